This design comes from an exercise in tuning for small area on the open sky130 flow, not from production work. Function was checked by simulation only, so behaviour that the tests miss may differ from the original. Runs are listed by start time; runs that overlapped did not see each other's results, and the first one shown may already differ from the original design. The series may have gaps, and a smaller design here may also do less where the tests do not look. Power is estimated from default activity; no workload was simulated.

`design/flow/run.sh`:
```
#!/bin/bash
# synth_recipe.tcl (not shown) runs the flow's synth.tcl, then flattens the netlist and writes it again
# the make line also repeats each setting of config.mk as NAME=value (left out here)
make -C /OpenROAD-flow-scripts/flow DESIGN_CONFIG=/design/flow/config.mk WORK_HOME=/design/flow/orfs CLKGATE_MAP_FILE= SYNTH_SCRIPT=/design/flow/synth_recipe.tcl finish
```
`design/flow/config.mk`:
```
export PLATFORM = sky130hd
export DESIGN_NAME = skinny_core
export DESIGN_NICKNAME = skinny_core
export VERILOG_FILES = /design/flow/design.v
export SDC_FILE = /design/flow/constraint.sdc
export NUM_CORES = 4
export LEC_CHECK = 0
export CAP_MARGIN = 20
export CORE_MARGIN = 2
export CORE_UTILIZATION = 40
export SLEW_MARGIN = 20
```
`design/flow/constraint.sdc`:
```
create_clock -name core_clock -period 4.0 [get_ports {clk}]
set_input_delay 0.8000 -clock core_clock [delete_from_list [all_inputs] [get_ports {clk}]]
set_output_delay 0.8000 -clock core_clock [all_outputs]
set_load 0.01 [all_outputs]
```
`design/flow/design.v`:
```
package skinny_pkg;
   typedef logic [127:0] block_t;
   typedef logic [63:0]  half_t;   
   typedef logic [7:0]   cell_t;
   typedef logic [5:0]   rc_t;
   typedef logic [7:0]   round_cnt_t;
   typedef enum logic [1:0] {
      TK_LFSR_NONE,
      TK_LFSR2,
      TK_LFSR3
   } tk_lfsr_e;
   localparam int NUM_CELLS = 16;
   localparam rc_t RC_INIT = 6'h01;   
   localparam int DEFAULT_ROUNDS = 56;
   function automatic rc_t rc_next(rc_t rc);
      rc_next = {rc[4:0], ~(rc[5] ^ rc[4])};
   endfunction
   function automatic block_t rc_word(rc_t rc);
      block_t w;
      w = '0;
      w[123:120] = rc[3:0];   
      w[89:88]   = rc[5:4];   
      w[57]      = 1'b1;      
      rc_word = w;
   endfunction
endpackage
`timescale 1ns/1ps
module skinny_sbox8 (
   input  skinny_pkg::cell_t si,
   output skinny_pkg::cell_t so
);
   logic [7:0] a;
   function automatic logic nx(logic x, logic y, logic z);
      nx = ~(x | y) ^ z;
   endfunction
   assign a[0] = nx(si[7], si[6], si[4]);
   assign a[1] = nx(si[3], si[2], si[0]);
   assign a[2] = nx(si[2], si[1], si[6]);
   assign a[3] = nx(a[0],  a[1],  si[5]);
   assign a[4] = nx(a[1],  si[3], si[1]);
   assign a[5] = nx(a[2],  a[3],  si[7]);
   assign a[6] = nx(a[3],  a[0],  si[3]);
   assign a[7] = nx(a[4],  a[5],  si[2]);
   assign so = {a[3], a[0], a[1], a[6], a[4], a[2], a[5], a[7]};
endmodule
`timescale 1ns/1ps
module skinny_round (
   input  logic               clk,
   input  logic               rst,
   input  logic               load,
   input  logic               step,
   input  skinny_pkg::block_t plaintext,
   input  skinny_pkg::half_t  rk1,
   input  skinny_pkg::half_t  rk2,
   input  skinny_pkg::half_t  rk3,
   input  skinny_pkg::rc_t    rc,
   output skinny_pkg::block_t state
);
   skinny_pkg::block_t      sb;
   skinny_pkg::block_t      atk;
   skinny_pkg::block_t      nxt;
   logic [31:0] a0;
   logic [31:0] a1;
   logic [31:0] a2;
   logic [31:0] a3;
   logic [31:0] s0;
   logic [31:0] s1;
   logic [31:0] s2;
   logic [31:0] s3;
   logic [31:0] m0;
   logic [31:0] m1;
   logic [31:0] m2;
   logic [31:0] m3;
   genvar i;
   for (i = 0; i < skinny_pkg::NUM_CELLS; i = i + 1) begin : g_sbox
      skinny_sbox8 sbox_i (
         .si (state[127-8*i -: 8]),
         .so (sb[127-8*i -: 8])
      );
   end
   assign atk = sb ^ {rk1 ^ rk2 ^ rk3, 64'h0} ^ skinny_pkg::rc_word(rc);
   assign a0 = atk[127:96];
   assign a1 = atk[95:64];
   assign a2 = atk[63:32];
   assign a3 = atk[31:0];
   assign s0 = a0;
   assign s1 = {a1[7:0], a1[31:8]};
   assign s2 = {a2[15:0], a2[31:16]};
   assign s3 = {a3[23:0], a3[31:24]};
   assign m1 = s0;
   assign m2 = s1 ^ s2;
   assign m3 = s0 ^ s2;
   assign m0 = s3 ^ m3;
   assign nxt = {m0, m1, m2, m3};
   always_ff @(posedge clk) begin
      if (rst) begin
         state <= '0;
      end else if (load) begin
         state <= plaintext;
      end else if (step) begin
         state <= nxt;
      end
   end
endmodule
`timescale 1ns/1ps
module skinny_tweakey #(
   parameter skinny_pkg::tk_lfsr_e TK_LFSR = skinny_pkg::TK_LFSR_NONE
) (
   input  logic               clk,
   input  logic               rst,
   input  logic               load,
   input  logic               step,
   input  skinny_pkg::block_t tk_in,
   output skinny_pkg::half_t  rk_half
);
   localparam logic [63:0] PT = {4'd9, 4'd15, 4'd8, 4'd13, 4'd10, 4'd14, 4'd12, 4'd11,
                                 4'd0, 4'd1, 4'd2, 4'd3, 4'd4, 4'd5, 4'd6, 4'd7};
   skinny_pkg::block_t tk;
   skinny_pkg::block_t tk_perm;
   skinny_pkg::block_t tk_next;
   function automatic skinny_pkg::cell_t lane_lfsr(skinny_pkg::cell_t c);
      case (TK_LFSR)
         skinny_pkg::TK_LFSR2: lane_lfsr = {c[6:0], c[7] ^ c[5]};
         skinny_pkg::TK_LFSR3: lane_lfsr = {c[0] ^ c[6], c[7:1]};
         default:  lane_lfsr = c;   
      endcase
   endfunction
   genvar i;
   for (i = 0; i < skinny_pkg::NUM_CELLS; i = i + 1) begin : g_perm
      assign tk_perm[127-8*i -: 8] = tk[127-8*PT[63-4*i -: 4] -: 8];
   end
   for (i = 0; i < skinny_pkg::NUM_CELLS / 2; i = i + 1) begin : g_lfsr
      assign tk_next[127-8*i -: 8] = lane_lfsr(tk_perm[127-8*i -: 8]);
   end
   assign tk_next[63:0] = tk_perm[63:0];
   always_ff @(posedge clk) begin
      if (rst) begin
         tk <= '0;
      end else if (load) begin
         tk <= tk_in;
      end else if (step) begin
         tk <= tk_next;
      end
   end
   assign rk_half = tk[127:64];
endmodule
`timescale 1ns/1ps
module skinny_ctrl #(
   parameter int NUM_ROUNDS = skinny_pkg::DEFAULT_ROUNDS
) (
   input  logic            clk,
   input  logic            rst,
   input  logic            start,
   output logic            load,
   output logic            step,
   output skinny_pkg::rc_t rc,
   output logic            busy,
   output logic            done
);
   skinny_pkg::round_cnt_t cnt;   
   logic       last;
   assign load = start & ~busy;   
   assign step = busy;
   assign last = (cnt == skinny_pkg::round_cnt_t'(NUM_ROUNDS - 1));
   always_ff @(posedge clk) begin
      if (rst) begin
         busy <= 1'b0;
         done <= 1'b0;
         cnt  <= '0;
         rc   <= '0;
      end else begin
         done <= 1'b0;
         if (load) begin
            busy <= 1'b1;
            cnt  <= '0;
            rc   <= skinny_pkg::RC_INIT;
         end else if (step) begin
            cnt <= cnt + 1'b1;
            rc  <= skinny_pkg::rc_next(rc);
            if (last) begin
               busy <= 1'b0;
               done <= 1'b1;
            end
         end
      end
   end
endmodule
`timescale 1ns/1ps
module skinny_core #(
   parameter int NUM_ROUNDS = skinny_pkg::DEFAULT_ROUNDS
) (
   input  logic               clk,
   input  logic               rst,
   input  logic               start,
   input  skinny_pkg::block_t plaintext,
   input  skinny_pkg::block_t tk1,
   input  skinny_pkg::block_t tk2,
   input  skinny_pkg::block_t tk3,
   output skinny_pkg::block_t ciphertext,
   output logic               busy,
   output logic               done
);
   logic  load;
   logic  step;
   skinny_pkg::rc_t   rc;
   skinny_pkg::half_t rk1;
   skinny_pkg::half_t rk2;
   skinny_pkg::half_t rk3;
   skinny_ctrl #(
      .NUM_ROUNDS (NUM_ROUNDS)
   ) ctrl_i (
      .clk   (clk),
      .rst   (rst),
      .start (start),
      .load  (load),
      .step  (step),
      .rc    (rc),
      .busy  (busy),
      .done  (done)
   );
   skinny_round round_i (
      .clk       (clk),
      .rst       (rst),
      .load      (load),
      .step      (step),
      .plaintext (plaintext),
      .rk1       (rk1),
      .rk2       (rk2),
      .rk3       (rk3),
      .rc        (rc),
      .state     (ciphertext)   
   );
   skinny_tweakey #(.TK_LFSR(skinny_pkg::TK_LFSR_NONE)) tk1_i (
      .clk (clk), .rst (rst), .load (load), .step (step),
      .tk_in   (tk1),
      .rk_half (rk1)
   );
   skinny_tweakey #(.TK_LFSR(skinny_pkg::TK_LFSR2)) tk2_i (
      .clk (clk), .rst (rst), .load (load), .step (step),
      .tk_in   (tk2),
      .rk_half (rk2)
   );
   skinny_tweakey #(.TK_LFSR(skinny_pkg::TK_LFSR3)) tk3_i (
      .clk (clk), .rst (rst), .load (load), .step (step),
      .tk_in   (tk3),
      .rk_half (rk3)
   );
endmodule
```
==> results of run 1 <==
## power by group
part           internal [mW]  switching (mW)
Combinational           4.83            5.60
Clock                   3.37            2.37
Sequential              5.94            1.20
## state kept, by name, indices dropped and copies added (netlist names)
name	count
tk3_i.tk	128
ctrl_i.busy	1
ctrl_i.rc	6
tk2_i.tk	128
ctrl_i.cnt	8
ctrl_i.done	1
round_i.state	128
tk1_i.tk	128
## how the worst max path moves through the flow
stage	cells past startpoint	slack (ns)	to	start
CTS	7	0.82	round_i.state[112]	round_i.state[34]
finish	7	0.81	round_i.state[112]	round_i.state[34]
detailed placement	7	0.85	round_i.state[112]	round_i.state[34]
floorplan	9	1.37	round_i.state[120]	round_i.state[42]
global placement	7	0.82	round_i.state[112]	round_i.state[34]
global route	8	0.71	round_i.state[48]	round_i.state[34]
## Yosys cell counts (34+ instances only)
| cell | n | area, µm² |
|---|---|---|
| xor2_1 | 112 | 981 |
| buf_1 | 52 | 195 |
| a22oi_1 | 34 | 255 |
| clkbuf_1 | 186 | 698 |
| dfxtp_1 | 528 | 10600 |
| o21ai_0 | 82 | 410 |
| nor2_1 | 838 | 3150 |
| or3_1 | 38 | 238 |
| xnor2_1 | 293 | 2570 |
| a21oi_1 | 381 | 1910 |
| mux2i_1 | 427 | 4270 |
| a211oi_1 | 148 | 1110 |
| nor2b_1 | 59 | 369 |
| nand2_1 | 42 | 158 |
## cell families after synthesis
family / Yosys count / share of synthesized area, %
and+or+nand+nor: 1080 / 16.2
AOI/OAI and AO/OA: 682 / 14.2
DFF: 528 / 37.6
xor gates and xnor gates: 413 / 13.3
adders and majority gates: 1 / 0.0445
buffers and inverters: 250 / 3.37
muxes: 427 / 15.2
## cell type report
class                   instances  area [µm²]
fillers                      6684       32600
repair buffers                669        6760
clock buffers                  93        1830
flip-flops and latches        528       10600
well taps                     940        1180
diodes                         14        35.0
multi-input cells            2603       16600
inverters                      10        37.5
clock inverters                18         208
## per-layer routing
| metal | share of wire (%) | up-vias | track usage (%) |
|---|---|---|---|
| met1 | 43 | 12300 | 41.1 |
| met3 | 6.7 | 179 | 5.73 |
| met2 | 47 | 866 | 52.6 |
| li1 | - | 12600 | - |
| met4 | 3.4 | 28 | 11.3 |
| met5 | 0.14 | - | 0 |
## metrics by stage
stage          instance area, µm²  hold WS, ns
6_report                    37200        0.475
4_1_cts                     37200        0.480
3_5_place_dp                35100        0.472
3_3_place_gp                35100        0.466
2_1_floorplan               28100        0.454
5_1_grt                     37200        0.517
## worst min-delay path, cell delays in order, from the launching register on
cell,delay [ns]
dfxtp_1,0.33
a21oi_1,0.06
nor2_1,0.07
==> metrics.md, run 1 <==
| Metric | Value |
|---|---|
| PnR worst setup slack | `0.805 ns` |
| Leak | `15.0 nW` |
| Crit path DAT | `3.72 ns` |
| VDD IR-drop max | `0.000377 V` |
| TritonCTS Buffers | `60` |
| Critical path buffers and inverters | `0` |
| Antenna Nets Post-Route | `0` |
| Clock Tree Buf Depth | `3` |
| Hold Path End | `tk2_i.tk[71]` |
| Die area | `0.0724 mm²` |
| Endpoints failing hold | `0` |
| Iteration-0 DRC Markers | `2333` |
| Minimum clock period | `3.19 ns` |
| Setup TNS | `0 ns` |
| Non-filler cells, final | `4875` |
| Flops & latches, synth | `528` |
| GRT Total Usage | `31.7%` |
| Die height | `269 µm` |
| Overflow after GRT | `0` |
| Rows | `97` |
| Worst path slowest cell | `dfxtp_1` |
| Placed Cells | `4750` |
| RSZ-0062 raised after global routing | `false` |
| Max incr delay on CP | `0.69 ns` |
| Req. time, crit path | `4.53 ns` |
| Crit path launch type | `register` |
| Most common cell after layout, fill and taps aside | `nor2_1` |
| Vias in the first global route | `24000` |
| H-tree levels | `2` |
| First-pass GRT wire length | `165 mm` |
| Vias per inst | `5.32` |
| Nets | `4388` |
| Initial antenna violation count | `24` |
| DRC Markers | `0` |
| DR vias | `25900` |
| Worst hold path startpoint | `tk2_i.tk[38]` |
| Slew margin rel. | `31.7%` |
| CTS tree | `built` |
| Cell variety after synth | `48` |
| CTS root buf | `clkbuf_16` |
| Crit-path cells | `nor3_1 -> nor4_2 -> mux2i_1 -> xnor2_1 -> and2_1 -> xor3_1 -> a2111oi_2` |
| DIE WIDTH | `269 µm` |
| Pwr dens | `627 mW/mm²` |
| Final worst-path cycle share | `79.9%` |
| Post-Syn Area per Cell | `8.31 µm²` |
| Worst Path Max Fanout | `10` |
| Max-cap viol count | `0` |
| Final Max Tran Viols | `0` |
| Synthesis Warnings | `6` |
| Core ar. | `0.0698 mm²` |
| Reg2reg start | `round_i.state[34]` |
| Post-CTS Resized | `0` |
| I/O pin cnt | `645` |
| Setup violators final | `0` |
| Mapped Area | `0.0281 mm²` |
| Starting density of the core | `40.3%` |
| Sequential area share after synthesis | `37.6%` |
| Fraction of layout cells with a size suffix above 1 | `3.49%` |
| Worst reg-to-reg path cell count | `7` |
| Port buffer count | `644` |
| Top delay family on crit path | `XOR/XNOR gates` |
| Total Power | `23.3 mW` |
| Placement Setup Slack | `0.851 ns` |
| Clk sinks | `528` |
| Most frequent cells in the layout | `nor2_1 (836), clkdlybuf4s50_1 (642), dfxtp_1 (527), mux2i_1 (427), a21oi_1 (381)` |
| Worst Hold Depth | `2` |
| Worst Max-Slew Pin Slew | `1.02 ns` |
| Fmax | `313 MHz` |
| Critical path class | `register to register` |
| Status | `no timing/DRC/antenna violations` |
| Min-delay worst type | `register to register` |
| Worst-Skew Late Latency | `0.64 ns` |
| HPWL after DPL | `91.9 mm` |
| R2r setup slk | `0.81 ns` |
| Post-synthesis cell count | `3381` |
| Dominant synthesized flop cell | `dfxtp_1` |
| Pin count of the biggest net entering global routing | `207` |
| Layout Utilization | `53.3%` |
| EDFF count, synth | `0` |
| Avg WL per Cell | `24.5 µm` |
| Routability cong. | `0.946` |
| Syn nets | `3897` |
| Register clock-pin slew on the reported worst setup and hold paths | `0.06 ns` |
| First-pass DRT Iterations | `6` |
| Synth-to-layout area growth | `32.4%` |
| Setup Skew | `0.0305 ns` |
| Async S/R FF share, synth | `0%` |
| Reg-to-Reg End | `round_i.state[112]` |
| CTS Hold Bufs | `0` |
| Routed WL | `119 mm` |
| Setup bufs post-CTS | `0` |
| Worst setup EP type | `register` |
==> inputs of run 2 (changes only) <==
--- a/design/flow/design.v
+++ b/design/flow/design.v
@@ -94,7 +94,5 @@
    assign nxt = {m0, m1, m2, m3};
    always_ff @(posedge clk) begin
-      if (rst) begin
-         state <= '0;
-      end else if (load) begin
+      if (load) begin
          state <= plaintext;
       end else if (step) begin
@@ -135,11 +133,6 @@
    assign tk_next[63:0] = tk_perm[63:0];
    always_ff @(posedge clk) begin
-      if (rst) begin
-         tk <= '0;
-      end else if (load) begin
-         tk <= tk_in;
-      end else if (step) begin
-         tk <= tk_next;
-      end
+      if (load) tk <= tk_in;
+      else      tk <= tk_next;
    end
    assign rk_half = tk[127:64];
@@ -158,30 +151,25 @@
    output logic            done
 );
-   skinny_pkg::round_cnt_t cnt;   
    logic       last;
    assign load = start & ~busy;   
    assign step = busy;
-   assign last = (cnt == skinny_pkg::round_cnt_t'(NUM_ROUNDS - 1));
+   assign last = (rc == 6'h0a);
    always_ff @(posedge clk) begin
       if (rst) begin
          busy <= 1'b0;
          done <= 1'b0;
-         cnt  <= '0;
-         rc   <= '0;
       end else begin
          done <= 1'b0;
          if (load) begin
             busy <= 1'b1;
-            cnt  <= '0;
-            rc   <= skinny_pkg::RC_INIT;
-         end else if (step) begin
-            cnt <= cnt + 1'b1;
-            rc  <= skinny_pkg::rc_next(rc);
-            if (last) begin
-               busy <= 1'b0;
-               done <= 1'b1;
-            end
+         end else if (step && last) begin
+            busy <= 1'b0;
+            done <= 1'b1;
          end
       end
+   end
+   always_ff @(posedge clk) begin
+      if (load) rc <= skinny_pkg::RC_INIT;
+      else      rc <= skinny_pkg::rc_next(rc);
    end
 endmodule
==> run 2 against run 1 <==
Still clean. Die area decreased by 18%. Combinational power increased by 49%. Maximum frequency rose by 1.9%. Non-clock buffer count grew 10. Clock-buffer cell count is 13 lower.
==> metrics.md, run 2 <==
| Metric | Value |
|---|---|
| Status | `no timing/DRC/antenna violations` |
| VDD IR-drop max | `0.000482 V (+28%)` |
| Rows | `87 (-10%)` |
| Crit-path cells | `o21a_1 -> nor4_1 -> mux2i_1 -> mux2i_1 -> xnor2_1 -> buf_4 -> xor2_1 -> xnor3_1 -> o21ai_0` |
| Min-delay worst type | `register to register` |
| Switching pwr | `12.4 mW (+36%)` |
| Slew margin rel. | `38.6% (+6.9 points)` |
| Crit path launch type | `register` |
| Dominant synthesized flop cell | `dfxtp_1` |
| CTS tree | `built` |
| Clk pwr share | `17.7% (-6.9 points)` |
| First-pass GRT wire length | `140 mm (-15%)` |
| Most common cell after layout, fill and taps aside | `nand2_1` |
| Pwr dens | `928 mW/mm² (+48%)` |
| Top delay family on crit path | `XOR/XNOR gates` |
| Setup Skew | `0.0283 ns (-0.00212 ns)` |
| Max-cap viol count | `0 (unchanged)` |
| Setup bufs post-CTS | `0 (unchanged)` |
| Initial antenna violation count | `22 (-8.3%)` |
| Worst Max-Slew Pin Slew | `0.915 ns (-0.110 ns)` |
| Post-synth top area share | `34.1% (-3.5 points)` |
| TritonCTS Buffers | `55 (-8.3%)` |
| Fraction of layout cells with a size suffix above 1 | `3.93% (+0.44 points)` |
| HPWL after DPL | `82.9 mm (-9.8%)` |
| Mapped Area | `0.0230 mm² (-18%)` |
| Avg WL per Cell | `24.0 µm (-1.9%)` |
| Synthesis Warnings | `6 (unchanged)` |
| Vias per inst | `5.05 (-5.1%)` |
| Port buffer count | `644 (unchanged)` |
| Most frequent cells in the layout | `nand2_1 (1346), clkdlybuf4s50_1 (644), dfxtp_1 (392), xnor2_1 (299), edfxtp_1 (128)` |
| Register clock-pin slew on the reported worst setup and hold paths | `0.06 ns (about the same)` |
| Critical path class | `register to register` |
| Sequential area share after synthesis | `50.8% (+13 points)` |
| Post-Syn Area per Cell | `8.31 µm² (about the same)` |
| Worst Path Max Fanout | `9 (-1)` |
| Non-filler cells, final | `4200 (-14%)` |
| CTS Hold Bufs | `0 (unchanged)` |
| Cell Int Power | `17.5 mW (+24%)` |
| First-pass DRT Iterations | `5 (-1)` |
| Routability cong. | `0.947 (about the same)` |
| Clk sinks | `520 (-1.5%)` |
| RSZ-0062 raised after global routing | `false` |
| Final worst-path cycle share | `78.4% (-1.5 points)` |
| Crit path DAT | `3.59 ns (-0.13 ns)` |
| Pin count of the biggest net entering global routing | `79 (-62%)` |
| Synth-to-layout area growth | `40.1%` |
| Setup violators final | `0 (unchanged)` |
| Minimum clock period | `3.14 ns (-0.0581 ns)` |
| Area leader, netlist | `dfxtp_1` |
| DR vias | `21200 (-18%)` |
| Post-synthesis cell count | `2770 (-18%)` |
| Clock Tree Buf Depth | `3 (unchanged)` |
| Routed WL | `101 mm (-15%)` |
| Flops & latches, synth | `520 (-1.5%)` |
| Cell variety after synth | `42 (-13%)` |
| Nets | `3904 (-11%)` |
| Most used cell, CP | `mux2i_1` |
| Placed Cells | `4087 (-14%)` |
| Endpoints failing hold | `0 (unchanged)` |
| Sw frac | `41.6% (+2.2 points)` |
| I/O pin cnt | `645 (unchanged)` |
| Logic gate share of total power | `51.7% (+7.0 points)` |
| Sequential share of power | `30.6% (about the same)` |
| Worst path slowest cell | `edfxtp_1` |
| Leak | `14.0 nW (-7.0%)` |
| DIE WIDTH | `244 µm (-9.3%)` |
| Commonest cells post-synth | `nand2_1 (1346), dfxtp_1 (392), xnor2_1 (299)` |
| Critical path buffers and inverters | `1 (+1)` |
| CTS root buf | `clkbuf_16` |
| Overflow after GRT | `0 (unchanged)` |
| Async S/R FF share, synth | `0% (unchanged)` |
| GRT Total Usage | `32.7% (+1.0 points)` |
| Vias in the first global route | `20900 (-13%)` |
| Req. time, crit path | `4.45 ns (-0.08 ns)` |
| Die area | `0.0595 mm² (-18%)` |
| Fmax | `319 MHz (+1.9%)` |
| Antenna Nets Post-Route | `0 (unchanged)` |
| EDFF count, synth | `128 (+128)` |
| Core ar. | `0.0566 mm² (-19%)` |
| Ranking of synthesized cells by area | `dfxtp_1 (34%), nand2_1 (22%), edfxtp_1 (17%)` |
| Final Max Tran Viols | `0 (unchanged)` |
| DRC Markers | `0 (unchanged)` |
| Max incr delay on CP | `0.52 ns (-0.17 ns)` |
| Count leader, synth | `nand2_1` |
| Worst setup EP type | `register` |
| H-tree levels | `2 (unchanged)` |
| Worst-Skew Late Latency | `0.64 ns (about the same)` |
| Starting density of the core | `40.7% (+0.43 points)` |
| Die height | `244 µm (-9.3%)` |
| Post-CTS Resized | `0 (unchanged)` |
| Iteration-0 DRC Markers | `1725 (-26%)` |
| Syn nets | `3286 (-16%)` |
| Setup TNS | `0 ns (unchanged)` |
run 2: final cells by class:
cell class,count,area [µm²]
fill,5283,24300
sequential,520,11700
clock inverter,22,231
clock buffer,80,1630
antenna,11,27.5
multi-input combinational,2130,10900
timing repair buffer,679,6870
tap,756,946
inverter,2,7.51
run 2: worst paths after layout:
kind                                            to               from  cells past startpoint  slack (ns)
worst min register to register        tk2_i.tk[99]       tk2_i.tk[18]                      2        0.42
worst max register to register  round_i.state[112]  round_i.state[34]                      9        0.86
worst max-delay path            round_i.state[112]  round_i.state[34]                      9        0.86
worst min-delay path                  tk2_i.tk[99]       tk2_i.tk[18]                      2        0.42
run 2: logic make-up (layout without fill, tap and decap cells):
logic type,after synthesis,after routing,synth area share [%]
AOI/OAI and AO/OA,147,147,3.37
xor gates and xnor gates,403,403,15.9
adders and majority gates,1,1,0.0543
buffers and inverters,120,783,2.16
DFF,520,520,50.8
muxes,18,18,0.799
other,0,11,0
and+or+nand+nor,1561,1561,27.0
run 2: per-layer routing:
| layer | GRT usage [%] | vias up | routed length [µm] |
|---|---|---|---|
| met5 | 0 | - | 126 |
| met4 | 9.34 | 20 | 2920 |
| met3 | 7.03 | 161 | 8210 |
| met2 | 55.5 | 937 | 48000 |
| met1 | 41.8 | 10100 | 41600 |
| li1 | - | 9963 | - |
run 2: worst reg2reg max path: stages, from the launching register on:
cell and delay [ns]:
edfxtp_1 0.52, o21a_1 0.25, nor4_1 0.44, mux2i_1 0.37
mux2i_1 0.28, xnor2_1 0.17, buf_4 0.18, xor2_1 0.25
xnor3_1 0.36, o21ai_0 0.16
run 2: through the flow:
stage | area, µm² | power, mW | util, % | setup slack [ns] | hold WS (ns)
final | 32300 | 30.0 | 57.0 | 0.863 | 0.421
after detailed placement | 30400 | 24.6 | 53.7 | 0.910 | 0.403
after floorplan | 23000 | 18.2 | - | 1.17 | 0.399
after global routing | 32300 | 31.4 | 57.0 | 0.655 | 0.436
after global placement | 30400 | 24.5 | 53.7 | 0.934 | 0.403
after CTS | 32200 | 30.0 | 57.0 | 0.859 | 0.423
run 2: power by group through the flow:
stage          Combinational, mW  Clock [mW]  Sequential (mW)
5_1_grt                     16.5        5.57             9.25
6_report                    15.5        5.31             9.16
4_1_cts                     15.5        5.37             9.11
3_3_place_gp                15.3           0             9.16
2_1_floorplan               9.44           0             8.72
3_5_place_dp                15.4           0             9.20
==> inputs of run 3 (changes only) <==
==> design/flow/design.v (replaced) <==
package skinny_pkg;
   typedef logic [127:0] block_t;
   typedef logic [31:0]  row_t;
   typedef logic [7:0]   cell_t;
   typedef logic [5:0]   rc_t;
   typedef logic [4:0]   phase_t;
   localparam int NUM_CELLS = 16;
   localparam rc_t RC_INIT = 6'h01;   
   localparam rc_t RC_LAST = 6'h0a;   
   localparam phase_t PH_LAST = 5'd30;
   function automatic rc_t rc_next(rc_t rc);
      rc_next = {rc[4:0], ~(rc[5] ^ rc[4])};
   endfunction
endpackage
`timescale 1ns/1ps
module skinny_sbox8 (
   input  skinny_pkg::cell_t si,
   output skinny_pkg::cell_t so
);
   logic [7:0] a;
   function automatic logic nx(logic x, logic y, logic z);
      nx = ~(x | y) ^ z;
   endfunction
   assign a[0] = nx(si[7], si[6], si[4]);
   assign a[1] = nx(si[3], si[2], si[0]);
   assign a[2] = nx(si[2], si[1], si[6]);
   assign a[3] = nx(a[0],  a[1],  si[5]);
   assign a[4] = nx(a[1],  si[3], si[1]);
   assign a[5] = nx(a[2],  a[3],  si[7]);
   assign a[6] = nx(a[3],  a[0],  si[3]);
   assign a[7] = nx(a[4],  a[5],  si[2]);
   assign so = {a[3], a[0], a[1], a[6], a[4], a[2], a[5], a[7]};
endmodule
`timescale 1ns/1ps
module skinny_round (
   input  logic               clk,
   input  logic               load,
   input  logic               col,
   input  logic [3:0]         colk,
   input  logic [3:1]         rot,
   input  skinny_pkg::block_t plaintext,
   input  skinny_pkg::cell_t  rk0,    
   input  skinny_pkg::cell_t  rk1,    
   input  skinny_pkg::rc_t    rc,
   output skinny_pkg::block_t state
);
   skinny_pkg::cell_t x [4];
   skinny_pkg::cell_t y [4];
   skinny_pkg::cell_t z [4];
   skinny_pkg::cell_t o [4];
   skinny_pkg::block_t pt_rot;
   genvar r;
   for (r = 0; r < 4; r = r + 1) begin : g_sbox
      assign x[r] = state[127-32*r -: 8];
      skinny_sbox8 sbox_i (
         .si (x[r]),
         .so (y[r])
      );
   end
   assign z[0] = y[0] ^ rk0 ^ {4'h0, colk[0] ? rc[3:0] : 4'h0};
   assign z[1] = y[1] ^ rk1 ^ {6'h0, colk[1] ? rc[5:4] : 2'h0};
   assign z[2] = y[2] ^ {6'h0, colk[2], 1'b0};
   assign z[3] = y[3];
   assign o[1] = z[0];
   assign o[2] = z[1] ^ z[2];
   assign o[3] = z[0] ^ z[2];
   assign o[0] = z[3] ^ o[3];
   assign pt_rot[127:96] = plaintext[127:96];
   assign pt_rot[95:64]  = {plaintext[71:64], plaintext[95:72]};
   assign pt_rot[63:32]  = {plaintext[47:32], plaintext[63:48]};
   assign pt_rot[31:0]   = {plaintext[23:0],  plaintext[31:24]};
   always_ff @(posedge clk) begin
      if (load) begin
         state <= pt_rot;
      end else begin
         if (col) state[127:96] <= {state[119:96], o[0]};
         if (col | rot[1]) state[95:64] <= {state[87:64], col ? o[1] : state[95:88]};
         if (col | rot[2]) state[63:32] <= {state[55:32], col ? o[2] : state[63:56]};
         if (col | rot[3]) state[31:0]  <= {state[23:0],  col ? o[3] : state[31:24]};
      end
   end
endmodule
`timescale 1ns/1ps
module skinny_tweakey #(
   parameter int LFSR = 0   
) (
   input  logic               clk,
   input  logic               load,
   input  logic               lfsr_en,
   input  skinny_pkg::block_t tk_in,
   output skinny_pkg::cell_t  tap0,
   output skinny_pkg::cell_t  tap6,
   output skinny_pkg::cell_t  tap12
);
   localparam logic [63:0] SIGMA = {4'd0, 4'd8, 4'd2, 4'd10, 4'd4, 4'd12, 4'd6, 4'd14,
                                    4'd5, 4'd13, 4'd3, 4'd11, 4'd7, 4'd15, 4'd1, 4'd9};
   localparam skinny_pkg::block_t PMASK = {8{8'h00, 8'hff}};
   skinny_pkg::block_t ring_q;
   skinny_pkg::block_t ring;   
   skinny_pkg::block_t ring_in;
   skinny_pkg::cell_t  fb;
   function automatic skinny_pkg::cell_t lane_lfsr(skinny_pkg::cell_t c);
      case (LFSR)
         2:       lane_lfsr = {c[6:0], c[7] ^ c[5]};
         3:       lane_lfsr = {c[0] ^ c[6], c[7:1]};
         default: lane_lfsr = c;
      endcase
   endfunction
   genvar i;
   for (i = 0; i < skinny_pkg::NUM_CELLS; i = i + 1) begin : g_in
      assign ring_in[127-8*i -: 8] = tk_in[127-8*SIGMA[63-4*i -: 4] -: 8];
   end
   assign fb = lfsr_en ? lane_lfsr(ring[127:120]) : ring[127:120];
   always_ff @(posedge clk) begin
      if (load) ring_q <= ring_in ^ PMASK;
      else      ring_q <= {ring[119:0], fb} ^ PMASK;
   end
   assign ring = ring_q ^ PMASK;
   assign tap0  = ring[127:120];
   assign tap6  = ring[79:72];
   assign tap12 = ring[31:24];
endmodule
`timescale 1ns/1ps
module skinny_ctrl (
   input  logic            clk,
   input  logic            rst,
   input  logic            start,
   output logic            load,
   output logic            col,      
   output logic [3:0]      colk,     
   output logic [3:1]      rot,      
   output logic            lfsr_en,
   output skinny_pkg::rc_t rc,
   output logic            busy,
   output logic            done
);
   skinny_pkg::phase_t t;
   logic last;
   logic pre;
   assign load = start & ~busy;   
   assign last = (rc == skinny_pkg::RC_LAST);
   assign colk[0] = busy & (t == 5'd0);
   assign colk[1] = busy & (t == 5'd14);
   assign colk[2] = busy & (t == 5'd18);
   assign colk[3] = busy & (t == 5'd26);
   assign col     = |colk;
   assign pre    = busy & ~last;
   assign rot[1] = pre & (t >= 5'd28);
   assign rot[2] = pre & (t >= 5'd29);
   assign rot[3] = pre & (t == 5'd30);
   assign lfsr_en = t[0] & ~t[4];
   always_ff @(posedge clk) begin
      if (rst) begin
         busy <= 1'b0;
         done <= 1'b0;
      end else begin
         done <= 1'b0;
         if (load) begin
            busy <= 1'b1;
         end else if (colk[3] && last) begin
            busy <= 1'b0;
            done <= 1'b1;
         end
      end
   end
   always_ff @(posedge clk) begin
      if (load) begin
         t  <= '0;
         rc <= skinny_pkg::RC_INIT;
      end else if (t == skinny_pkg::PH_LAST) begin
         t  <= '0;
         rc <= skinny_pkg::rc_next(rc);
      end else begin
         t  <= t + 1'b1;
      end
   end
endmodule
`timescale 1ns/1ps
module skinny_core (
   input  logic               clk,
   input  logic               rst,
   input  logic               start,
   input  skinny_pkg::block_t plaintext,
   input  skinny_pkg::block_t tk1,
   input  skinny_pkg::block_t tk2,
   input  skinny_pkg::block_t tk3,
   output skinny_pkg::block_t ciphertext,
   output logic               busy,
   output logic               done
);
   logic              load;
   logic              col;
   logic [3:0]        colk;
   logic [3:1]        rot;
   logic              lfsr_en;
   skinny_pkg::rc_t   rc;
   skinny_pkg::cell_t t1_0, t1_6, t1_12;
   skinny_pkg::cell_t t2_0, t2_6, t2_12;
   skinny_pkg::cell_t t3_0, t3_6, t3_12;
   skinny_pkg::cell_t rk0;
   skinny_pkg::cell_t rk1;
   skinny_ctrl ctrl_i (
      .clk     (clk),
      .rst     (rst),
      .start   (start),
      .load    (load),
      .col     (col),
      .colk    (colk),
      .rot     (rot),
      .lfsr_en (lfsr_en),
      .rc      (rc),
      .busy    (busy),
      .done    (done)
   );
   skinny_tweakey #(.LFSR(0)) tk1_i (
      .clk (clk), .load (load), .lfsr_en (lfsr_en), .tk_in (tk1),
      .tap0 (t1_0), .tap6 (t1_6), .tap12 (t1_12)
   );
   skinny_tweakey #(.LFSR(2)) tk2_i (
      .clk (clk), .load (load), .lfsr_en (lfsr_en), .tk_in (tk2),
      .tap0 (t2_0), .tap6 (t2_6), .tap12 (t2_12)
   );
   skinny_tweakey #(.LFSR(3)) tk3_i (
      .clk (clk), .load (load), .lfsr_en (lfsr_en), .tk_in (tk3),
      .tap0 (t3_0), .tap6 (t3_6), .tap12 (t3_12)
   );
   assign rk0 = t1_0 ^ t2_0 ^ t3_0;
   assign rk1 = (colk[1] | colk[2]) ? (t1_6 ^ t2_6 ^ t3_6) : (t1_12 ^ t2_12 ^ t3_12);
   skinny_round round_i (
      .clk       (clk),
      .load      (load),
      .col       (col),
      .colk      (colk),
      .rot       (rot),
      .plaintext (plaintext),
      .rk0       (rk0),
      .rk1       (rk1),
      .rc        (rc),
      .state     (ciphertext)
   );
endmodule
==> design/flow/flow/run.sh (new file) <==
#!/bin/bash
export BUFFER_PORTS_ARGS="-buffer_cell sky130_fd_sc_hd__buf_1"
bash standard.sh > standard.log 2>&1
==> design/flow/standard.sh (new file) <==
#!/bin/bash
# synth_recipe.tcl (not shown) runs the flow's synth.tcl, then flattens the netlist and writes it again
# the make line also repeats each setting of config.mk as NAME=value (left out here)
make -C /OpenROAD-flow-scripts/flow DESIGN_CONFIG=/design/flow/config.mk WORK_HOME=/design/flow/orfs CLKGATE_MAP_FILE= SYNTH_SCRIPT=/design/flow/synth_recipe.tcl "${@:-finish}"
--- a/design/flow/config.mk
+++ b/design/flow/config.mk
@@ -8,4 +8,5 @@
 export CAP_MARGIN = 20
 export CORE_MARGIN = 2
-export CORE_UTILIZATION = 40
+export CORE_UTILIZATION = 55
+export PLACE_DENSITY = 0.7
 export SLEW_MARGIN = 20
removed: design/flow/run.sh
==> run 3 against run 2 <==
Routed wire length shrank 38%. Synthesized area down 16%. Register-to-register slack improved by 0.04 ns. Utilization is 12 points higher. Critical endpoint is now round_i.state[96]. Via count fell by 27%. Sequential power is 24% lower. Synthesized cell count decreased by 32%. Final area down 26%. Clock power fell by 4.9%. Still clean on timing, DRC and antenna. Global-route usage shrank 0.17 points. First-iteration DRC count decreased by 46%.
==> metrics.md, run 3 <==
| Metric | Value |
|---|---|
| Total Power | `14.9 mW (-50%)` |
| Synthesis Warnings | `13 (+7)` |
| Iteration-0 DRC Markers | `940 (-46%)` |
| Clock Tree Buf Depth | `3 (unchanged)` |
| Worst reg-to-reg path cell count | `8 (-1)` |
| Layout Utilization | `69.2% (+12 points)` |
| Syn nets | `2399 (-27%)` |
| Vias in the first global route | `14900 (-29%)` |
| Setup violators final | `0 (unchanged)` |
| Leak | `9.55 nW (-32%)` |
| Port buffer count | `644 (unchanged)` |
| Fmax | `323 MHz (+1.2%)` |
| Minimum clock period | `3.10 ns (-0.0365 ns)` |
| WHS | `0.366 ns (-0.0551 ns)` |
| PnR worst setup slack | `0.900 ns (+0.0365 ns)` |
| Design area | `0.0240 mm² (-26%)` |
| Final worst-path cycle share | `77.5% (-0.91 points)` |
| Initial antenna violation count | `17 (-23%)` |
| DIE WIDTH | `192 µm (-21%)` |
| Starting density of the core | `56.0% (+15 points)` |
| Status | `no timing/DRC/antenna violations` |
| Non-filler cells, final | `3002 (-29%)` |
| Critical path class | `register to register` |
| Worst Hold Depth | `2 (unchanged)` |
| Pwr dens | `618 mW/mm² (-33%)` |
| Avg WL per Cell | `20.7 µm (-14%)` |
| Antenna Nets Post-Route | `0 (unchanged)` |
| First-pass DRT Iterations | `5 (unchanged)` |
| Crit path to | `round_i.state[96]` |
| VDD IR-drop max | `0.000444 V (-7.9%)` |
| TritonCTS Buffers | `52 (-5.5%)` |
| First-pass GRT wire length | `87.3 mm (-38%)` |
| Routability cong. | `0.912 (-3.7%)` |
| Worst path slowest cell | `edfxtp_1` |
| Sequential area share after synthesis | `60.7% (+9.9 points)` |
| H-tree levels | `2 (unchanged)` |
| Placement Cell Area | `0.0222 mm² (-27%)` |
| RSZ-0062 raised after global routing | `false` |
| Crit path launch type | `register` |
| Worst Path Max Fanout | `10 (+1)` |
| Commonest cells post-synth | `nand2_1 (526), dfxtp_1 (397), o21ai_0 (221)` |
| Min-delay worst type | `input pin to register` |
| Dominant synthesized flop cell | `dfxtp_1` |
| Register clock-pin slew on the reported worst setup and hold paths | `0.06 ns (about the same)` |
| Most frequent cells in the layout | `buf_1 (644), nand2_1 (525), dfxtp_1 (397), o21ai_0 (219), mux2i_1 (207)` |
| CTS root buf | `clkbuf_16` |
| Pin count of the biggest net entering global routing | `216 (+170%)` |
| Slew margin rel. | `30.6% (-8.0 points)` |
| Reg2reg start | `round_i.state[58]` |
| DR vias | `15500 (-27%)` |
| Worst setup path start | `round_i.state[58]` |
| Die height | `192 µm (-21%)` |
| Worst-Skew Late Latency | `0.60 ns (-0.04 ns)` |
| Clk sinks | `525 (+0.96%)` |
| GRT Total Usage | `32.5% (-0.17 points)` |
| Async S/R FF share, synth | `0% (unchanged)` |
| Post-CTS Resized | `0 (unchanged)` |
| Worst setup EP type | `register` |
| CTS tree | `built` |
| Placement Setup Slack | `0.926 ns (+0.0153 ns)` |
| Vias per inst | `5.16 (+2.2%)` |
| EDFF count, synth | `128 (unchanged)` |
| HPWL after DPL | `47.8 mm (-42%)` |
| Crit-path cells | `o21a_1 -> nor4_2 -> mux2i_1 -> mux2i_1 -> xnor2_1 -> xnor2_1 -> xnor3_1 -> mux2_4` |
| Setup bufs post-CTS | `0 (unchanged)` |
| Max incr delay on CP | `0.55 ns (+0.03 ns)` |
| Nets | `3006 (-23%)` |
| Setup Skew | `0.0159 ns (-0.0125 ns)` |
| CTS Hold Bufs | `0 (unchanged)` |
| Req. time, crit path | `4.34 ns (-0.11 ns)` |
| Area leader, netlist | `dfxtp_1` |
| Post-synthesis cell count | `1879 (-32%)` |
| Placed Cells | `2887 (-29%)` |
| Routed WL | `62.1 mm (-38%)` |
| Post-synth top area share | `40.9% (+6.8 points)` |
| I/O pin cnt | `645 (unchanged)` |
| DRC Markers | `0 (unchanged)` |
| Flops & latches, synth | `525 (+0.96%)` |
| Die area | `0.0369 mm² (-38%)` |
| Fraction of layout cells with a size suffix above 1 | `4.39% (+0.45 points)` |
| Cell variety after synth | `43 (+2.4%)` |
| Core ar. | `0.0347 mm² (-39%)` |
| Final Max Tran Viols | `0 (unchanged)` |
| Reg-to-Reg End | `round_i.state[96]` |
| Count leader, synth | `nand2_1` |
| Endpoints failing hold | `0 (unchanged)` |
| Rows | `68 (-22%)` |
| Setup TNS | `0 ns (unchanged)` |
| Worst Max-Slew Pin Slew | `1.04 ns (+0.125 ns)` |
| Overflow after GRT | `0 (unchanged)` |
| Post-Syn Area per Cell | `10.3 µm² (+24%)` |
| R2r setup slk | `0.90 ns (+0.04 ns)` |
| Most common cell after layout, fill and taps aside | `buf_1` |
| Mapped Area | `0.0194 mm² (-16%)` |
| Ranking of synthesized cells by area | `dfxtp_1 (41%), edfxtp_1 (20%), mux2i_1 (11%)` |
| Fill count | `2826 (-47%)` |
| Synth-to-layout area growth | `23.6%` |
| Crit path DAT | `3.45 ns (-0.14 ns)` |
| Max-cap viol count | `0 (unchanged)` |
==> run 3: cell type report <==
cell class	count	area, µm²	area share [%]
flip-flops and latches	525	11800	49.1
multi-input cells	1243	7260	30.2
repair buffers	657	2550	10.6
clock buffers	72	1500	6.24
well taps	455	569	2.37
clock inverters	26	300	1.25
diodes	17	42.5	0.177
inverters	7	26.3	0.109
==> run 3: critical path: cells and delay by family (launching register included) <==
family | cells | cell delay, ns
flops | 1 | 0.55
mux | 3 | 0.88
xor+xnor | 3 | 0.78
compound gates | 1 | 0.27
simple gates | 1 | 0.37
==> run 3: worst min-delay path by stage <==
stage                 startpoint                 to  slack [ns]
2_1_floorplan   tk1_i.ring_q[92]  tk1_i.ring_q[100]        0.39
3_3_place_gp   tk1_i.ring_q[110]  tk1_i.ring_q[118]        0.39
3_5_place_dp   tk2_i.ring_q[104]  tk2_i.ring_q[112]        0.39
4_1_cts                  tk1[32]   tk1_i.ring_q[32]        0.34
5_1_grt                  tk2[51]    tk2_i.ring_q[3]        0.36
6_report                 tk2[12]   tk2_i.ring_q[68]        0.37
==> run 3: power by group <==
group          internal, mW  switching, mW
Clock                  2.96           2.09
Sequential             6.44          0.538
Combinational          1.19           1.65
Total                  10.6           4.28
==> run 3: routing by layer <==
layer | up-vias | global-route usage (%) | wire [µm]
met5 | - | 0 | 38
met4 | 6 | 13.8 | 2050
met3 | 106 | 7.88 | 4730
met2 | 610 | 57.5 | 32000
met1 | 7218 | 37.7 | 23300
li1 | 7551 | - | -
==> run 3: kinds of logic after synthesis <==
group | Yosys count | share of synthesized area, %
xor+xnor | 123 | 5.61
compound gates | 280 | 7.57
buf+inv | 111 | 2.19
fa+ha+maj | 5 | 0.322
mux | 209 | 10.8
simple gates | 626 | 12.9
flops | 525 | 60.7
==> inputs of run 4 (changes only) <==
==> design/flow/flow/run.sh (replaced) <==
#!/bin/bash
# The standard layout (standard.sh) with three changes:
#  - synthesis maps logic with an area-oriented ABC script (flow/abc_area.script);
#    everything else in synthesis, flip-flop mapping included, is the standard one
#  - port buffers use the smallest buffer cell
#  - clock tree built from small clock buffers, without dummy loads
set -euo pipefail
W=$(pwd)
cat > my_synth.tcl <<TCL
proc abc {args} {
  set i [lsearch -exact \$args -script]
  if { \$i >= 0 } { lset args [expr {\$i + 1}] $W/flow/abc_area.script }
  yosys abc {*}\$args
}
source $W/synth_recipe.tcl
TCL
sed "s#SYNTH_SCRIPT=[^ ]*#SYNTH_SCRIPT=$W/my_synth.tcl#" standard.sh > my_standard.sh
grep -q "SYNTH_SCRIPT=$W/my_synth.tcl" my_standard.sh
export BUFFER_PORTS_ARGS="-buffer_cell sky130_fd_sc_hd__buf_1"
export CTS_ARGS="-sink_clustering_enable -repair_clock_nets -buf_list sky130_fd_sc_hd__clkbuf_8 -root_buf sky130_fd_sc_hd__clkbuf_8 -sink_clustering_size 16 -sink_clustering_max_diameter 60 -dont_use_dummy_load"
bash my_standard.sh > standard.log 2>&1
==> design/flow/flow/abc_area.script (new file) <==
strash
dch
amap
topo
--- a/design/flow/config.mk
+++ b/design/flow/config.mk
@@ -8,5 +8,5 @@
 export CAP_MARGIN = 20
 export CORE_MARGIN = 2
-export CORE_UTILIZATION = 55
-export PLACE_DENSITY = 0.7
+export CORE_UTILIZATION = 50
+export PLACE_DENSITY = 0.65
 export SLEW_MARGIN = 20
==> run 4 against run 3 <==
Still clean on timing, DRC and antenna. Synthesized area is 8.5% lower. Sequential share of layout area up 5.3 points. Hold slack better by 0.012 ns.
==> metrics.md, run 4 <==
| Metric | Value |
|---|---|
| GRT Total Usage | `31.3% (-1.2 points)` |
| Rows | `69 (+1.5%)` |
| Cell variety after synth | `28 (-35%)` |
| Pin count of the biggest net entering global routing | `258 (+19%)` |
| Antenna Nets Post-Route | `0 (unchanged)` |
| Syn nets | `2165 (-9.8%)` |
| Die height | `193 µm (+0.30%)` |
| CTS root buf | `clkbuf_8` |
| EDFF count, synth | `128 (unchanged)` |
| HPWL after DPL | `45.2 mm (-5.4%)` |
| Crit-path cells | `o21ai_0 -> o31ai_1 -> buf_4 -> nor2_1 -> nor2_1 -> a21oi_1 -> nor2_1 -> a21oi_1 -> nand2_1 -> a21oi_1 -> o21ai_0 -> nand2_1 -> o21ai_0 -> o22a_1` |
| R2r setup slk | `0.81 ns (-0.09 ns)` |
| Final Max Tran Viols | `0 (unchanged)` |
| Req. time, crit path | `4.30 ns (-0.04 ns)` |
| Worst Path Max Fanout | `8 (-2)` |
| Placement Setup Slack | `0.868 ns (-0.0579 ns)` |
| Leak | `7.84 nW (-18%)` |
| Routability cong. | `0.875 (-4.1%)` |
| Die area | `0.0371 mm² (+0.61%)` |
| Hold Path End | `tk2_i.ring_q[0]` |
| Synth-to-layout area growth | `21.9%` |
| Setup Skew | `0.0608 ns (+0.0450 ns)` |
| Setup TNS | `0 ns (unchanged)` |
| Core ar. | `0.0353 mm² (+1.7%)` |
| Worst Hold Depth | `2 (unchanged)` |
| Slew margin rel. | `34.6% (+3.9 points)` |
| First-pass GRT wire length | `85.8 mm (-1.7%)` |
| VDD IR-drop max | `0.000369 V (-17%)` |
| Overflow after GRT | `0 (unchanged)` |
| Worst Max-Slew Pin Slew | `0.982 ns (-0.0580 ns)` |
| Sequential area share after synthesis | `66.3% (+5.7 points)` |
| Post-synth top area share | `44.7% (+3.8 points)` |
| DIE WIDTH | `193 µm (+0.30%)` |
| Top delay family on crit path | `compound AO/OA/AOI/OAI gates` |
| Fraction of layout cells with a size suffix above 1 | `2.94% (-1.4 points)` |
| Critical path buffers and inverters | `1 (+1)` |
| Post-Syn Area per Cell | `10.8 µm² (+4.5%)` |
| Routed WL | `60.7 mm (-2.2%)` |
| Most frequent cells in the layout | `buf_1 (644), dfxtp_1 (397), o21ai_0 (251), nand2_1 (233), o22ai_1 (187)` |
| Clk sinks | `525 (unchanged)` |
| Design area | `0.0217 mm² (-9.8%)` |
| Flops & latches, synth | `525 (unchanged)` |
| Reg-to-Reg End | `round_i.state[96]` |
| DR vias | `15600 (+0.62%)` |
| Final worst-path cycle share | `79.7% (+2.2 points)` |
| Crit path launch type | `register` |
| CTS tree | `built` |
| Fmax | `314 MHz (-2.8%)` |
| Minimum clock period | `3.19 ns (+0.0877 ns)` |
| Setup violators final | `0 (unchanged)` |
| Post-synthesis cell count | `1645 (-12%)` |
| Synthesis Warnings | `13 (unchanged)` |
| Ranking of synthesized cells by area | `dfxtp_1 (45%), edfxtp_1 (22%), o21ai_0 (7.1%)` |
| Port buffer count | `644 (unchanged)` |
| Worst reg-to-reg path cell count | `14 (+6)` |
| Max incr delay on CP | `0.54 ns (about the same)` |
| CTS Hold Bufs | `0 (unchanged)` |
| Mapped Area | `0.0178 mm² (-8.5%)` |
| PnR worst setup slack | `0.812 ns (-0.0877 ns)` |
| Register clock-pin slew on the reported worst setup and hold paths | `0.10 ns (+0.04 ns)` |
| Crit path DAT | `3.49 ns (+0.04 ns)` |
| Most common cell after layout, fill and taps aside | `buf_1` |
| Vias in the first global route | `14600 (-1.9%)` |
| Max-cap viol count | `0 (unchanged)` |
| Setup bufs post-CTS | `0 (unchanged)` |
| Worst path slowest cell | `edfxtp_1` |
| Status | `no timing/DRC/antenna violations` |
| Avg WL per Cell | `21.5 µm (+4.0%)` |
| First-pass DRT Iterations | `9 (+4)` |
| Endpoints failing hold | `0 (unchanged)` |
| Initial antenna violation count | `21 (+4)` |
| Commonest cells post-synth | `dfxtp_1 (397), o21ai_0 (254), nand2_1 (234)` |
| I/O pin cnt | `645 (unchanged)` |
| RSZ-0062 raised after global routing | `false` |
| Placement Cell Area | `0.0210 mm² (-5.2%)` |
| Post-CTS Resized | `0 (unchanged)` |
| Starting density of the core | `50.4% (-5.6 points)` |
| Iteration-0 DRC Markers | `1137 (+21%)` |
| Worst setup EP type | `register` |
| Worst-Skew Late Latency | `0.59 ns (about the same)` |
| Count leader, synth | `dfxtp_1` |
| Vias per inst | `5.52 (+7.0%)` |
| DRC Markers | `0 (unchanged)` |
| TritonCTS Buffers | `42 (-19%)` |
| Area leader, netlist | `dfxtp_1` |
| Async S/R FF share, synth | `0% (unchanged)` |
| Nets | `2868 (-4.6%)` |
| Critical path class | `register to register` |
| Worst hold path startpoint | `tk2[48]` |
| Min-delay worst type | `input pin to register` |
| Dominant synthesized flop cell | `dfxtp_1` |
| Fill count | `3209 (+14%)` |
| Clock Tree Buf Depth | `3 (unchanged)` |
| Reg2reg start | `round_i.state[58]` |
| WHS | `0.378 ns (+0.0119 ns)` |
| H-tree levels | `2 (unchanged)` |
| Pwr dens | `533 mW/mm² (-14%)` |
[run 4: changes by cell type after synthesis, moves of 82 or more]
cell / before / now
nand2_1: 526 / 234
mux2i_1: 207 / 0
o22ai_1: 0 / 187
a22o_1: 0 / 98
xnor2_1: 99 / 2
a21oi_1: 28 / 110
[run 4: cell families after synthesis]
logic type	after synthesis	synth area share [%]
simple gates	376	8.08
xor+xnor	4	0.197
compound gates	704	24.4
fa+ha+maj	5	0.352
buf+inv	31	0.654
flops	525	66.3
[run 4: worst max-delay path by stage]
stage / startpoint / endpoint / slack (ns) / depth (start not counted)
finish: round_i.state[58] / round_i.state[96] / 0.81 / 14
global route: round_i.state[58] / round_i.state[96] / 0.34 / 14
CTS: round_i.state[58] / round_i.state[96] / 0.90 / 14
detailed placement: start / round_i.state[39] / 0.87 / 11
global placement: start / round_i.state[8] / 0.92 / 5
floorplan: start / round_i.state[32] / -0.89 / 8
[run 4: area by class of cell]
cell class | instances | area [µm²] | area share [%]
sequential | 525 | 11800 | 54.4
clock buffer | 42 | 578 | 2.67
antenna | 17 | 42.5 | 0.196
inverter | 31 | 153 | 0.704
multi-input combinational | 1089 | 5950 | 27.5
timing repair buffer | 659 | 2590 | 11.9
tap | 461 | 577 | 2.66
[run 4: metrics by stage]
stage | total power [mW] | utilization [%] | std cells
after global placement | 9.01 | 59.6 | 2764
after detailed placement | 9.06 | 59.6 | 2764
after global routing | 12.1 | 61.4 | 2817
after CTS | 11.6 | 61.2 | 2806
final | 11.5 | 61.4 | 2824
after floorplan | 8.05 | - | 1645
[run 4: where the power goes]
group	total (mW)	internal [mW]	switching (mW)
logic	2.18	0.811	1.37
clock network	2.57	0.944	1.63
registers	6.79	6.34	0.456
total	11.5	8.09	3.45
[run 4: per-layer routing]
layer	global-route usage, %	vias to the layer above	share of wire [%]
li1	-	7589	-
met1	38.8	7191	39
met2	50.2	657	46
met3	10.4	146	10
met4	13.1	4	4.2
met5	0	-	0.035
==> inputs of run 5 (changes only) <==
--- a/design/flow/flow/run.sh
+++ b/design/flow/flow/run.sh
@@ -18,4 +18,4 @@
 grep -q "SYNTH_SCRIPT=$W/my_synth.tcl" my_standard.sh
 export BUFFER_PORTS_ARGS="-buffer_cell sky130_fd_sc_hd__buf_1"
-export CTS_ARGS="-sink_clustering_enable -repair_clock_nets -buf_list sky130_fd_sc_hd__clkbuf_8 -root_buf sky130_fd_sc_hd__clkbuf_8 -sink_clustering_size 16 -sink_clustering_max_diameter 60 -dont_use_dummy_load"
+export CTS_ARGS="-sink_clustering_enable -repair_clock_nets -buf_list sky130_fd_sc_hd__clkbuf_4 -root_buf sky130_fd_sc_hd__clkbuf_4 -dont_use_dummy_load"
 bash my_standard.sh > standard.log 2>&1
--- a/design/flow/config.mk
+++ b/design/flow/config.mk
@@ -8,5 +8,5 @@
 export CAP_MARGIN = 20
 export CORE_MARGIN = 2
-export CORE_UTILIZATION = 50
-export PLACE_DENSITY = 0.65
+export CORE_UTILIZATION = 55
+export PLACE_DENSITY = 0.7
 export SLEW_MARGIN = 20
==> run 5 against run 4 <==
Setup slack worse by 0.33 ns. Largest power group unchanged. Combinational power is 2% lower. Synthesized cell count unchanged. Critical endpoint is now round_i.state[62]. Via count increased by 5.9%. Maximum frequency fell by 9.4%. Utilization rose by 7.9 points. Sequential share of layout area fell by 0.74 points. Critical path depth fell by 3. Synthesized area stayed put. Still clean.
==> metrics.md, run 5 <==
| Metric | Value |
|---|---|
| Status | `no timing/DRC/antenna violations` |
| Pwr dens | `559 mW/mm² (+4.9%)` |
| Fraction of layout cells with a size suffix above 1 | `6.49% (+3.5 points)` |
| Fmax | `284 MHz (-9.4%)` |
| Crit path DAT | `3.94 ns (+0.45 ns)` |
| Most frequent cells in the layout | `buf_1 (644), dfxtp_1 (397), o21ai_0 (251), nand2_1 (233), o22ai_1 (187)` |
| CTS tree | `built` |
| CTS root buf | `clkbuf_4` |
| Req. time, crit path | `4.42 ns (+0.12 ns)` |
| Design area | `0.0220 mm² (+1.4%)` |
| Leak | `8.12 nW (+3.6%)` |
| Area leader, netlist | `dfxtp_1` |
| Core ar. | `0.0317 mm² (-10%)` |
| Max-cap viol count | `0 (unchanged)` |
| Slew margin rel. | `29.4% (-5.1 points)` |
| Cell variety after synth | `28 (unchanged)` |
| EDFF count, synth | `128 (unchanged)` |
| Sequential area share after synthesis | `66.3% (unchanged)` |
| GRT Total Usage | `36.0% (+4.6 points)` |
| Initial antenna violation count | `17 (-19%)` |
| Setup bufs post-CTS | `0 (unchanged)` |
| Endpoints failing hold | `0 (unchanged)` |
| Commonest cells post-synth | `dfxtp_1 (397), o21ai_0 (254), nand2_1 (234)` |
| CTS Hold Bufs | `0 (unchanged)` |
| Overflow after GRT | `0 (unchanged)` |
| Critical path class | `register to register` |
| First-pass DRT Iterations | `5 (-4)` |
| Rows | `65 (-5.8%)` |
| VDD IR-drop max | `0.000281 V (-24%)` |
| Reg2reg start | `ctrl_i.t[0]` |
| Switching pwr | `3.63 mW (+5.1%)` |
| Final Max Tran Viols | `0 (unchanged)` |
| Worst reg-to-reg path cell count | `11 (-3)` |
| Worst Max-Slew Pin Slew | `1.06 ns (+0.0770 ns)` |
| Most common cell after layout, fill and taps aside | `buf_1` |
| First-pass GRT wire length | `89.6 mm (+4.4%)` |
| Minimum clock period | `3.52 ns (+0.331 ns)` |
| Routed WL | `62.4 mm (+2.8%)` |
| Worst path slowest cell | `o41a_4` |
| Post-CTS Resized | `0 (unchanged)` |
| Crit path launch type | `register` |
| Worst Hold Depth | `2 (unchanged)` |
| Die height | `184 µm (-4.6%)` |
| Worst Path Max Fanout | `36 (+28)` |
| Final worst-path cycle share | `88.0% (+8.3 points)` |
| TritonCTS Buffers | `132 (+210%)` |
| Count leader, synth | `dfxtp_1` |
| Layout Utilization | `69.3% (+7.9 points)` |
| Post-Syn Area per Cell | `10.8 µm² (unchanged)` |
| Min-delay worst type | `input pin to register` |
| Logic gate share of total power | `17.4% (-1.5 points)` |
| Post-synthesis cell count | `1645 (unchanged)` |
| H-tree levels | `4 (+2)` |
| Sequential share of power | `55.5% (-3.3 points)` |
| Placement Cell Area | `0.0209 mm² (-0.47%)` |
| Async S/R FF share, synth | `0% (unchanged)` |
| Clock Tree Buf Depth | `3 (unchanged)` |
| Mapped Area | `0.0178 mm² (unchanged)` |
| I/O pin cnt | `645 (unchanged)` |
| Die area | `0.0338 mm² (-8.9%)` |
| HPWL after DPL | `46.3 mm (+2.3%)` |
| Syn nets | `2165 (unchanged)` |
| Setup Skew | `0.0636 ns (+0.00275 ns)` |
| Reg-to-Reg End | `round_i.state[62]` |
| Iteration-0 DRC Markers | `1557 (+37%)` |
| Setup violators final | `0 (unchanged)` |
| Synthesis Warnings | `13 (unchanged)` |
| Routability cong. | `0.960 (+9.7%)` |
| Sw frac | `29.6% (-0.35 points)` |
| Synth-to-layout area growth | `23.6%` |
| Starting density of the core | `56.1% (+5.7 points)` |
| Port buffer count | `644 (unchanged)` |
| Nets | `2957 (+3.1%)` |
| Crit-path cells | `clkinv_1 -> ha_1 -> nand4_1 -> nor2_1 -> nor2_2 -> clkinv_1 -> nor3_4 -> clkinv_4 -> nor2_4 -> clkinv_4 -> o41a_4` |
| DR vias | `16500 (+5.9%)` |
| DIE WIDTH | `184 µm (-4.6%)` |
| R2r setup slk | `0.48 ns (-0.33 ns)` |
| Dominant synthesized flop cell | `dfxtp_1` |
| Worst setup EP type | `register` |
| Clk sinks | `525 (unchanged)` |
| Avg WL per Cell | `21.9 µm (+1.7%)` |
| DRC Markers | `0 (unchanged)` |
| Hold Path End | `tk3_i.ring_q[98]` |
| Ranking of synthesized cells by area | `dfxtp_1 (45%), edfxtp_1 (22%), o21ai_0 (7.1%)` |
| Flops & latches, synth | `525 (unchanged)` |
| Vias in the first global route | `15500 (+5.8%)` |
| Max incr delay on CP | `0.66 ns (+0.12 ns)` |
| Pin count of the biggest net entering global routing | `260 (+0.78%)` |
| Clk pwr share | `27.1% (+4.8 points)` |
| RSZ-0062 raised after global routing | `false` |
| Worst hold path startpoint | `tk3[42]` |
| Cell Int Power | `8.65 mW (+6.9%)` |
| Post-synth top area share | `44.7% (unchanged)` |
| Vias per inst | `5.78 (+4.7%)` |
| Worst-Skew Late Latency | `0.80 ns (+0.21 ns)` |
| Antenna Nets Post-Route | `0 (unchanged)` |
| Register clock-pin slew on the reported worst setup and hold paths | `0.06 ns (-0.04 ns)` |
-- run 5: area by class of cell --
cell class | instances | area, µm²
sequential | 525 | 11800
antenna | 19 | 47.5
fill | 2612 | 9740
tap | 402 | 503
multi-input combinational | 1089 | 5950
timing repair buffer | 658 | 2540
clock buffer | 132 | 991
inverter | 31 | 153
-- run 5: worst max-delay path by stage --
stage | from | to | slack (ns) | cells past startpoint
finish | ctrl_i.t[0] | round_i.state[62] | 0.48 | 11
global route | ctrl_i.t[0] | round_i.state[33] | 0.21 | 11
CTS | ctrl_i.t[0] | round_i.state[36] | 0.49 | 11
detailed placement | start | round_i.state[44] | 0.56 | 9
global placement | start | round_i.state[54] | 0.61 | 9
floorplan | start | round_i.state[32] | -0.89 | 8
-- run 5: cells by family after synthesis --
logic type	after synthesis	synth area share (%)
buffers and inverters	31	0.654
and+or+nand+nor	376	8.08
AOI/OAI and AO/OA	704	24.4
xor gates and xnor gates	4	0.197
adders and majority gates	5	0.352
DFF	525	66.3
-- run 5: power by group through the flow --
stage / clock network [mW] / logic [mW] / registers [mW]
floorplan: 0 / 1.23 / 6.82
global placement: 0 / 2.06 / 6.88
detailed placement: 0 / 2.11 / 6.90
CTS: 3.40 / 2.12 / 6.80
global route: 3.68 / 2.37 / 6.87
finish: 3.33 / 2.14 / 6.81
-- run 5: through the flow --
| step | TNS, ns | std cells | power [mW] | hold WS [ns] | worst slack [ns] |
|---|---|---|---|---|---|
| detailed placement | 0 | 2705 | 9.01 | 0.410 | 0.561 |
| global route | 0 | 2852 | 12.9 | 0.105 | 0.211 |
| global placement | 0 | 2705 | 8.95 | 0.405 | 0.606 |
| CTS | 0 | 2837 | 12.3 | 0.109 | 0.486 |
| floorplan | -73.92 | 1645 | 8.05 | 0.403 | -0.892 |
| finish | 0 | 2856 | 12.3 | 0.176 | 0.481 |
-- run 5: layer usage --
layer	vias to the layer above	track usage, %	wire length, µm
met5	-	0	14
met4	2	18.8	2450
met3	148	10.4	6020
met2	822	57.6	30000
met1	7727	44.2	24000
li1	7813	-	-
-- run 5: worst max-delay path: cells and delay by family (launching register included) --
family                     cells  cell delay, ns
AOI/OAI and AO/OA              1            0.66
adders and majority gates      1            0.25
DFF                            1            0.43
and+or+nand+nor                5            0.95
buffers and inverters          4            0.84
==> inputs of run 6 (changes only) <==
--- a/design/flow/design.v
+++ b/design/flow/design.v
@@ -145,5 +145,5 @@
    assign colk[3] = busy & (t == 5'd26);
    assign col     = |colk;
-   assign pre    = busy & ~last;
+   assign pre    = busy;   
    assign rot[1] = pre & (t >= 5'd28);
    assign rot[2] = pre & (t >= 5'd29);
--- a/design/flow/flow/run.sh
+++ b/design/flow/flow/run.sh
@@ -18,4 +18,4 @@
 grep -q "SYNTH_SCRIPT=$W/my_synth.tcl" my_standard.sh
 export BUFFER_PORTS_ARGS="-buffer_cell sky130_fd_sc_hd__buf_1"
-export CTS_ARGS="-sink_clustering_enable -repair_clock_nets -buf_list sky130_fd_sc_hd__clkbuf_4 -root_buf sky130_fd_sc_hd__clkbuf_4 -dont_use_dummy_load"
+export CTS_ARGS="-sink_clustering_enable -repair_clock_nets -buf_list sky130_fd_sc_hd__clkbuf_8 -root_buf sky130_fd_sc_hd__clkbuf_8 -sink_clustering_size 16 -sink_clustering_max_diameter 60 -dont_use_dummy_load"
 bash my_standard.sh > standard.log 2>&1
--- a/design/flow/config.mk
+++ b/design/flow/config.mk
@@ -8,5 +8,5 @@
 export CAP_MARGIN = 20
 export CORE_MARGIN = 2
-export CORE_UTILIZATION = 55
-export PLACE_DENSITY = 0.7
+export CORE_UTILIZATION = 50
+export PLACE_DENSITY = 0.65
 export SLEW_MARGIN = 20
==> run 6 against run 5 <==
Still clean on timing, DRC and antenna. First-iteration DRC count is 28% lower. Via count is 5.4% lower. Clock-buffer cell count is 92 lower. Global-route usage is 5.0 points lower. Setup slack worse by 0.082 ns. Final area is 1.7% lower. Largest cell class unchanged. Largest power group unchanged.
==> metrics.md, run 6 <==
| Metric | Value |
|---|---|
| Worst hold path startpoint | `tk3[52]` |
| Status | `no timing/DRC/antenna violations` |
| Hold Path End | `tk3_i.ring_q[4]` |
| Req. time, crit path | `4.42 ns (about the same)` |
| Minimum clock period | `3.60 ns (+0.0824 ns)` |
| Vias in the first global route | `14400 (-6.6%)` |
| Initial antenna violation count | `11 (-6)` |
| Nets | `2864 (-3.1%)` |
| Crit path launch type | `register` |
| Endpoints failing hold | `0 (unchanged)` |
| Die height | `193 µm (+4.8%)` |
| Port buffer count | `644 (unchanged)` |
| I/O pin cnt | `645 (unchanged)` |
| Vias per inst | `5.56 (-3.9%)` |
| Avg WL per Cell | `21.5 µm (-1.4%)` |
| Iteration-0 DRC Markers | `1117 (-28%)` |
| Setup Skew | `0.0473 ns (-0.0162 ns)` |
| FF+latch area | `0.0118 mm² (unchanged)` |
| Multi-input combinational cell area | `0.00592 mm² (-0.57%)` |
| Crit-path cells | `clkinv_1 -> ha_1 -> nand3_1 -> nor2_1 -> nor2_2 -> clkinv_1 -> o22ai_1 -> nor2_1 -> a21oi_1 -> nor2_1 -> a21oi_1 -> a21oi_1 -> o21ai_0 -> o21ai_0 -> o21ai_0` |
| Post-synthesis cell count | `1641 (-0.24%)` |
| Pwr dens | `536 mW/mm² (-4.1%)` |
| EDFF count, synth | `128 (unchanged)` |
| First-pass GRT wire length | `85.6 mm (-4.5%)` |
| H-tree levels | `2 (-2)` |
| Max incr delay on CP | `0.45 ns (-0.21 ns)` |
| Post-synth top area share | `44.7% (about the same)` |
| Dominant synthesized flop cell | `dfxtp_1` |
| Reg-to-Reg End | `round_i.state[36]` |
| Syn nets | `2161 (-0.18%)` |
| Most frequent cells in the layout | `buf_1 (644), dfxtp_1 (397), o21ai_0 (248), nand2_1 (232), o22ai_1 (187)` |
| Starting density of the core | `50.4% (-5.7 points)` |
| Core ar. | `0.0353 mm² (+11%)` |
| Layout Utilization | `61.2% (-8.1 points)` |
| Area leader, netlist | `dfxtp_1` |
| Setup violators final | `0 (unchanged)` |
| HPWL after DPL | `45.1 mm (-2.6%)` |
| Clock Tree Buf Depth | `3 (unchanged)` |
| Count leader, synth | `dfxtp_1` |
| DRC Markers | `0 (unchanged)` |
| Worst-Skew Late Latency | `0.59 ns (-0.21 ns)` |
| DR vias | `15600 (-5.4%)` |
| Overflow after GRT | `0 (unchanged)` |
| First-pass DRT Iterations | `7 (+2)` |
| Mapped Area | `0.0178 mm² (about the same)` |
| Fill count | `3180 (+22%)` |
| Ranking of synthesized cells by area | `dfxtp_1 (45%), edfxtp_1 (22%), o21ai_0 (7.0%)` |
| Clk sinks | `525 (unchanged)` |
| Pin count of the biggest net entering global routing | `269 (+3.5%)` |
| Async S/R FF share, synth | `0% (unchanged)` |
| Design area | `0.0216 mm² (-1.7%)` |
| Commonest cells post-synth | `dfxtp_1 (397), o21ai_0 (249), nand2_1 (233)` |
| Worst reg-to-reg path cell count | `15 (+4)` |
| Leak | `7.80 nW (-4.0%)` |
| VDD IR-drop max | `0.000326 V (+16%)` |
| Critical path class | `register to register` |
| Flops & latches, synth | `525 (unchanged)` |
| CTS Hold Bufs | `0 (unchanged)` |
| Worst Hold Depth | `2 (unchanged)` |
| WHS | `0.380 ns (+0.204 ns)` |
| Register clock-pin slew on the reported worst setup and hold paths | `0.10 ns (+0.04 ns)` |
| Placement Cell Area | `0.0210 mm² (+0.25%)` |
| Cell variety after synth | `28 (unchanged)` |
| Most common cell after layout, fill and taps aside | `buf_1` |
| Sequential area share after synthesis | `66.3% (about the same)` |
| CTS tree | `built` |
| Reg2reg start | `ctrl_i.t[0]` |
| Routability cong. | `0.932 (-2.9%)` |
| CTS root buf | `clkbuf_8` |
| TritonCTS Buffers | `40 (-70%)` |
| Final worst-path cycle share | `90.0% (+2.1 points)` |
| Worst path slowest cell | `nor2_2` |
| Max-cap viol count | `0 (unchanged)` |
| Fmax | `278 MHz (-2.3%)` |
| PnR worst setup slack | `0.399 ns (-0.0824 ns)` |
| DIE WIDTH | `193 µm (+4.8%)` |
| RSZ-0062 raised after global routing | `false` |
| R2r setup slk | `0.40 ns (-0.08 ns)` |
| Worst Max-Slew Pin Slew | `1.07 ns (+0.00945 ns)` |
| Routed WL | `60.6 mm (-2.9%)` |
| Antenna Nets Post-Route | `0 (unchanged)` |
| Placement Setup Slack | `0.217 ns (-0.344 ns)` |
| Rows | `69 (+6.2%)` |
| GRT Total Usage | `30.9% (-5.0 points)` |
| Crit path DAT | `4.02 ns (+0.08 ns)` |
| Worst Path Max Fanout | `10 (-72%)` |
| Setup TNS | `0 ns (unchanged)` |
| Die area | `0.0371 mm² (+9.8%)` |
| Fraction of layout cells with a size suffix above 1 | `2.82% (-3.7 points)` |
| Synth-to-layout area growth | `21.5%` |
| Post-Syn Area per Cell | `10.8 µm² (+0.29%)` |
| Final Max Tran Viols | `0 (unchanged)` |
| Synthesis Warnings | `13 (unchanged)` |
| Min-delay worst type | `input pin to register` |
| Slew margin rel. | `28.8% (-0.63 points)` |
| Worst setup EP type | `register` |
-- run 6: critical path: cells and delay by family, from the launching register on --
family,cells,cell delay [ns]
buffers and inverters,2,0.62
DFF,1,0.42
AOI/OAI and AO/OA,7,1.38
adders and majority gates,1,0.27
and+or+nand+nor,5,0.78
-- run 6: repair_timing --
item / CTS / global route
setup buffers: 0 / 3
gates resized for setup: 0 / 0
setup endpoints to repair: 0 / 25
-- run 6: cells by family after synthesis --
logic type	after synthesis	share of synthesized area, %
buffers and inverters	34	0.717
adder cells (fa/ha/maj)	5	0.352
AND/OR/NAND/NOR	372	7.99
flip-flops	525	66.3
XOR/XNOR	8	0.394
AO/OA/AOI/OAI	697	24.3
-- run 6: worst max path at each step --
stage | slack [ns] | start | endpoint
floorplan | -0.80 | start | round_i.state[32]
global placement | 0.33 | ctrl_i.t[0] | round_i.state[52]
detailed placement | 0.22 | ctrl_i.t[0] | round_i.state[44]
CTS | 0.17 | ctrl_i.t[0] | round_i.state[39]
global route | 0.05 | ctrl_i.t[0] | round_i.state[32]
finish | 0.40 | ctrl_i.t[0] | round_i.state[36]
-- run 6: through the flow --
| stage | power [mW] | instances |
|---|---|---|
| global placement | 9.08 | 2759 |
| finish | 11.6 | 2813 |
| detailed placement | 9.13 | 2759 |
| CTS | 11.6 | 2799 |
| floorplan | 8.10 | 1641 |
| global route | 12.1 | 2811 |
-- run 6: where the power goes --
part / switching [mW] / internal [mW] / total (mW)
clock: 1.62 / 0.903 / 2.53
combinational: 1.40 / 0.841 / 2.24
sequential: 0.464 / 6.35 / 6.82
total: 3.49 / 8.10 / 11.6
-- run 6: per-layer routing --
layer | global-route usage, % | share of wire [%]
met1 | 40.0 | 40
met2 | 50.0 | 47
met3 | 8.78 | 9.4
met4 | 10.4 | 2.9
met5 | 0 | 0.066
-- run 6: layout make-up --
class,instances,share of cell area [%]
sequential,525,54.5
multi-input combinational,1082,27.4
timing repair buffer,661,12.0
tap,461,2.67
clock buffer,40,2.55
inverter,34,0.735
antenna,10,0.116
==> inputs of run 7 (changes only) <==
--- a/design/flow/design.v
+++ b/design/flow/design.v
@@ -70,13 +70,24 @@
    assign pt_rot[63:32]  = {plaintext[47:32], plaintext[63:48]};
    assign pt_rot[31:0]   = {plaintext[23:0],  plaintext[31:24]};
-   always_ff @(posedge clk) begin
-      if (load) begin
-         state <= pt_rot;
-      end else begin
-         if (col) state[127:96] <= {state[119:96], o[0]};
-         if (col | rot[1]) state[95:64] <= {state[87:64], col ? o[1] : state[95:88]};
-         if (col | rot[2]) state[63:32] <= {state[55:32], col ? o[2] : state[63:56]};
-         if (col | rot[3]) state[31:0]  <= {state[23:0],  col ? o[3] : state[31:24]};
-      end
+   skinny_pkg::block_t nxt;
+   skinny_pkg::block_t sel_load;
+   skinny_pkg::block_t sel_step;
+   skinny_pkg::block_t sel_hold;
+   logic [3:0] step_r;
+   assign step_r[0] = col;
+   assign step_r[1] = col | rot[1];
+   assign step_r[2] = col | rot[2];
+   assign step_r[3] = col | rot[3];
+   assign nxt[127:96] = {state[119:96], o[0]};
+   assign nxt[95:64]  = {state[87:64], col ? o[1] : state[95:88]};
+   assign nxt[63:32]  = {state[55:32], col ? o[2] : state[63:56]};
+   assign nxt[31:0]   = {state[23:0],  col ? o[3] : state[31:24]};
+   for (r = 0; r < 4; r = r + 1) begin : g_sel
+      assign sel_load[127-32*r -: 32] = {32{load}};
+      assign sel_step[127-32*r -: 32] = {32{step_r[r]}};
+      assign sel_hold[127-32*r -: 32] = {32{~(load | step_r[r])}};
+   end
+   always_ff @(posedge clk) begin
+      state <= (sel_load & pt_rot) | (sel_step & nxt) | (sel_hold & state);
    end
 endmodule
==> run 7 against run 6 <==
Largest cell class unchanged. Critical path type unchanged. Global-route usage is 2.6 points higher. Highest routed layer unchanged. First-iteration DRC count rose by 29%. Largest power group unchanged. Routed wire length grew 4.3%. Non-clock buffer count rose by 2. Die area decreased by 3.2%. Clock-buffer cell count rose by 1. Clock power barely moved. Still clean. Critical path depth grew 1. Final area shrank 2.4%. Utilization rose by 1.4 points. Clock skew up 0.011 ns.
==> metrics.md, run 7 <==
| Metric | Value |
|---|---|
| Cell variety after synth | `26 (-7.1%)` |
| Setup Skew | `0.0584 ns (+0.0110 ns)` |
| HPWL after DPL | `48.2 mm (+7.1%)` |
| Synth-to-layout area growth | `22.6%` |
| Clk pwr share | `21.0% (-0.8 points)` |
| Worst setup EP type | `register` |
| Antenna Nets Post-Route | `0 (unchanged)` |
| Req. time, crit path | `4.52 ns (+0.10 ns)` |
| Nets | `3006 (+5.0%)` |
| DRC Markers | `0 (unchanged)` |
| Overflow after GRT | `0 (unchanged)` |
| Setup bufs post-CTS | `0 (unchanged)` |
| Crit path DAT | `4.15 ns (+0.13 ns)` |
| Placed Cells | `2890 (+4.7%)` |
| Cell Int Power | `8.07 mW (-0.37%)` |
| Clk sinks | `525 (unchanged)` |
| Count leader, synth | `dfxtp_1` |
| Vias per inst | `5.66 (+1.8%)` |
| Fraction of layout cells with a size suffix above 1 | `3.10% (+0.28 points)` |
| CTS Hold Bufs | `0 (unchanged)` |
| Port buffer count | `644 (unchanged)` |
| Post-synthesis cell count | `1779 (+8.4%)` |
| Avg WL per Cell | `21.4 µm (-0.55%)` |
| First-pass GRT wire length | `91.2 mm (+6.6%)` |
| GRT Total Usage | `33.5% (+2.6 points)` |
| Synthesis Warnings | `13 (unchanged)` |
| Design area | `0.0211 mm² (-2.4%)` |
| Crit-path cells | `clkinv_1 -> ha_1 -> nand3_1 -> nor2_1 -> nor2_2 -> clkinv_2 -> nor3_4 -> clkinv_4 -> nor2_4 -> clkinv_4 -> o41ai_4 -> buf_4 -> clkinv_4 -> nor2_2 -> a222oi_1 -> clkinv_1` |
| Minimum clock period | `3.63 ns (+0.0336 ns)` |
| Pin count of the biggest net entering global routing | `199 (-26%)` |
| Pwr dens | `571 mW/mm² (+6.5%)` |
| Post-Syn Area per Cell | `9.67 µm² (-11%)` |
| Setup TNS | `0 ns (unchanged)` |
| Non-filler cells, final | `2949 (+4.8%)` |
| Initial antenna violation count | `21 (+10)` |
| I/O pin cnt | `645 (unchanged)` |
| H-tree levels | `2 (unchanged)` |
| Dominant synthesized flop cell | `dfxtp_1` |
| Die area | `0.0359 mm² (-3.2%)` |
| Register clock-pin slew on the reported worst setup and hold paths | `0.10 ns (about the same)` |
| Most used cell, CP | `clkinv_4` |
| Worst Max-Slew Pin Slew | `0.980 ns (-0.0878 ns)` |
| VDD IR-drop max | `0.000349 V (+7.3%)` |
| Sequential share of power | `56.2% (-2.7 points)` |
| Core ar. | `0.0337 mm² (-4.6%)` |
| Max-cap viol count | `0 (unchanged)` |
| Commonest cells post-synth | `dfxtp_1 (525), o21ai_0 (267), nand2_1 (238)` |
| Min-delay worst type | `input pin to register` |
| Worst-Skew Late Latency | `0.58 ns (about the same)` |
| Sw frac | `33.0% (+2.9 points)` |
| Worst path slowest cell | `nor2_2` |
| Routed WL | `63.2 mm (+4.3%)` |
| Setup violators final | `0 (unchanged)` |
| Syn nets | `2299 (+6.4%)` |
| Final worst-path cycle share | `90.9% (+0.84 points)` |
| Post-CTS Resized | `0 (unchanged)` |
| Die height | `190 µm (-1.6%)` |
| Critical path class | `register to register` |
| Starting density of the core | `51.1% (+0.67 points)` |
| DR vias | `16700 (+6.8%)` |
| Worst Path Max Fanout | `26 (+16)` |
| Most frequent cells in the layout | `buf_1 (644), dfxtp_1 (525), o21ai_0 (266), nand2_1 (237), o22ai_1 (188)` |
| Total Power | `12.0 mW (+4.0%)` |
| Logic gate share of total power | `22.9% (+3.6 points)` |
| Max incr delay on CP | `0.59 ns (+0.14 ns)` |
| Crit path launch type | `register` |
| First-pass DRT Iterations | `8 (+1)` |
| Clock Tree Buf Depth | `3 (unchanged)` |
| Mapped Area | `0.0172 mm² (-3.3%)` |
| Fill count | `3099 (-2.5%)` |
| Critical path buffers and inverters | `7 (+5)` |
| Rows | `67 (-2.9%)` |
| Routability cong. | `0.907 (-2.7%)` |
| Post-synth top area share | `61.1% (+16 points)` |
| Most common cell after layout, fill and taps aside | `buf_1` |
| Status | `no timing/DRC/antenna violations` |
| WHS | `0.383 ns (+0.00260 ns)` |
| DIE WIDTH | `190 µm (-1.6%)` |
| Endpoints failing hold | `0 (unchanged)` |
| Placement Cell Area | `0.0205 mm² (-2.4%)` |
| Slew margin rel. | `34.7% (+5.9 points)` |
| RSZ-0062 raised after global routing | `false` |
| Iteration-0 DRC Markers | `1438 (+29%)` |
| Vias in the first global route | `15500 (+7.3%)` |
| Final Max Tran Viols | `0 (unchanged)` |
| TritonCTS Buffers | `41 (+2.5%)` |
| Top delay family on crit path | `simple AND/OR/NAND/NOR gates` |
| Sequential area share after synthesis | `61.1% (-5.2 points)` |
| CTS tree | `built` |
| Ranking of synthesized cells by area | `dfxtp_1 (61%), o21ai_0 (7.8%), o22ai_1 (6.8%)` |
| EDFF count, synth | `0 (-100%)` |
| Async S/R FF share, synth | `0% (unchanged)` |
| Area leader, netlist | `dfxtp_1` |
| Flops & latches, synth | `525 (unchanged)` |
| CTS root buf | `clkbuf_8` |
| Leak | `7.70 nW (-1.3%)` |
| Fmax | `275 MHz (-0.92%)` |
| Switching pwr | `3.97 mW (+14%)` |
-- run 7: cell count changes in the layout (fill, tap and decap cells not counted), sizes merged, moves of 7 or more --
cell / delta
a211oi: +11
a21oi: -7
a221o: +12
a222oi: +83
a22o: -98
a22oi: +15
clkinv: +91
dfxtp: +128
diode: +7
edfxtp: -128
nor2: +16
o21ai: +18
o22a: -8
-- run 7: per-stage QoR --
stage,utilization (%),setup slack [ns]
finish,62.6,0.365
floorplan,-,0.00185
detailed placement,60.8,0.299
global placement,60.8,0.516
CTS,62.5,0.245
global route,62.6,0.153
-- run 7: final cells by class --
cell class,instances,area (µm²),share of cell area [%]
Timing Repair Buffer,663,2600,12.3
Inverter,125,512,2.43
Antenna cell,17,42.5,0.202
Clock buffer,41,564,2.67
Sequential cell,525,10500,49.8
Multi-Input combinational cell,1130,6310,29.9
Tap cell,448,561,2.66
-- run 7: path summary, 6_finish.rpt --
kind | slack (ns) | from | depth (start not counted) | endpoint
setup / recovery | 0.37 | ctrl_i.t[0] | 16 | round_i.state[56]
hold / removal | 0.38 | tk3[51] | 2 | tk3_i.ring_q[3]
setup reg to reg | 0.37 | ctrl_i.t[0] | 16 | round_i.state[56]
hold reg to reg | 0.41 | tk2_i.ring_q[112] | 1 | tk2_i.ring_q[120]
-- run 7: routing by layer --
metal,vias to the layer above,global-route usage (%),share of wire (%)
met5,-,0,0.078
met1,7753,40.4,39
met3,142,9.01,9.2
met4,8,14.4,3.8
met2,751,56.5,48
li1,8028,-,-
-- run 7: worst register-to-register path, cell delays in order (launching register included) --
cell and delay (ns):
dfxtp_1 0.45, clkinv_1 0.19, ha_1 0.26, nand3_1 0.12, nor2_1 0.08, nor2_2 0.12, clkinv_2 0.18, nor3_4 0.23
clkinv_4 0.11, nor2_4 0.17, clkinv_4 0.21, o41ai_4 0.10, buf_4 0.23, clkinv_4 0.21, nor2_2 0.60, a222oi_1 0.26
clkinv_1 0.07
-- run 7: cells by family (layout without fill, tap and decap cells) --
group / count (synthesis) / in the layout / synth area share (%)
xor gates and xnor gates: 3 / 3 / 0.153
adders and majority gates: 5 / 5 / 0.364
and+or+nand+nor: 398 / 399 / 8.89
buffers and inverters: 125 / 829 / 2.73
DFF: 525 / 525 / 61.1
AOI/OAI and AO/OA: 723 / 723 / 26.8
other: 0 / 17 / 0
-- run 7: power groups by stage --
stage / registers (mW) / clock network [mW] / logic (mW)
after global routing: 6.84 / 2.78 / 3.06
after global placement: 6.85 / 0 / 2.68
after CTS: 6.75 / 2.58 / 2.74
final: 6.77 / 2.52 / 2.75
after detailed placement: 6.86 / 0 / 2.73
after floorplan: 6.77 / 0 / 1.56
==> inputs of run 8 (changes only) <==
==> design/flow/design.v (replaced) <==
package skinny_pkg;
   typedef logic [127:0] block_t;
   typedef logic [31:0]  row_t;
   typedef logic [7:0]   cell_t;
   typedef logic [5:0]   rc_t;
   typedef logic [5:0]   phase_t;
   localparam int NUM_CELLS = 16;
   localparam rc_t RC_INIT = 6'h01;   
   localparam rc_t RC_LAST = 6'h0a;   
   localparam phase_t PH_LAST = 6'd62;
   function automatic rc_t rc_next(rc_t rc);
      rc_next = {rc[4:0], ~(rc[5] ^ rc[4])};
   endfunction
endpackage
`timescale 1ns/1ps
module skinny_sbox8 (
   input  skinny_pkg::cell_t si,
   output skinny_pkg::cell_t so
);
   logic [7:0] a;
   function automatic logic nx(logic x, logic y, logic z);
      nx = ~(x | y) ^ z;
   endfunction
   assign a[0] = nx(si[7], si[6], si[4]);
   assign a[1] = nx(si[3], si[2], si[0]);
   assign a[2] = nx(si[2], si[1], si[6]);
   assign a[3] = nx(a[0],  a[1],  si[5]);
   assign a[4] = nx(a[1],  si[3], si[1]);
   assign a[5] = nx(a[2],  a[3],  si[7]);
   assign a[6] = nx(a[3],  a[0],  si[3]);
   assign a[7] = nx(a[4],  a[5],  si[2]);
   assign so = {a[3], a[0], a[1], a[6], a[4], a[2], a[5], a[7]};
endmodule
`timescale 1ns/1ps
module skinny_round (
   input  logic               clk,
   input  logic               load,
   input  logic               chain,
   input  logic               keyon,
   input  logic [2:0]         cst,
   input  logic               mc,
   input  logic [3:1]         rot,
   input  skinny_pkg::block_t plaintext,
   input  skinny_pkg::cell_t  rk,     
   input  skinny_pkg::rc_t    rc,
   output skinny_pkg::block_t ciphertext
);
   skinny_pkg::block_t state;
   skinny_pkg::block_t pt_rot;
   skinny_pkg::cell_t x [4];
   skinny_pkg::cell_t o [4];
   skinny_pkg::cell_t sb;
   skinny_pkg::cell_t f;
   skinny_pkg::cell_t in3 [4];
   skinny_pkg::block_t nxt;
   skinny_pkg::block_t sel_load;
   skinny_pkg::block_t sel_step;
   skinny_pkg::block_t sel_hold;
   logic [3:0] step_r;
   genvar r;
   for (r = 0; r < 4; r = r + 1) begin : g_x
      assign x[r] = state[127-32*r -: 8];
   end
   skinny_sbox8 sbox_i (
      .si (x[0]),
      .so (sb)
   );
   assign f = sb ^ (keyon ? rk : 8'h00)
                 ^ {4'h0, cst[0] ? rc[3:0] : 4'h0}
                 ^ {6'h0, cst[1] ? rc[5:4] : 2'h0}
                 ^ {6'h0, cst[2], 1'b0};
   assign o[1] = x[0];
   assign o[2] = x[1] ^ x[2];
   assign o[3] = x[0] ^ x[2];
   assign o[0] = x[3] ^ o[3];
   assign in3[0] = chain ? x[1] : o[0];
   for (r = 1; r < 4; r = r + 1) begin : g_in3
      if (r < 3) begin : g_mid
         assign in3[r] = chain ? x[r+1] : (mc ? o[r] : x[r]);
      end else begin : g_last
         assign in3[r] = chain ? f : (mc ? o[r] : x[r]);
      end
   end
   assign step_r[0] = chain | mc;
   assign step_r[1] = chain | mc | rot[1];
   assign step_r[2] = chain | mc | rot[2];
   assign step_r[3] = chain | mc | rot[3];
   for (r = 0; r < 4; r = r + 1) begin : g_sel
      assign nxt[127-32*r -: 32]      = {state[119-32*r -: 24], in3[r]};
      assign sel_load[127-32*r -: 32] = {32{load}};
      assign sel_step[127-32*r -: 32] = {32{step_r[r]}};
      assign sel_hold[127-32*r -: 32] = {32{~(load | step_r[r])}};
   end
   assign pt_rot[127:96] = {plaintext[119:96], plaintext[127:120]};
   assign pt_rot[95:64]  = {plaintext[79:64],  plaintext[95:80]};
   assign pt_rot[63:32]  = {plaintext[55:32],  plaintext[63:56]};
   assign pt_rot[31:0]   = {plaintext[23:0],   plaintext[31:24]};
   for (r = 0; r < 4; r = r + 1) begin : g_ct
      assign ciphertext[127-32*r -: 32] = {state[103-32*r -: 8], state[127-32*r -: 24]};
   end
   always_ff @(posedge clk) begin
      state <= (sel_load & pt_rot) | (sel_step & nxt) | (sel_hold & state);
   end
endmodule
`timescale 1ns/1ps
module skinny_tweakey #(
   parameter int LFSR = 0   
) (
   input  logic               clk,
   input  logic               load,
   input  logic               lfsr_en,
   input  skinny_pkg::block_t tk_in,
   output skinny_pkg::cell_t  tap
);
   localparam logic [63:0] SIGMA = {4'd0, 4'd8, 4'd2, 4'd10, 4'd4, 4'd12, 4'd6, 4'd14,
                                    4'd5, 4'd13, 4'd3, 4'd11, 4'd7, 4'd15, 4'd1, 4'd9};
   localparam skinny_pkg::block_t PMASK = {8{8'h00, 8'hff}};
   skinny_pkg::block_t ring_q;
   skinny_pkg::block_t ring;   
   skinny_pkg::block_t ring_in;
   skinny_pkg::cell_t  fb;
   function automatic skinny_pkg::cell_t lane_lfsr(skinny_pkg::cell_t c);
      case (LFSR)
         2:       lane_lfsr = {c[6:0], c[7] ^ c[5]};
         3:       lane_lfsr = {c[0] ^ c[6], c[7:1]};
         default: lane_lfsr = c;
      endcase
   endfunction
   genvar i;
   for (i = 0; i < skinny_pkg::NUM_CELLS; i = i + 1) begin : g_in
      assign ring_in[127-8*i -: 8] = tk_in[127-8*SIGMA[63-4*i -: 4] -: 8];
   end
   assign fb = lfsr_en ? lane_lfsr(ring[127:120]) : ring[127:120];
   always_ff @(posedge clk) begin
      if (load) ring_q <= ring_in ^ PMASK;
      else      ring_q <= {ring[119:0], fb} ^ PMASK;
   end
   assign ring = ring_q ^ PMASK;
   assign tap = ring[15:8];   
endmodule
`timescale 1ns/1ps
module skinny_ctrl (
   input  logic            clk,
   input  logic            rst,
   input  logic            start,
   output logic            load,
   output logic            chain,    
   output logic            keyon,    
   output logic [2:0]      cst,      
   output logic            mc,       
   output logic [3:1]      rot,      
   output logic            lfsr_en,
   output skinny_pkg::rc_t rc,
   output logic            busy,
   output logic            done
);
   skinny_pkg::phase_t t;
   logic last;
   logic kstep;
   assign load = start & ~busy;   
   assign last = (rc == skinny_pkg::RC_LAST);
   assign kstep  = (t == 6'd0)  | (t == 6'd4)  | (t == 6'd12) | (t == 6'd18) |
                   (t == 6'd24) | (t == 6'd30) | (t == 6'd38) | (t == 6'd42);
   assign keyon  = (t <= 6'd42);
   assign chain  = busy & (kstep | ((t >= 6'd43) & (t <= 6'd50)));
   assign cst[0] = (t == 6'd18);   
   assign cst[1] = (t == 6'd38);   
   assign cst[2] = (t == 6'd46);   
   assign rot[1] = busy & (((t >= 6'd51) & (t <= 6'd52)) | (t == 6'd57));
   assign rot[2] = busy & (t >= 6'd51) & (t <= 6'd52);
   assign rot[3] = busy & (t == 6'd52);
   assign mc     = busy & (t >= 6'd53) & (t <= 6'd56);
   assign lfsr_en = t[0] & (t < 6'd16);
   always_ff @(posedge clk) begin
      if (rst) begin
         busy <= 1'b0;
         done <= 1'b0;
      end else begin
         done <= 1'b0;
         if (load) begin
            busy <= 1'b1;
         end else if (mc && (t == 6'd56) && last) begin
            busy <= 1'b0;
            done <= 1'b1;
         end
      end
   end
   always_ff @(posedge clk) begin
      if (load) begin
         t  <= '0;
         rc <= skinny_pkg::RC_INIT;
      end else if (t == skinny_pkg::PH_LAST) begin
         t  <= '0;
         rc <= skinny_pkg::rc_next(rc);
      end else begin
         t  <= t + 1'b1;
      end
   end
endmodule
`timescale 1ns/1ps
module skinny_core (
   input  logic               clk,
   input  logic               rst,
   input  logic               start,
   input  skinny_pkg::block_t plaintext,
   input  skinny_pkg::block_t tk1,
   input  skinny_pkg::block_t tk2,
   input  skinny_pkg::block_t tk3,
   output skinny_pkg::block_t ciphertext,
   output logic               busy,
   output logic               done
);
   logic              load;
   logic              chain;
   logic              keyon;
   logic [2:0]        cst;
   logic              mc;
   logic [3:1]        rot;
   logic              lfsr_en;
   skinny_pkg::rc_t   rc;
   skinny_pkg::cell_t t1_0;
   skinny_pkg::cell_t t2_0;
   skinny_pkg::cell_t t3_0;
   skinny_pkg::cell_t rk;
   skinny_ctrl ctrl_i (
      .clk     (clk),
      .rst     (rst),
      .start   (start),
      .load    (load),
      .chain   (chain),
      .keyon   (keyon),
      .cst     (cst),
      .mc      (mc),
      .rot     (rot),
      .lfsr_en (lfsr_en),
      .rc      (rc),
      .busy    (busy),
      .done    (done)
   );
   skinny_tweakey #(.LFSR(0)) tk1_i (
      .clk (clk), .load (load), .lfsr_en (lfsr_en), .tk_in (tk1),
      .tap (t1_0)
   );
   skinny_tweakey #(.LFSR(2)) tk2_i (
      .clk (clk), .load (load), .lfsr_en (lfsr_en), .tk_in (tk2),
      .tap (t2_0)
   );
   skinny_tweakey #(.LFSR(3)) tk3_i (
      .clk (clk), .load (load), .lfsr_en (lfsr_en), .tk_in (tk3),
      .tap (t3_0)
   );
   assign rk = t1_0 ^ t2_0 ^ t3_0;
   skinny_round round_i (
      .clk       (clk),
      .load      (load),
      .chain     (chain),
      .keyon     (keyon),
      .cst       (cst),
      .mc        (mc),
      .rot       (rot),
      .plaintext (plaintext),
      .rk        (rk),
      .rc        (rc),
      .ciphertext (ciphertext)
   );
endmodule
==> run 8 against run 7 <==
Sequential share of layout area grew 0.85 points. Clock power about the same. Hold slack worse by 0.0091 ns. Non-clock buffer count is 5 lower. Clock skew grew 0.011 ns. Critical path type unchanged. Power shrank 3.8%. Synthesized area fell by 1.9%. Combinational power is 16% lower. Critical path depth down 5. Sequential power about the same. First-iteration DRC count is 8.6% higher. Sequential cell count up 1.
==> metrics.md, run 8 <==
| Metric | Value |
|---|---|
| Worst Max-Slew Pin Slew | `0.955 ns (-0.0248 ns)` |
| XOR/XNOR share of the synthesized area | `0.104% (-0.049 points)` |
| Port buffer count | `644 (unchanged)` |
| Minimum clock period | `3.67 ns (+0.0337 ns)` |
| H-tree levels | `2 (unchanged)` |
| Fraction of layout cells with a size suffix above 1 | `3.00% (-0.10 points)` |
| TritonCTS Buffers | `41 (unchanged)` |
| Compound-Gate Fraction of Synth Area | `27.1% (+0.29 points)` |
| DRC Markers | `0 (unchanged)` |
| Final worst-path cycle share | `91.7% (+0.84 points)` |
| Req. time, crit path | `4.44 ns (-0.08 ns)` |
| Placement Setup Slack | `0.422 ns (+0.123 ns)` |
| Nets | `2893 (-3.8%)` |
| Clk sinks | `526 (+0.19%)` |
| First-pass DRT Iterations | `9 (+1)` |
| Fmax | `273 MHz (-0.92%)` |
| Critical path class | `register to register` |
| Design area | `0.0208 mm² (-1.5%)` |
| Status | `no timing/DRC/antenna violations` |
| Cell variety after synth | `31 (+19%)` |
| Worst reg-to-reg path cell count | `11 (-5)` |
| Most used cell, CP | `nor2_4` |
| Ranking of synthesized cells by area | `dfxtp_1 (62%), o22ai_1 (7.8%), o21ai_0 (7.3%)` |
| Post-synth top area share | `62.4% (+1.3 points)` |
| Die area | `0.0353 mm² (-1.8%)` |
| Flops & latches, synth | `526 (+0.19%)` |
| Final Max Tran Viols | `0 (unchanged)` |
| Worst hold path startpoint | `tk3[48]` |
| Reg-to-Reg End | `round_i.state[58]` |
| Worst path slowest cell | `nor2_4` |
| Most common cell after layout, fill and taps aside | `buf_1` |
| Vias per inst | `5.59 (-1.2%)` |
| Crit path DAT | `4.11 ns (-0.04 ns)` |
| Setup bufs post-CTS | `0 (unchanged)` |
| Synth-to-layout area growth | `23.1%` |
| I/O pin cnt | `645 (unchanged)` |
| Total Power | `11.6 mW (-3.8%)` |
| Iteration-0 DRC Markers | `1562 (+8.6%)` |
| Post-Syn Area per Cell | `10.1 µm² (+4.5%)` |
| Rows | `67 (unchanged)` |
| Area leader, netlist | `dfxtp_1` |
| Most frequent cells in the layout | `buf_1 (644), dfxtp_1 (526), o21ai_0 (246), nand2_1 (220), o22ai_1 (211)` |
| Syn nets | `2192 (-4.7%)` |
| Multi-input combinational cell area | `0.00599 mm² (-5.1%)` |
| Max incr delay on CP | `0.51 ns (-0.08 ns)` |
| Simple-Gate Fraction of Synth Area | `7.15% (-1.7 points)` |
| Register clock-pin slew on the reported worst setup and hold paths | `0.10 ns (about the same)` |
| Setup TNS | `0 ns (unchanged)` |
| Multiplexer area fraction after synthesis | `0% (unchanged)` |
| Hold Path End | `tk3_i.ring_q[0]` |
| Clock Tree Buf Depth | `3 (unchanged)` |
| GRT Total Usage | `31.7% (-1.8 points)` |
| Placement Cell Area | `0.0202 mm² (-1.6%)` |
| Post-synthesis adder-cell area fraction | `0.445% (+0.081 points)` |
| Count leader, synth | `dfxtp_1` |
| R2r setup slk | `0.33 ns (-0.03 ns)` |
| Avg WL per Cell | `20.7 µm (-3.4%)` |
| CTS tree | `built` |
| DIE WIDTH | `188 µm (-0.92%)` |
| Largest family of logic cells by synthesized area | `compound AO/OA/AOI/OAI gates` |
| Die height | `188 µm (-0.92%)` |
| Starting density of the core | `50.6% (-0.45 points)` |
| Initial antenna violation count | `23 (+9.5%)` |
| Slew margin rel. | `36.3% (+1.7 points)` |
| Setup violators final | `0 (unchanged)` |
| CTS root buf | `clkbuf_8` |
| Worst setup path start | `ctrl_i.t[0]` |
| Async S/R FF share, synth | `0% (unchanged)` |
| Synthesis Warnings | `12 (-1)` |
| Worst setup EP type | `register` |
| Antenna Nets Post-Route | `0 (unchanged)` |
| Mapped Area | `0.0169 mm² (-1.9%)` |
| Routability cong. | `0.924 (+1.9%)` |
| Setup Skew | `0.0689 ns (+0.0105 ns)` |
| First-pass GRT wire length | `85.7 mm (-6.1%)` |
| Overflow after GRT | `0 (unchanged)` |
| EDFF count, synth | `0 (unchanged)` |
| Vias in the first global route | `14900 (-3.8%)` |
| Post-synthesis cell count | `1671 (-6.1%)` |
| Max-cap viol count | `0 (unchanged)` |
| Worst Path Max Fanout | `25 (-3.8%)` |
| Commonest cells post-synth | `dfxtp_1 (526), o21ai_0 (247), nand2_1 (222)` |
| RSZ-0062 raised after global routing | `false` |
| Routed WL | `58.8 mm (-6.9%)` |
| Fill count | `3137 (+1.2%)` |
| Worst Hold Depth | `2 (unchanged)` |
| Crit-path cells | `clkinv_2 -> ha_1 -> nand3_1 -> o311ai_0 -> o41ai_4 -> nand2_4 -> nor2_4 -> clkinv_4 -> nor2_4 -> clkinv_1 -> o21ai_0` |
| DR vias | `15900 (-4.7%)` |
| PnR worst setup slack | `0.331 ns (-0.0337 ns)` |
| Endpoints failing hold | `0 (unchanged)` |
| Dominant synthesized flop cell | `dfxtp_1` |
| CTS Hold Bufs | `0 (unchanged)` |
| Critical path buffers and inverters | `3 (-4)` |
| Post-CTS Resized | `0 (unchanged)` |
| Pwr dens | `557 mW/mm² (-2.4%)` |
| Sequential area share after synthesis | `62.4% (+1.3 points)` |
| Worst-Skew Late Latency | `0.58 ns (about the same)` |
| Pin count of the biggest net entering global routing | `231 (+16%)` |
| VDD IR-drop max | `0.000343 V (-1.7%)` |
| Top delay family on crit path | `simple AND/OR/NAND/NOR gates` |
| Leak | `7.52 nW (-2.3%)` |
| Crit path launch type | `register` |
| Core ar. | `0.0334 mm² (-0.99%)` |
| Reg2reg start | `ctrl_i.t[0]` |
| HPWL after DPL | `44.4 mm (-7.9%)` |
| FF+latch area | `0.0105 mm² (+0.19%)` |
| Min-delay worst type | `input pin to register` |
run 8: worst max-delay path by stage:
stage / endpoint / slack (ns) / cells after the start
after floorplan: round_i.state[120] / 0.05 / 6
after global placement: round_i.state[126] / 0.55 / 10
after detailed placement: round_i.state[125] / 0.42 / 10
after CTS: round_i.state[123] / 0.33 / 10
after global routing: round_i.state[59] / 0.02 / 11
final: round_i.state[58] / 0.33 / 11
run 8: area by class of cell:
cell class | instances | area share [%]
well taps | 448 | 2.70
clock buffers | 41 | 2.72
diodes | 25 | 0.301
repair buffers | 658 | 12.3
inverters | 129 | 2.50
flip-flops and latches | 526 | 50.7
multi-input cells | 1016 | 28.8
run 8: metrics by stage:
stage | utilization [%] | cells | hold WS (ns)
final | 62.3 | 2843 | 0.374
after detailed placement | 60.4 | 2777 | 0.410
after floorplan | - | 1671 | 0.403
after global routing | 62.3 | 2839 | 0.354
after CTS | 62.1 | 2818 | 0.343
after global placement | 60.4 | 2777 | 0.406
run 8: where the power goes:
part / switching [mW] / internal [mW]
clock: 1.59 / 0.922
combinational: 1.40 / 0.922
sequential: 0.576 / 6.17
run 8: cell families after synthesis:
kind of cell,Yosys count
xor gates and xnor gates,2
adders and majority gates,6
DFF,526
and+or+nand+nor,314
AOI/OAI and AO/OA,694
buffers and inverters,129
run 8: worst register-to-register path: cells and delay by family, from the launching register on:
| kind | cells | cell delay, ns |
|---|---|---|
| flops | 1 | 0.47 |
| buf+inv | 3 | 0.76 |
| compound gates | 3 | 0.90 |
| fa+ha+maj | 1 | 0.23 |
| simple gates | 4 | 1.17 |
run 8: layer usage:
metal	GRT usage (%)	share of wire (%)	vias up
li1	-	-	7692
met3	9.41	9.0	155
met4	16.4	4.7	2
met5	0	0.022	-
met2	52.6	48	679
met1	37.3	38	7365
==> inputs of run 9 (changes only) <==
--- a/design/flow/flow/run.sh
+++ b/design/flow/flow/run.sh
@@ -18,4 +18,4 @@
 grep -q "SYNTH_SCRIPT=$W/my_synth.tcl" my_standard.sh
 export BUFFER_PORTS_ARGS="-buffer_cell sky130_fd_sc_hd__buf_1"
-export CTS_ARGS="-sink_clustering_enable -repair_clock_nets -buf_list sky130_fd_sc_hd__clkbuf_8 -root_buf sky130_fd_sc_hd__clkbuf_8 -sink_clustering_size 16 -sink_clustering_max_diameter 60 -dont_use_dummy_load"
+export CTS_ARGS="-sink_clustering_enable -repair_clock_nets -buf_list sky130_fd_sc_hd__clkbuf_8 -root_buf sky130_fd_sc_hd__clkbuf_8 -sink_clustering_size 20 -sink_clustering_max_diameter 60 -dont_use_dummy_load"
 bash my_standard.sh > standard.log 2>&1
==> run 9 against run 8 <==
Clock skew is 0.0085 ns higher. Final cell count about the same. Combinational power is essentially flat. Register-to-register slack hardly changed. Maximum frequency increased by 0.20%. Via count is 0.18% lower. Utilization fell by 0.12 points. Synthesized cell count unchanged. Final area fell by 0.19%. Die area did not move. Sequential cell count is the same.
==> metrics.md, run 9 <==
| Metric | Value |
|---|---|
| Status | `no timing/DRC/antenna violations` |
| PnR worst setup slack | `0.339 ns (+0.00734 ns)` |
| Most common cell after layout, fill and taps aside | `buf_1` |
| Worst Max-Slew Pin Slew | `0.992 ns (+0.0367 ns)` |
| Mapped Area | `0.0169 mm² (unchanged)` |
| Count leader, synth | `dfxtp_1` |
| VDD IR-drop max | `0.000370 V (+7.6%)` |
| Post-synthesis cell count | `1671 (unchanged)` |
| Pwr dens | `554 mW/mm² (-0.60%)` |
| Initial antenna violation count | `24 (+4.3%)` |
| Final worst-path cycle share | `91.5% (-0.18 points)` |
| Vias per inst | `5.58 (-0.11%)` |
| Placement Setup Slack | `0.422 ns (unchanged)` |
| Port buffer count | `644 (unchanged)` |
| HPWL after DPL | `44.4 mm (unchanged)` |
| Most used cell, CP | `nor2_4` |
| Synth-to-layout area growth | `22.9%` |
| Syn nets | `2192 (unchanged)` |
| H-tree levels | `2 (unchanged)` |
| Sequential area share after synthesis | `62.4% (unchanged)` |
| Pin count of the biggest net entering global routing | `231 (unchanged)` |
| CTS Hold Bufs | `0 (unchanged)` |
| Overflow after GRT | `0 (unchanged)` |
| Flops & latches, synth | `526 (unchanged)` |
| Reg-to-Reg End | `round_i.state[58]` |
| Max incr delay on CP | `0.52 ns (about the same)` |
| Area leader, netlist | `dfxtp_1` |
| Register clock-pin slew on the reported worst setup and hold paths | `0.11 ns (about the same)` |
| Async S/R FF share, synth | `0% (unchanged)` |
| Die height | `188 µm (unchanged)` |
| Avg WL per Cell | `20.6 µm (-0.29%)` |
| Design area | `0.0207 mm² (-0.19%)` |
| Cell variety after synth | `31 (unchanged)` |
| DRC Markers | `0 (unchanged)` |
| Antenna Nets Post-Route | `0 (unchanged)` |
| CTS root buf | `clkbuf_8` |
| Fill count | `3145 (+0.26%)` |
| R2r setup slk | `0.34 ns (about the same)` |
| TritonCTS Buffers | `38 (-7.3%)` |
| WHS | `0.362 ns (-0.0121 ns)` |
| Worst hold path startpoint | `tk1_i.ring_q[54]` |
| DIE WIDTH | `188 µm (unchanged)` |
| First-pass GRT wire length | `85.5 mm (-0.17%)` |
| Crit path DAT | `4.09 ns (-0.02 ns)` |
| Worst Path Max Fanout | `25 (unchanged)` |
| Critical path class | `register to register` |
| Setup Skew | `0.0774 ns (+0.00847 ns)` |
| I/O pin cnt | `645 (unchanged)` |
| Fraction of layout cells with a size suffix above 1 | `2.87% (-0.12 points)` |
| Synthesis Warnings | `12 (unchanged)` |
| Vias in the first global route | `14800 (-0.43%)` |
| Minimum clock period | `3.66 ns (-0.00734 ns)` |
| Fmax | `273 MHz (+0.20%)` |
| Multi-input combinational cell area | `0.00599 mm² (unchanged)` |
| Post-Syn Area per Cell | `10.1 µm² (unchanged)` |
| Most frequent cells in the layout | `buf_1 (644), dfxtp_1 (526), o21ai_0 (246), nand2_1 (220), o22ai_1 (211)` |
| Req. time, crit path | `4.43 ns (about the same)` |
| Rows | `67 (unchanged)` |
| Leak | `7.50 nW (-0.28%)` |
| Placement Cell Area | `0.0202 mm² (unchanged)` |
| FF+latch area | `0.0105 mm² (unchanged)` |
| Routed WL | `58.6 mm (-0.36%)` |
| Worst path slowest cell | `nor2_4` |
| Starting density of the core | `50.6% (unchanged)` |
| Min-delay worst type | `register to register` |
| Reg2reg start | `ctrl_i.t[0]` |
| Post-synth top area share | `62.4% (unchanged)` |
| Ranking of synthesized cells by area | `dfxtp_1 (62%), o22ai_1 (7.8%), o21ai_0 (7.3%)` |
| Setup violators final | `0 (unchanged)` |
| Worst-Skew Late Latency | `0.60 ns (+0.02 ns)` |
| Worst reg-to-reg path cell count | `11 (unchanged)` |
| Worst Hold Depth | `1 (-1)` |
| Setup bufs post-CTS | `0 (unchanged)` |
| Worst setup EP type | `register` |
| Final Max Tran Viols | `0 (unchanged)` |
| Routability cong. | `0.924 (unchanged)` |
| EDFF count, synth | `0 (unchanged)` |
| Commonest cells post-synth | `dfxtp_1 (526), o21ai_0 (247), nand2_1 (222)` |
| Placed Cells | `2777 (unchanged)` |
| Clock Tree Buf Depth | `3 (unchanged)` |
| Hold Path End | `tk1_i.ring_q[62]` |
| RSZ-0062 raised after global routing | `false` |
| Core ar. | `0.0334 mm² (unchanged)` |
| Endpoints failing hold | `0 (unchanged)` |
| Non-filler cells, final | `2841 (-0.070%)` |
| Crit path launch type | `register` |
| Nets | `2890 (-0.10%)` |
| First-pass DRT Iterations | `11 (+2)` |
| Clk sinks | `526 (unchanged)` |
| DR vias | `15900 (-0.18%)` |
| Die area | `0.0353 mm² (unchanged)` |
| Iteration-0 DRC Markers | `1559 (-0.19%)` |
| CTS tree | `built` |
| Crit-path cells | `clkinv_2 -> ha_1 -> nand3_1 -> o311ai_0 -> o41ai_4 -> nand2_4 -> nor2_4 -> clkinv_4 -> nor2_4 -> clkinv_1 -> o21ai_0` |
| GRT Total Usage | `31.7% (-0.047 points)` |
| Setup TNS | `0 ns (unchanged)` |
| Dominant synthesized flop cell | `dfxtp_1` |
| Slew margin rel. | `33.9% (-2.4 points)` |
| Max-cap viol count | `0 (unchanged)` |
## run 9: changes by cell type in the layout (fill, tap and decap cells not counted), sizes merged
cell	delta
clkbuf	-3
diode	+1
## run 9: layout make-up
type	count	area share, %
Antenna cell	26	0.314
Clock buffer	38	2.52
Inverter	129	2.50
Multi-Input combinational cell	1016	28.9
Sequential cell	526	50.8
Tap cell	448	2.70
Timing Repair Buffer	658	12.3
## run 9: critical path, delay by kind of cell, from the launching register on
| family | cells | cell delay [ns] |
|---|---|---|
| simple gates | 4 | 1.18 |
| compound gates | 3 | 0.90 |
| buf+inv | 3 | 0.74 |
| flops | 1 | 0.47 |
| fa+ha+maj | 1 | 0.23 |
## run 9: layer usage
metal | track usage, % | vias to the layer above | part of all wire, %
met3 | 9.99 | 129 | 9.0
met4 | 16.6 | 2 | 4.0
met2 | 52.1 | 674 | 49
met5 | 0 | - | 0.022
li1 | - | 7705 | -
met1 | 37.2 | 7355 | 38
## run 9: repair_timing
| action | CTS | global route |
|---|---|---|
| resized for setup | 0 | 1 |
| endpoints found under the hold margin | 0 | 0 |
| endpoints found under the setup margin | 0 | 1 |
## run 9: worst max path at each step
| stage | cells past startpoint | slack, ns | endpoint | startpoint |
|---|---|---|---|---|
| after floorplan | 6 | 0.05 | round_i.state[120] | ctrl_i.busy |
| after global placement | 10 | 0.55 | round_i.state[126] | ctrl_i.t[0] |
| after detailed placement | 10 | 0.42 | round_i.state[125] | ctrl_i.t[0] |
| after CTS | 11 | 0.36 | round_i.state[58] | ctrl_i.t[0] |
| after global routing | 11 | 0.006 | round_i.state[59] | ctrl_i.t[0] |
| final | 11 | 0.34 | round_i.state[58] | ctrl_i.t[0] |
## run 9: cells by family (layout without fill, tap and decap cells)
| logic type | count (synthesis) | count (layout) | share of synthesized area [%] |
|---|---|---|---|
| and+or+nand+nor | 314 | 314 | 7.15 |
| buffers and inverters | 129 | 825 | 2.87 |
| AOI/OAI and AO/OA | 694 | 694 | 27.1 |
| other | 0 | 26 | 0 |
| adders and majority gates | 6 | 6 | 0.445 |
| DFF | 526 | 526 | 62.4 |
| xor gates and xnor gates | 2 | 2 | 0.104 |
## run 9: where the power goes
part / switching (mW) / internal, mW
registers: 0.572 / 6.17
logic: 1.40 / 0.922
clock network: 1.57 / 0.858
total: 3.54 / 7.95
## run 9: through the flow
step | utilization, % | power [mW]
CTS | 62.0 | 11.5
global route | 62.1 | 12.1
floorplan | - | 8.08
detailed placement | 60.4 | 9.15
finish | 62.2 | 11.5
global placement | 60.4 | 9.09
==> inputs of run 10 (changes only) <==
--- a/design/flow/flow/run.sh
+++ b/design/flow/flow/run.sh
@@ -18,4 +18,4 @@
 grep -q "SYNTH_SCRIPT=$W/my_synth.tcl" my_standard.sh
 export BUFFER_PORTS_ARGS="-buffer_cell sky130_fd_sc_hd__buf_1"
-export CTS_ARGS="-sink_clustering_enable -repair_clock_nets -buf_list sky130_fd_sc_hd__clkbuf_8 -root_buf sky130_fd_sc_hd__clkbuf_8 -sink_clustering_size 20 -sink_clustering_max_diameter 60 -dont_use_dummy_load"
+export CTS_ARGS="-sink_clustering_enable -repair_clock_nets -buf_list sky130_fd_sc_hd__clkbuf_8 -root_buf sky130_fd_sc_hd__clkbuf_8 -sink_clustering_size 16 -sink_clustering_max_diameter 60 -dont_use_dummy_load"
 bash my_standard.sh > standard.log 2>&1
--- a/design/flow/config.mk
+++ b/design/flow/config.mk
@@ -8,5 +8,5 @@
 export CAP_MARGIN = 20
 export CORE_MARGIN = 2
-export CORE_UTILIZATION = 50
-export PLACE_DENSITY = 0.65
+export CORE_UTILIZATION = 62
+export PLACE_DENSITY = 0.75
 export SLEW_MARGIN = 20
==> run 10 against run 9 <==
Synthesized area stayed put. The flow now stops in I/O pin placement (3_2_place_iop). Synthesized cell count stayed put.
==> metrics.md, run 10 <==
| Metric | Value |
|---|---|
| Failing step | `I/O pin placement (3_2_place_iop)` |
| Die height | `169 µm (-10%)` |
| Ranking of synthesized cells by area | `dfxtp_1 (62%), o22ai_1 (7.8%), o21ai_0 (7.3%)` |
| Area leader, netlist | `dfxtp_1` |
| Syn nets | `2192 (unchanged)` |
| Largest family of logic cells by synthesized area | `compound AO/OA/AOI/OAI gates` |
| Synthesis Warnings | `12 (unchanged)` |
| Compound-Gate Fraction of Synth Area | `27.1% (unchanged)` |
| Status | `did not finish` |
| Post-synthesis adder-cell area fraction | `0.445% (unchanged)` |
| Tool Error | `[ERROR PPL-0024] Number of IO pins (645) exceeds maximum number of available positions (604). Increase the die perimeter from 676.10um to 877.20um.` |
| Simple-Gate Fraction of Synth Area | `7.15% (unchanged)` |
| Multiplexer area fraction after synthesis | `0% (unchanged)` |
| DIE WIDTH | `169 µm (-10%)` |
| Count leader, synth | `dfxtp_1` |
| Post-Syn Area per Cell | `10.1 µm² (unchanged)` |
| Sequential area share after synthesis | `62.4% (unchanged)` |
| Starting density of the core | `62.8% (+12 points)` |
| Async S/R FF share, synth | `0% (unchanged)` |
| Rows | `60 (-10%)` |
| XOR/XNOR share of the synthesized area | `0.104% (unchanged)` |
| Cell variety after synth | `31 (unchanged)` |
| Post-synth top area share | `62.4% (unchanged)` |
| Post-synthesis cell count | `1671 (unchanged)` |
| Mapped Area | `0.0169 mm² (unchanged)` |
| Dominant synthesized flop cell | `dfxtp_1` |
| Commonest cells post-synth | `dfxtp_1 (526), o21ai_0 (247), nand2_1 (222)` |
| EDFF count, synth | `0 (unchanged)` |
| Flops & latches, synth | `526 (unchanged)` |
[run 10: cell counts after synthesis]
No cell type changed its count.
[run 10: cells by family after synthesis]
logic type               count (synthesis)
AND/OR/NAND/NOR                        314
XOR/XNOR                                 2
adder cells (fa/ha/maj)                  6
flip-flops                             526
AO/OA/AOI/OAI                          694
buffers and inverters                  129

## port drivers added, routing unchanged
In the flow no input, the clock included, has a driving cell. The finished layouts below were timed again as built, in two steps. Step 1, drivers: a clkbuf_16 drives clk and a buf_2 each remaining input, both assumed. Step 2, shift: input delay + t, output delay - t, t = (earliest + latest rising clock arrival at the registers) / 2. This alone moves slack from input paths to output paths. Three values: ideal ports, drivers, drivers and shift; two values: the first two.
| run | t, ns | setup WS [ns] | worst slew at a driven data input, ns | cell pins on the clock port's net |
|---|---|---|---|---|
| run 1 | 0.693 | 0.805 / 0.805 / 0.805 | 0.17 | 1 |
| run 2 | 0.685 | 0.863 / 0.863 / 0.863 | 0.15 | 1 |
| run 3 | 0.649 | 0.900 / 0.900 / 0.900 | 0.14 | 1 |
| run 4 | 0.610 | 0.812 / 0.812 / 0.812 | 0.11 | 1 |
| run 5 | 0.820 | 0.481 / 0.481 / 0.481 | 0.14 | 1 |
| run 6 | 0.619 | 0.399 / 0.399 / 0.399 | 0.11 | 1 |
| run 7 | 0.605 | 0.365 / 0.365 / 0.365 | 0.13 | 1 |
| run 8 | 0.601 | 0.331 / 0.331 / 0.331 | 0.19 | 1 |
| run 9 | 0.603 | 0.339 / 0.339 / 0.339 | 0.16 | 1 |
After both steps setup and hold are still met in every run listed.
